This design comes from an exercise in tuning for small area, a short achievable clock period and few clock cycles per item on the open sky130 flow, not from production work. The RTL was checked by simulation tests, not by an equivalence proof against the original design. Order is by start time. A run may have started before the one above it ended, and the first run may already hold edits. The series may have gaps, and a smaller design here may also do less where the tests do not look.

`flow/run.sh`:
```
#!/bin/bash
# synth_recipe.tcl (not shown) runs the flow's synth.tcl, then flattens the netlist and writes it again
# the make line also repeats each setting of config.mk as NAME=value (left out here)
make -C /OpenROAD-flow-scripts/flow DESIGN_CONFIG=/design/flow/config.mk WORK_HOME=/design/flow/orfs CLKGATE_MAP_FILE= SYNTH_SCRIPT=/design/flow/synth_recipe.tcl finish
```
`flow/config.mk`:
```
export PLATFORM = sky130hd
export DESIGN_NAME = rv_exec_core
export DESIGN_NICKNAME = rv_exec_core
export VERILOG_FILES = /design/flow/design.v
export SDC_FILE = /design/flow/constraint.sdc
export NUM_CORES = 4
export LEC_CHECK = 0
export CAP_MARGIN = 20
export CORE_MARGIN = 2
export CORE_UTILIZATION = 25
export PLACE_DENSITY = 0.45
export SLEW_MARGIN = 20
```
`flow/constraint.sdc`:
```
create_clock -name core_clock -period 7.0 [get_ports {clk}]
set_input_delay 1.4000 -clock core_clock [delete_from_list [all_inputs] [get_ports {clk}]]
set_output_delay 1.4000 -clock core_clock [all_outputs]
set_load 0.01 [all_outputs]
```
`flow/design.v`:
```
package rv_exec_pkg;
    localparam logic [6:0] OPC_OP    = 7'b0110011;
    localparam logic [6:0] OPC_OPIMM = 7'b0010011;
    localparam logic [2:0] F3_ADD  = 3'b000;
    localparam logic [2:0] F3_SLL  = 3'b001;
    localparam logic [2:0] F3_SLT  = 3'b010;
    localparam logic [2:0] F3_SLTU = 3'b011;
    localparam logic [2:0] F3_XOR  = 3'b100;
    localparam logic [2:0] F3_SR   = 3'b101;
    localparam logic [2:0] F3_OR   = 3'b110;
    localparam logic [2:0] F3_AND  = 3'b111;
endpackage
module rv_regfile #(
    parameter int unsigned XLEN  = 32,
    parameter int unsigned NREGS = 32
) (
    input  logic            clk,
    input  logic            reset_n,
    input  logic [4:0]      raddr1,
    input  logic [4:0]      raddr2,
    output logic [XLEN-1:0] rdata1,
    output logic [XLEN-1:0] rdata2,
    input  logic            we,
    input  logic [4:0]      waddr,
    input  logic [XLEN-1:0] wdata
);
    logic [NREGS-1:1]           vld;
    logic [NREGS-1:1][XLEN-1:0] regs;
    logic [NREGS-1:1]           wsel;
    for (genvar i = 1; i < int'(NREGS); i++) begin : g_reg
        assign wsel[i] = we && (waddr == 5'(i));
        always_ff @(posedge clk or negedge reset_n) begin
            if (!reset_n)     vld[i] <= 1'b0;
            else if (wsel[i]) vld[i] <= 1'b1;
        end
        always_ff @(posedge clk) begin
            if (wsel[i]) regs[i] <= wdata;
        end
    end
    always_comb begin
        rdata1 = '0;
        rdata2 = '0;
        for (int i = 1; i < int'(NREGS); i++) begin
            if (raddr1 == 5'(i) && vld[i]) rdata1 = rdata1 | regs[i];
            if (raddr2 == 5'(i) && vld[i]) rdata2 = rdata2 | regs[i];
        end
    end
endmodule
module rv_exec_core #(
    parameter int unsigned XLEN  = 32,
    parameter int unsigned NREGS = 32,
    parameter int unsigned CNT_W = 32
) (
    input  logic             clk,
    input  logic             reset_n,
    input  logic             instr_valid,
    input  logic [31:0]      instr,
    output logic             instr_ready,
    output logic             result_valid,
    output logic [XLEN-1:0]  result,
    output logic [4:0]       result_rd,
    output logic             illegal,
    output logic [CNT_W-1:0] retired
);
    logic        id_v;
    logic [31:0] id_ir;
    assign instr_ready = 1'b1;
    always_ff @(posedge clk or negedge reset_n) begin
        if (!reset_n) id_v <= 1'b0;
        else          id_v <= instr_valid;
    end
    always_ff @(posedge clk) id_ir <= instr;
    logic [6:0] opc, f7;
    logic [2:0] f3;
    logic [4:0] rs1, rs2, rd;
    logic       is_op, is_imm, ill;
    logic [XLEN-1:0] rf_r1, rf_r2, rs1_val, rs2_val, imm_ext;
    assign opc = id_ir[6:0];
    assign rd  = id_ir[11:7];
    assign f3  = id_ir[14:12];
    assign rs1 = id_ir[19:15];
    assign rs2 = id_ir[24:20];
    assign f7  = id_ir[31:25];
    assign imm_ext = {{(XLEN-12){id_ir[31]}}, id_ir[31:20]};
    assign is_op  = (opc == rv_exec_pkg::OPC_OP);
    assign is_imm = (opc == rv_exec_pkg::OPC_OPIMM);
    always_comb begin
        ill = 1'b1;
        if (is_op) begin
            ill = !(f7 == 7'h00 ||
                    (f7 == 7'h20 && (f3 == rv_exec_pkg::F3_ADD || f3 == rv_exec_pkg::F3_SR)));
        end else if (is_imm) begin
            if (f3 == rv_exec_pkg::F3_SLL)     ill = (f7 != 7'h00);
            else if (f3 == rv_exec_pkg::F3_SR) ill = !(f7 == 7'h00 || f7 == 7'h20);
            else                               ill = 1'b0;
        end
    end
    logic            wb_v, wb_ill;
    logic [4:0]      wb_rd;
    logic [XLEN-1:0] wb_res;
    logic            wb_we;
    assign wb_we = wb_v && !wb_ill && wb_rd != 5'd0;
    rv_regfile #(.XLEN(XLEN), .NREGS(NREGS)) u_regfile (
        .clk     (clk),
        .reset_n (reset_n),
        .raddr1  (rs1),
        .raddr2  (rs2),
        .rdata1  (rf_r1),
        .rdata2  (rf_r2),
        .we      (wb_we),
        .waddr   (wb_rd),
        .wdata   (wb_res)
    );
    assign rs1_val = (wb_we && wb_rd == rs1) ? wb_res : rf_r1;
    assign rs2_val = (wb_we && wb_rd == rs2) ? wb_res : rf_r2;
    logic            ex_v, ex_ill;
    logic [4:0]      ex_rd;
    logic [XLEN-1:0] ex_a, ex_b;
    logic            ex_fa, ex_fb;       
    logic            ex_sub;             
    logic            ex_sra;
    logic            s_add, s_sll, s_slt, s_sltu, s_xor, s_sr, s_or, s_and;
    logic            ex_wr;
    assign ex_wr = ex_v && !ex_ill && ex_rd != 5'd0;
    always_ff @(posedge clk or negedge reset_n) begin
        if (!reset_n) ex_v <= 1'b0;
        else          ex_v <= id_v;
    end
    always_ff @(posedge clk) begin
        ex_ill <= ill;
        ex_rd  <= rd;
        ex_a   <= rs1_val;
        ex_b   <= is_imm ? imm_ext : rs2_val;
        ex_fa  <= ex_wr && ex_rd == rs1;
        ex_fb  <= ex_wr && ex_rd == rs2 && !is_imm;
        ex_sub <= (is_op && f3 == rv_exec_pkg::F3_ADD && id_ir[30]) ||
                  f3 == rv_exec_pkg::F3_SLT || f3 == rv_exec_pkg::F3_SLTU;
        ex_sra <= id_ir[30];
        s_add  <= !ill && f3 == rv_exec_pkg::F3_ADD;
        s_sll  <= !ill && f3 == rv_exec_pkg::F3_SLL;
        s_slt  <= !ill && f3 == rv_exec_pkg::F3_SLT;
        s_sltu <= !ill && f3 == rv_exec_pkg::F3_SLTU;
        s_xor  <= !ill && f3 == rv_exec_pkg::F3_XOR;
        s_sr   <= !ill && f3 == rv_exec_pkg::F3_SR;
        s_or   <= !ill && f3 == rv_exec_pkg::F3_OR;
        s_and  <= !ill && f3 == rv_exec_pkg::F3_AND;
    end
    logic [XLEN-1:0] a, b, bx, sum, sll_r, sr_r, alu;
    logic [XLEN:0]   sum_c;
    logic [4:0]      sh;
    logic            lt_s, lt_u;
    assign a  = ex_fa ? wb_res : ex_a;
    assign b  = ex_fb ? wb_res : ex_b;
    assign sh = b[4:0];
    assign bx = b ^ {XLEN{ex_sub}};
    assign sum_c = {1'b0, a} + {1'b0, bx} + {{XLEN{1'b0}}, ex_sub};
    assign sum   = sum_c[XLEN-1:0];
    assign lt_u  = !sum_c[XLEN];
    assign lt_s  = (a[XLEN-1] ^ b[XLEN-1]) ? a[XLEN-1] : sum[XLEN-1];
    assign sll_r = a << sh;
    assign sr_r  = XLEN'($signed({ex_sra & a[XLEN-1], a}) >>> sh);
    assign alu = ({XLEN{s_add}} & sum)
               | ({XLEN{s_sll}} & sll_r)
               | ({XLEN{s_sr}}  & sr_r)
               | ({XLEN{s_xor}} & (a ^ b))
               | ({XLEN{s_or}}  & (a | b))
               | ({XLEN{s_and}} & (a & b))
               | {{(XLEN-1){1'b0}}, (s_slt & lt_s) | (s_sltu & lt_u)};
    always_ff @(posedge clk or negedge reset_n) begin
        if (!reset_n) begin
            wb_v   <= 1'b0;
            wb_ill <= 1'b0;
        end else begin
            wb_v   <= ex_v;
            wb_ill <= ex_v && ex_ill;
        end
    end
    always_ff @(posedge clk) begin
        wb_res <= alu;
        wb_rd  <= ex_rd;
    end
    assign result_valid = wb_v;
    assign result       = wb_res;
    assign result_rd    = wb_rd;
    assign illegal      = wb_ill;
    always_ff @(posedge clk or negedge reset_n) begin
        if (!reset_n)              retired <= '0;
        else if (wb_v && !wb_ill)  retired <= retired + CNT_W'(1);
    end
endmodule
```
==> run notes, run 1 <==
* Commonest non-fill, non-tap cell in the layout: edfxtp_1
* FF-to-FF End: wb_res[24]
* WS Path Type: flop to flop
* Post-DR vias/cell at ~6.3
* WL per Instance at approximately 40 um
* CP startpoint kind: flop
* Post-CTS Resized at 0
* Crit-path slowest cell: a211oi_1
* Unique cell type count in the Yosys netlist at a little over 80
* Worst-Margin Slew at about 1.3 ns
* Status: complete, no violations
* RSZ-0062 raised after global routing: no
* Post-synthesis cell area at between 50000 and 60000 um2
* Clk Latency, worst-skew pair at 0.84 ns
* Site row count at approximately 170
* Post-synth top flop: edfxtp_1
* Final Hold Fails at 0
* Total CTS buffers at 138
* Seq/Total Area, Yosys at between 60 and 70%
* Clk slew on worst S/H paths at around 0.060 ns
* Clk buf depth at 3
* Die Width at 477 um
* Hold endpoint: ex_rd[2]
* YS warnings at 2
* Final setup viols at 0
* Slew margin rel. at a little over an eighth
* Delay-heaviest family, CP: compound AO/OA/AOI/OAI gates
* Num Clock Sinks at between 1000 and 1500
* Hold Crit Depth at 0
* FFs w/ async S/R, synth at between 5 and 6%
* Flop-to-flop setup slack at approximately 2.4 ns
* Initial antenna violation count at 17
* Initial core utilization at approximately a quarter
* Routed wire length at 302000 um
* DIE AREA at 227000 um2
* Reg2Reg Launch Point: ex_fa
* Area Growth Syn to Fin at 18.4%
* Min-Delay Path Class: flop to flop
* DR vias at around 47000
* Setup TNS Final at 0 ns
* Worst R2R Path Depth at 12
* Iter 0 DRT Violations at 9723
* Drt first pass iters at 10
* Ports at 107
* Max_cap viols at 0
* Placer Congestion at just over 0.9
* Number of hold buffers added after cts at 0
* DRT antenna net count at 0
* Crit path max fanout at 23
* Syn_area_per_cell at ~13 um2
* I/O Buffers at between 100 and 150
* Final HPWL DP at about 180000 um
* Crit end category: flop
* WP data required at a little under 8 ns
* Minimum clock period at 4.62 ns
* Seq cells post-synth at between 1000 and 1500
* Fmax at approximately 220 MHz
* Ordered list of cells on the worst path: buf_4 > mux2i_1 > inv_1 > ha_1 > nand4_1 > or3_1 > a211oi_1 > o21ai_1 > a31oi_1 > o21ai_0 > mux2_2 > a211o_1
* Total track usage at between 20 and 30%
* Nets at 4517
* Final worst path period share at approximately two thirds
* Mapped Nets at 4439
* First-pass GRT wire length at ~400000 um
* Min-delay src: id_ir[9]
* Core region area at ~220000 um2
* Number of H-tree levels at 4
* PnR worst setup slack at approximately 2.4 ns
* Global route total overflow at 0
* Share of cells above drive strength 1 at ~14%
* DRC Markers at 0
* EDFF count, synth at just under 1000
* WP data arrival at between 5 and 6 ns
* Cells after Synth at approximately 4300
* Fillers at between 20000 and 25000
* Clock root cell: clkbuf_16
* CTS tree: done
* Leading cell types in the layout, fill and taps excluded: edfxtp_1 (992), a221oi_1 (313), a22o_1 (308), a22oi_1 (295), buf_4 (184)
* Dpl ws at ~2.4 ns
* Fin Clk Skew at about 0.036 ns
* Chip height at ~480 um
* Vias in the first global route at around 44000
* Crit path buffers/inverters at 2
* Postcts setup bufs at 0
* Largest net degree at the start of global routing at 68
* Final Slew Violations at 0
* Largest stage delay, worst path at roughly 0.63 ns
==> routing by layer <==
layer	global-route usage, %	part of all wire [%]
met5	0	0.034
met4	13.6	6.2
met3	8.51	14
met2	37.6	43
met1	32.6	38
==> flip-flops by register name, indices dropped and copies added (netlist names), 5 cells and up <==
signal          flops
u_regfile.regs    992
ex_a               32
ex_b               32
id_ir              32
retired            32
wb_res             32
u_regfile.vld      31
ex_rd               5
wb_rd               5
==> cells in the mapped netlist, drive strengths merged, types with 10 or more instances <==
master   instances  share of area, %
a22o           308               4.8
xor2            25              0.39
dfrtp           67               3.0
a211oi          25              0.34
buf             80              0.69
ha              97               2.2
a222oi          64               1.1
clkbuf         287               1.9
and2            12              0.13
xnor2           77               1.2
a21oi           92              0.82
a31oi           11              0.12
a22oi          295               4.0
nand4          125               1.4
nand3          114               1.0
mux2            26              0.52
edfxtp         992                53
o2111ai         15              0.24
nor3            78              0.70
a221o           12              0.22
nor2           175               1.2
o21ai           80              0.72
o21a            10              0.13
a221oi         313               4.9
o31ai           15              0.20
o311ai          10              0.16
nor3b           19              0.26
a21o            31              0.42
dfxtp          151               5.4
nand2          180               1.2
or2             37              0.41
nor2b           20              0.22
and3            70              0.78
a211o           14              0.22
mux2i          182               3.3
o211ai          34              0.46
inv             77              0.52
==> worst max-delay path by stage <==
| stage | end | depth (start not counted) | slack (ns) | start |
|---|---|---|---|---|
| after floorplan | wb_res[24] | 15 | 2.85 | wb_res[2] |
| final | wb_res[24] | 12 | 2.38 | ex_fa |
| after detailed placement | wb_res[24] | 12 | 2.43 | ex_fa |
| after CTS | wb_res[24] | 12 | 2.40 | ex_fa |
| after global routing | wb_res[24] | 12 | 2.09 | ex_fa |
| after global placement | wb_res[24] | 15 | 2.42 | wb_res[0] |
==> metrics by stage <==
step / instances / hold WS, ns / area [um2] / utilization, %
after floorplan: 4306 / 0.310 / 55900 / -
after global placement: 7215 / 0.315 / 61200 / 27.5
after detailed placement: 7219 / 0.315 / 61300 / 27.6
after CTS: 7473 / 0.328 / 66100 / 29.7
after global routing: 7474 / 0.337 / 66100 / 29.7
final: 7479 / 0.315 / 66100 / 29.7
==> logic make-up after synthesis <==
| logic type | count (synthesis) | share of synthesized area [%] |
|---|---|---|
| xor+xnor | 102 | 1.60 |
| fa+ha+maj | 98 | 2.21 |
| flops | 1210 | 61.7 |
| simple gates | 873 | 7.90 |
| compound gates | 1367 | 19.5 |
| other cells | 1 | 0.00671 |
| mux | 210 | 3.91 |
| buf+inv | 445 | 3.14 |
==> cell type report <==
type                            count  area, um2  share of cell area [%]
Antenna cell                        6       15.0                  0.0227
Clock buffer                      166       3650                    5.52
Clock inverter                     88       1150                    1.75
Inverter                           78        295                   0.447
Multi-Input combinational cell   2651      20000                    30.3
Sequential cell                  1210      34500                    52.2
Tap cell                         2975       3720                    5.63
Timing Repair Buffer              305       2790                    4.21
Testbench counts, summed over its fixed seeds: cycles 12,024, items 12,000.
Power of run 1 is not shown: the default activity estimate is doubtful for this run.
==> inputs of run 2 (changes only) <==
==> flow/design.v (replaced) <==
package rv_exec_pkg;
    localparam logic [6:0] OPC_OP    = 7'b0110011;
    localparam logic [6:0] OPC_OPIMM = 7'b0010011;
    localparam logic [2:0] F3_ADD  = 3'b000;
    localparam logic [2:0] F3_SLL  = 3'b001;
    localparam logic [2:0] F3_SLT  = 3'b010;
    localparam logic [2:0] F3_SLTU = 3'b011;
    localparam logic [2:0] F3_XOR  = 3'b100;
    localparam logic [2:0] F3_SR   = 3'b101;
    localparam logic [2:0] F3_OR   = 3'b110;
    localparam logic [2:0] F3_AND  = 3'b111;
endpackage
module rv_regfile #(
    parameter int unsigned XLEN  = 32,
    parameter int unsigned NREGS = 32
) (
    input  logic             clk,
    input  logic             reset_n,
    input  logic [NREGS-1:1] rsel1,
    input  logic [NREGS-1:1] rsel2,
    output logic [XLEN-1:0]  rdata1,
    output logic [XLEN-1:0]  rdata2,
    input  logic             vwe,
    input  logic [4:0]       vaddr,
    output logic [NREGS-1:1] vld_nxt,
    input  logic             we,
    input  logic [4:0]       waddr,
    input  logic [XLEN-1:0]  wdata
);
    logic [NREGS-1:1]           vld;
    logic [NREGS-1:1][XLEN-1:0] regs;
    for (genvar i = 1; i < int'(NREGS); i++) begin : g_reg
        assign vld_nxt[i] = vld[i] || (vwe && vaddr == 5'(i));
        always_ff @(posedge clk or negedge reset_n) begin
            if (!reset_n) vld[i] <= 1'b0;
            else          vld[i] <= vld_nxt[i];
        end
        always_ff @(posedge clk) begin
            if (we && waddr == 5'(i)) regs[i] <= wdata;
        end
    end
    always_comb begin
        rdata1 = '0;
        rdata2 = '0;
        for (int i = 1; i < int'(NREGS); i++) begin
            if (rsel1[i]) rdata1 = rdata1 | regs[i];
            if (rsel2[i]) rdata2 = rdata2 | regs[i];
        end
    end
endmodule
module rv_exec_core #(
    parameter int unsigned XLEN  = 32,
    parameter int unsigned NREGS = 32,
    parameter int unsigned CNT_W = 32
) (
    input  logic             clk,
    input  logic             reset_n,
    input  logic             instr_valid,
    input  logic [31:0]      instr,
    output logic             instr_ready,
    output logic             result_valid,
    output logic [XLEN-1:0]  result,
    output logic [4:0]       result_rd,
    output logic             illegal,
    output logic [CNT_W-1:0] retired
);
    logic             id_v;
    logic [31:0]      id_ir;
    logic [NREGS-1:1] id_sel1, id_sel2;
    logic             id_fa, id_fb, id_ba, id_bb;
    logic             id_wr;              
    logic             ex_wr;              
    logic [4:0]       ex_rd;
    logic [NREGS-1:1] vld_nxt;            
    assign instr_ready = 1'b1;
    always_ff @(posedge clk or negedge reset_n) begin
        if (!reset_n) begin
            id_v  <= 1'b0;
            id_sel1 <= '0;
            id_sel2 <= '0;
            id_fa <= 1'b0;
            id_fb <= 1'b0;
            id_ba <= 1'b0;
            id_bb <= 1'b0;
        end else begin
            id_v  <= instr_valid;
            id_fa <= id_wr && instr[19:15] == id_ir[11:7];
            id_fb <= id_wr && instr[24:20] == id_ir[11:7] && instr[6:0] != rv_exec_pkg::OPC_OPIMM;
            id_ba <= ex_wr && instr[19:15] == ex_rd;
            id_bb <= ex_wr && instr[24:20] == ex_rd;
            for (int i = 1; i < int'(NREGS); i++) begin
                id_sel1[i] <= vld_nxt[i] && instr[19:15] == 5'(i);
                id_sel2[i] <= vld_nxt[i] && instr[24:20] == 5'(i);
            end
        end
    end
    always_ff @(posedge clk) id_ir <= instr;
    logic [6:0] opc, f7;
    logic [2:0] f3;
    logic [4:0] rd;
    logic       is_op, is_imm, ill;
    logic [XLEN-1:0] rf_r1, rf_r2, rs1_val, rs2_val, imm_ext;
    assign opc = id_ir[6:0];
    assign rd  = id_ir[11:7];
    assign f3  = id_ir[14:12];
    assign f7  = id_ir[31:25];
    assign imm_ext = {{(XLEN-12){id_ir[31]}}, id_ir[31:20]};
    assign is_op  = (opc == rv_exec_pkg::OPC_OP);
    assign is_imm = (opc == rv_exec_pkg::OPC_OPIMM);
    always_comb begin
        ill = 1'b1;
        if (is_op) begin
            ill = !(f7 == 7'h00 ||
                    (f7 == 7'h20 && (f3 == rv_exec_pkg::F3_ADD || f3 == rv_exec_pkg::F3_SR)));
        end else if (is_imm) begin
            if (f3 == rv_exec_pkg::F3_SLL)     ill = (f7 != 7'h00);
            else if (f3 == rv_exec_pkg::F3_SR) ill = !(f7 == 7'h00 || f7 == 7'h20);
            else                               ill = 1'b0;
        end
    end
    assign id_wr = id_v && !ill && rd != 5'd0;
    logic [4:0]      wb_rd;              
    logic [XLEN-1:0] wb_res, wb_res_n;   
    assign wb_res = ~wb_res_n;
    logic            wb_we;
    assign wb_we = wb_rd != 5'd0;
    rv_regfile #(.XLEN(XLEN), .NREGS(NREGS)) u_regfile (
        .clk     (clk),
        .reset_n (reset_n),
        .rsel1   (id_sel1),
        .rsel2   (id_sel2),
        .rdata1  (rf_r1),
        .rdata2  (rf_r2),
        .vwe     (ex_wr),
        .vaddr   (ex_rd),
        .vld_nxt (vld_nxt),
        .we      (wb_we),
        .waddr   (wb_rd),
        .wdata   (wb_res)
    );
    assign rs1_val = id_ba ? wb_res : rf_r1;
    assign rs2_val = id_bb ? wb_res : rf_r2;
    logic            ex_v, ex_ill;
    logic [XLEN-1:0] ex_a;
    logic [XLEN-1:0] ex_b;               
    logic [4:0]      ex_sh;              
    logic            ex_sub;             
    logic            ex_sra;
    logic            s_add, s_sll, s_slt, s_sltu, s_xor, s_sr, s_or, s_and;
    logic            sub_d, shift_d, fwd_a, fwd_b;
    logic [XLEN-1:0] b_reg;
    assign ex_wr   = ex_v && !ex_ill && ex_rd != 5'd0;
    assign sub_d   = (is_op && f3 == rv_exec_pkg::F3_ADD && id_ir[30]) ||
                     f3 == rv_exec_pkg::F3_SLT || f3 == rv_exec_pkg::F3_SLTU;
    assign shift_d = f3 == rv_exec_pkg::F3_SLL || f3 == rv_exec_pkg::F3_SR;
    assign fwd_a   = id_fa;
    assign fwd_b   = id_fb;
    assign b_reg   = is_imm ? imm_ext : rs2_val;
    logic [XLEN-1:0] a, b, p, g, sll_r, sr_r, other;
    logic [XLEN-1:0] cy;                 
    logic [XLEN-1:0] alu0, alu1, alu;
    logic [XLEN-1:0] pg_g [6];
    logic [XLEN-1:0] pg_p [6];
    logic [4:0]      sh;
    logic            sum0;
    assign a  = ex_a;
    assign b  = ex_b;
    assign sh = ex_sh;
    assign p  = a ^ b;
    assign g  = a & b;
    always_comb begin
        pg_g[0] = g;
        pg_p[0] = p;
        pg_g[0][0] = g[0] | (p[0] & ex_sub);
        for (int l = 1; l < 6; l++) begin
            for (int i = 0; i < int'(XLEN); i++) begin
                if (i >= (1 << (l - 1))) begin
                    pg_g[l][i] = pg_g[l-1][i] | (pg_p[l-1][i] & pg_g[l-1][i - (1 << (l - 1))]);
                    pg_p[l][i] = pg_p[l-1][i] & pg_p[l-1][i - (1 << (l - 1))];
                end else begin
                    pg_g[l][i] = pg_g[l-1][i];
                    pg_p[l][i] = pg_p[l-1][i];
                end
            end
        end
    end
    assign cy    = {pg_g[5][XLEN-2:0], pg_g[5][XLEN-2]};
    assign sll_r = a << sh;
    assign sr_r  = XLEN'($signed({ex_sra & a[XLEN-1], a}) >>> sh);
    assign sum0  = p[0] ^ ex_sub;
    assign other   = ({XLEN{s_sll}} & sll_r) | ({XLEN{s_sr}} & sr_r)
                   | ({XLEN{s_xor}} & (a ^ b)) | ({XLEN{s_or}} & (a | b))
                   | ({XLEN{s_and}} & (a & b));
    always_comb begin
        alu0 = ({XLEN{s_add}} & p) | other;
        alu1 = ({XLEN{s_add}} & ~p) | other;
        alu0[0] = (s_add & sum0) | other[0] | (s_slt & (p[XLEN-1] | a[XLEN-1]))
                | (s_sltu & !g[XLEN-1]);
        alu1[0] = (s_add & sum0) | other[0] | (s_slt & !p[XLEN-1] & a[XLEN-1])
                | (s_sltu & !g[XLEN-1] & !p[XLEN-1]);
    end
    assign alu   = (cy & alu1)   | (~cy & alu0);
    logic [XLEN-1:0] na0, na1, nb0, nb1;
    logic [4:0]      ns0, ns1;
    assign na0 = fwd_a ? alu0 : rs1_val;
    assign na1 = fwd_a ? alu1 : rs1_val;
    assign nb0 = (fwd_b ? alu0 : b_reg) ^ {XLEN{sub_d}};
    assign nb1 = (fwd_b ? alu1 : b_reg) ^ {XLEN{sub_d}};
    assign ns0 = shift_d ? (fwd_b ? alu0[4:0] : b_reg[4:0]) : 5'd0;
    assign ns1 = shift_d ? (fwd_b ? alu1[4:0] : b_reg[4:0]) : 5'd0;
    always_ff @(posedge clk or negedge reset_n) begin
        if (!reset_n) ex_v <= 1'b0;
        else          ex_v <= id_v;
    end
    always_ff @(posedge clk) begin
        ex_ill <= ill;
        ex_rd  <= rd;
        ex_a   <= (cy & na1) | (~cy & na0);
        ex_b   <= (cy & nb1) | (~cy & nb0);
        ex_sh  <= (cy[4:0] & ns1) | (~cy[4:0] & ns0);
        ex_sub <= sub_d;
        ex_sra <= id_ir[30];
        s_add  <= !ill && f3 == rv_exec_pkg::F3_ADD;
        s_sll  <= !ill && f3 == rv_exec_pkg::F3_SLL;
        s_slt  <= !ill && f3 == rv_exec_pkg::F3_SLT;
        s_sltu <= !ill && f3 == rv_exec_pkg::F3_SLTU;
        s_xor  <= !ill && f3 == rv_exec_pkg::F3_XOR;
        s_sr   <= !ill && f3 == rv_exec_pkg::F3_SR;
        s_or   <= !ill && f3 == rv_exec_pkg::F3_OR;
        s_and  <= !ill && f3 == rv_exec_pkg::F3_AND;
    end
    logic wb_inc;
    always_ff @(posedge clk or negedge reset_n) begin
        if (!reset_n) begin
            result_valid <= 1'b0;
            illegal      <= 1'b0;
            wb_inc       <= 1'b0;
            wb_rd        <= '0;
        end else begin
            result_valid <= ex_v;
            illegal      <= ex_v && ex_ill;
            wb_inc       <= ex_v && !ex_ill;
            wb_rd        <= ex_wr ? ex_rd : 5'd0;
        end
    end
    always_ff @(posedge clk) begin
        result    <= alu;
        wb_res_n  <= ~alu;
        result_rd <= ex_rd;
    end
    always_ff @(posedge clk or negedge reset_n) begin
        if (!reset_n)    retired <= '0;
        else if (wb_inc) retired <= retired + CNT_W'(1);
    end
endmodule
--- a/flow/config.mk
+++ b/flow/config.mk
@@ -9,4 +9,8 @@
 export CORE_MARGIN = 2
-export CORE_UTILIZATION = 25
-export PLACE_DENSITY = 0.45
+export CORE_UTILIZATION = 30
+export CTS_CLUSTER_DIAMETER = 60
+export CTS_CLUSTER_SIZE = 20
+export PLACE_DENSITY = 0.5
+export SETUP_SLACK_MARGIN = 4.3
 export SLEW_MARGIN = 20
+export TNS_END_PERCENT = 30
==> run 2 against run 1 <==
Effect of this change:
- still clean on timing, DRC and antenna
- synthesized area rose by 5.3%
- setup slack gained 1.6 ns
- final cell count grew 0.47%
- sequential share of layout area is 0.16 points higher
- maximum frequency grew 53%
- clock-buffer cell count decreased by 42
- critical path type unchanged
- critical endpoint is now ex_b[0]
- highest routed layer unchanged
==> run notes, run 2 <==
* Area contributors post-synth: edfxtp_1 (51%), dfxtp_1 (6.2%), a22oi_1 (5.9%)
* Post-Layout Cell Count at 7514 (+0.47%)
* Worst-Margin Slew at 1.24 ns (-0.0550 ns)
* Site row count at 162 (-6.4%)
* Delay-heaviest family, CP: multiplexers
* Vias in the first global route at 47209 (+6.6%)
* Min-Delay Path Class: flop to flop
* Crit end category: flop
* Area Growth Syn to Fin at 20.9%
* Leading cell types in the layout, fill and taps excluded: edfxtp_1 (992), a22oi_1 (464), buf_4 (261), a221oi_1 (244), a22o_1 (240)
* Ordered list of cells on the worst path: buf_12 > buf_12 > mux2_4 > mux4_2 > nor2_2 > a21oi_2 > a311o_1 > a211o_4 > mux2_4 > xor2_1
* Die Width at 447 um (-6.3%)
* Ports at 107 (unchanged)
* Crit-path slowest cell: mux4_2
* Status: complete, no violations
* WP data required at 7.63 ns (-0.07 ns)
* EDFF count, synth at 992 (unchanged)
* Number of hold buffers added after cts at 0 (unchanged)
* DRT antenna net count at 0 (unchanged)
* Iter 0 DRT Violations at 10989 (+13%)
* WS Path Type: flop to flop
* Multi-input combinational cell area at 21600 um2 (+8.1%)
* Clk buf depth at 3 (unchanged)
* Largest register FFs at 992 (unchanged)
* Most frequent cell after synthesis: edfxtp_1
* Routed wire length at 306000 um (+1.3%)
* Nets at 4883 (+8.1%)
* Mapped Nets at 4644 (+4.6%)
* Met1 global-route usage at 37.7% (+5.1 points)
* Num Clock Sinks at 1312 (+8.4%)
* Initial antenna violation count at 22 (+5)
* Initial core utilization at 30.2% (+5.0 points)
* Final setup viols at 0 (unchanged)
* Commonest cells post-synth: edfxtp_1 (992), a22oi_1 (465), clkbuf_1 (257)
* Post-synth top flop: edfxtp_1
* Placer Congestion at 0.909 (-1.3%)
* Total track usage at 29.5% (+4.1 points)
* Core region area at 195000 um2 (-12%)
* Clk Latency, worst-skew pair at 0.82 ns (-0.02 ns)
* Setup TNS Final at 0 ns (unchanged)
* Number of H-tree levels at 3 (-1)
* Fillers at 18875 (-15%)
* CP startpoint kind: flop
* Clock root cell: clkbuf_16
* GR peak layer: met2
* Cells after Synth at 4543 (+5.5%)
* I/O Buffers at 105 (unchanged)
* CP Depth at 10 (-2)
* FF-to-FF End: ex_b[0]
* Reg2Reg Launch Point: ex_sh[1]
* M2 GR Usage at 42.7% (+5.1 points)
* YS warnings at 4 (+2)
* Final Slew Violations at 0 (unchanged)
* WL per Instance at 40.7 um (+0.82%)
* Crit path max fanout at 5 (-78%)
* Final worst path period share at 43.0% (-23 points)
* Crit path buffers/inverters at 2 (unchanged)
* GR Util met3 at 12.3% (+3.8 points)
* Seq/Total Area, Yosys at 62.7% (+0.97 points)
* Post-synthesis cell area at 58800 um2 (+5.3%)
* Largest Register: u_regfile.regs
* Largest stage delay, worst path at 0.49 ns (-0.14 ns)
* Max_cap viols at 0 (unchanged)
* First-pass GRT wire length at 407000 um (+1.9%)
* CP Capture Point: ex_b[0]
* Syn_area_per_cell at 13.0 um2 (-0.19%)
* Placed Cells at 7064 (-2.1%)
* Post-DR vias/cell at 6.69 (+6.2%)
* Largest net degree at the start of global routing at 86 (+26%)
* FFs w/ async S/R, synth at 10.6% (+5.1 points)
* Fin Clk Skew at 0.0953 ns (+0.0595 ns)
* Final Hold Fails at 0 (unchanged)
* Worst R2R Path Depth at 10 (-2)
* Cell taking the most area after synthesis: edfxtp_1
* DRC Markers at 0 (unchanged)
* Final HPWL DP at 162000 um (-8.8%)
* Seq cells post-synth at 1312 (+8.4%)
* Yosys top cell area share at 50.6% (-2.7 points)
* CTS tree: done
* Drt first pass iters at 10 (unchanged)
* Unique cell type count in the Yosys netlist at 92 (+12%)
* Commonest non-fill, non-tap cell in the layout: edfxtp_1
* Fmax at 332 MHz (+53%)
* Minimum clock period at 3.01 ns (-1.60 ns)
* DIE AREA at 200000 um2 (-12%)
* Share of cells above drive strength 1 at 22.4% (+8.7 points)
* Flop-to-flop setup slack at 3.99 ns (+1.60 ns)
* Crit path from: ex_sh[1]
* DR vias at 50267 (+6.7%)
* Total CTS buffers at 109 (-21%)
* WP data arrival at 3.65 ns (-1.66 ns)
* Global route total overflow at 0 (unchanged)
* Clk slew on worst S/H paths at 0.07 ns (about the same)
* RSZ-0062 raised after global routing: yes
* Slew margin rel. at 17.4% (+4.3 points)
* Reg area at 37200 um2 (+7.9%)
* Chip height at 447 um (-6.3%)
[run 2: cell count changes after synthesis, moves of 72 or more]
cell | previous run | this run
inv_1 | 64 | 161
dfrtp_1 | 67 | 139
a21oi_1 | 92 | 208
a22oi_1 | 295 | 465
mux2i_1 | 178 | 56
[run 2: how the worst min path moves through the flow]
stage                  start      endpoint  cells after the start
floorplan           ex_rd[4]  result_rd[4]                      0
global placement        id_v          ex_v                      0
detailed placement      id_v          ex_v                      0
CTS                     id_v          ex_v                      0
global route            id_v          ex_v                      0
finish                  id_v          ex_v                      0
[run 2: per-stage QoR]
step	setup WS [ns]	instance area [um2]	util, %	hold slack, ns
after floorplan	4.28	59000	-	0.329
after global placement	3.07	63200	32.4	0.387
after detailed placement	3.10	63200	32.4	0.385
after CTS	4.04	70100	36.0	0.403
after global routing	3.94	71100	36.5	0.403
final	3.99	71200	36.5	0.396
[run 2: cells by family (layout without fill, tap and decap cells)]
kind of cell    Yosys count  after routing  share of synthesized area [%]
mux                     148            148                           3.84
fa+ha+maj                66             66                           1.42
buf+inv                 521            855                           3.54
compound gates         1521           1521                           19.5
other cells               1             13                        0.00637
simple gates            875            876                           7.49
xor+xnor                 99             99                           1.47
flops                  1312           1312                           62.7
[run 2: routing by layer]
layer	wire (um)	up-vias	share of wire [%]
met1	111000	25199	36
li1	-	18874	-
met3	47800	1232	16
met5	368	-	0.12
met4	19900	28	6.5
met2	127000	4934	42
[run 2: what timing repair did]
item                       4_1_cts  5_1_grt
cloned                           8        1
gates resized for setup        455      208
setup endpoints to repair      257      230
setup buffers                  155       67
pin swaps                       57       37
[run 2: area by class of cell]
class	instances	share of cell area [%]
flip-flops and latches	1312	52.3
inverters	183	1.01
clock inverters	83	1.39
multi-input cells	2711	30.4
clock buffers	124	4.05
repair buffers	465	6.17
well taps	2624	4.61
diodes	12	0.0422
Testbench counts for the RTL of run 2, summed over its fixed seeds: cycles 12,024, items 12,000.
Power of run 2 is not shown: the default activity estimate is doubtful for this run.
==> inputs of run 3 (changes only) <==
--- a/flow/config.mk
+++ b/flow/config.mk
@@ -7,8 +7,9 @@
 export LEC_CHECK = 0
+export ABC_AREA = 1
 export CAP_MARGIN = 20
 export CORE_MARGIN = 2
-export CORE_UTILIZATION = 30
+export CORE_UTILIZATION = 40
 export CTS_CLUSTER_DIAMETER = 60
 export CTS_CLUSTER_SIZE = 20
-export PLACE_DENSITY = 0.5
+export PLACE_DENSITY = 0.55
 export SETUP_SLACK_MARGIN = 4.3
==> run 3 against run 2 <==
Effect of this change:
- still clean on timing, DRC and antenna
- synthesized area rose by 5.8%
- via count rose by 16%
- maximum frequency up 3.9%
- first-iteration DRC count is 1.6% lower
- setup slack better by 0.11 ns
- critical endpoint is now ex_a[15]
- largest cell class unchanged
- highest routed layer unchanged
==> run notes, run 3 <==
* Status: complete, no violations
* Number of hold buffers added after cts at 0 (unchanged)
* CP startpoint kind: flop
* Chip height at 398 um (-11%)
* Reg2Reg Launch Point: id_sel1[27]
* EDFF count, synth at 992 (unchanged)
* DIE AREA at 159000 um2 (-20%)
* Largest net degree at the start of global routing at 74 (-14%)
* YS warnings at 4 (unchanged)
* Crit end category: flop
* Fmax at 345 MHz (+3.9%)
* Vias in the first global route at 53342 (+13%)
* Initial antenna violation count at 20 (-9.1%)
* Routed wire length at 333000 um (+8.8%)
* Syn_area_per_cell at 9.44 um2 (-27%)
* Leading cell types in the layout, fill and taps excluded: nand2_1 (1277), inv_1 (1006), edfxtp_1 (992), o22ai_1 (525), nand3_1 (445)
* Largest register FFs at 992 (unchanged)
* WP data required at 7.63 ns (about the same)
* WL per Instance at 37.0 um (-8.9%)
* Drt first pass iters at 9 (-1)
* Mapped Nets at 6697 (+44%)
* CP dominant cell by count: a21oi_1
* Seq cells post-synth at 1312 (unchanged)
* Largest Register: u_regfile.regs
* WS Path Type: flop to flop
* Largest stage delay, worst path at 0.56 ns (+0.07 ns)
* Crit-path slowest cell: nand4_1
* Final worst path period share at 41.4% (-1.6 points)
* Seq/Total Area, Yosys at 59.3% (-3.4 points)
* Unique cell type count in the Yosys netlist at 60 (-35%)
* Max_cap viols at 0 (unchanged)
* Worst R2R Path Depth at 8 (-2)
* Commonest non-fill, non-tap cell in the layout: nand2_1
* Share of cells above drive strength 1 at 12.6% (-9.8 points)
* Worst-Margin Slew at 1.20 ns (-0.0404 ns)
* DRT antenna net count at 0 (unchanged)
* Cells after Synth at 6596 (+45%)
* Hold endpoint: ex_rd[3]
* Ordered list of cells on the worst path: buf_4 > clkinvlp_4 > buf_6 > o22ai_1 > a2111oi_0 > nand4_1 > a21oi_1 > a21oi_1
* Total CTS buffers at 116 (+6.4%)
* Placed Cells at 8622 (+22%)
* Die Width at 398 um (-11%)
* DR vias at 58089 (+16%)
* Clock root cell: clkbuf_16
* Minimum clock period at 2.90 ns (-0.114 ns)
* Iter 0 DRT Violations at 10812 (-1.6%)
* Clk buf depth at 3 (unchanged)
* Area contributors post-synth: edfxtp_1 (48%), nand2_1 (7.8%), inv_1 (6.4%)
* Number of H-tree levels at 3 (unchanged)
* Final Hold Fails at 0 (unchanged)
* Post-Layout Cell Count at 8979 (+19%)
* WP data arrival at 3.52 ns (-0.13 ns)
* Hold Crit Depth at 0 (unchanged)
* Post-synth top flop: edfxtp_1
* FFs w/ async S/R, synth at 10.6% (unchanged)
* RSZ-0062 raised after global routing: yes
* Fin Clk Skew at 0.0581 ns (-0.0372 ns)
* Global route total overflow at 0 (unchanged)
* Min Hold Slack at 0.415 ns (+0.0195 ns)
* Crit path max fanout at 10 (+5)
* Nets at 6916 (+42%)
* Yosys top cell area share at 47.9% (-2.8 points)
* Post-DR vias/cell at 6.47 (-3.3%)
* Slew margin rel. at 20.0% (+2.6 points)
* Final Util at 47.2% (+11 points)
* Clk slew on worst S/H paths at 0.08 ns (about the same)
* FF-to-FF End: ex_a[15]
* Cell taking the most area after synthesis: edfxtp_1
* Setup TNS Final at 0 ns (unchanged)
* Site row count at 144 (-11%)
* Area Growth Syn to Fin at 16.8%
* Final Slew Violations at 0 (unchanged)
* Final setup viols at 0 (unchanged)
* Min-Delay Path Class: flop to flop
* Total track usage at 40.6% (+11 points)
* Ports at 107 (unchanged)
* Core region area at 154000 um2 (-21%)
* Post-synthesis cell area at 62200 um2 (+5.8%)
* DRC Markers at 0 (unchanged)
* Final HPWL DP at 204000 um (+25%)
* I/O Buffers at 105 (unchanged)
* Clk Latency, worst-skew pair at 0.81 ns (about the same)
* Crit path buffers/inverters at 3 (+1)
* Most frequent cell after synthesis: nand2_1
* Delay-heaviest family, CP: buffers and inverters
* First-pass GRT wire length at 442000 um (+8.6%)
* Initial core utilization at 40.4% (+10 points)
* Flop-to-flop setup slack at 4.10 ns (+0.11 ns)
* Placer Congestion at 1.06 (+17%)
* CTS tree: done
* Min-delay src: id_ir[10]
* Commonest cells post-synth: nand2_1 (1299), inv_1 (1060), edfxtp_1 (992)
* Num Clock Sinks at 1312 (unchanged)
-- run 3: how the worst max path moves through the flow --
stage                 from                  end  slack [ns]  cells after the start
2_1_floorplan     wb_rd[4]  u_regfile.regs[512]        4.34                      4
3_3_place_gp      ex_a[19]             ex_b[20]        3.03                     14
3_5_place_dp      ex_a[16]             ex_b[20]        3.33                     14
4_1_cts         result[25]           result[25]        4.10                      1
5_1_grt         result[27]           result[27]        4.18                      1
6_report       id_sel1[27]             ex_a[15]        4.10                      8
-- run 3: metrics by stage --
stage                     instance area [um2]  setup slack, ns
after floorplan                         62200             4.34
after global placement                  66100             3.03
after detailed placement                66100             3.33
after CTS                               71600             4.10
after global routing                    72700             4.18
final                                   72700             4.10
-- run 3: worst register-to-register path, cell delays in order, from the launching register on --
cell and delay (ns):
dfrtp_1 0.38, buf_4 0.21, clkinvlp_4 0.35, buf_6 0.37, o22ai_1 0.11, a2111oi_0 0.38, nand4_1 0.56, a21oi_1 0.33
a21oi_1 0.06
-- run 3: logic make-up after synthesis --
| group | share of synthesized area (%) |
|---|---|
| simple gates | 18.1 |
| mux | 0.0161 |
| compound gates | 11.9 |
| fa+ha+maj | 1.34 |
| other cells | 0.00602 |
| xor+xnor | 0.675 |
| flops | 59.3 |
| buf+inv | 8.73 |
-- run 3: repair_timing --
| item | in CTS | in global routing |
|---|---|---|
| endpoints found under the setup margin | 214 | 146 |
| pin swaps | 7 | 21 |
| resized for setup | 406 | 240 |
| setup buffers | 74 | 34 |
| gates cloned | 1 | 5 |
-- run 3: area by class of cell --
type,instances,area [um2]
Fill cell,14701,81500
Timing Repair Buffer,402,3830
Antenna cell,23,57.6
Sequential cell,1312,37000
Multi-Input combinational cell,3895,20800
Tap cell,2044,2560
Clock inverter,93,1080
Clock buffer,122,2980
Inverter,1088,4440
-- run 3: per-layer routing --
layer  vias to the layer above  share of wire [%]  track usage [%]
li1                      23297                  -                -
met3                      1546                 15             14.8
met2                      5402                 41             59.2
met5                         -              0.052                0
met1                     27830                 34             50.0
met4                        14                8.8             28.5
Power of run 3 is not shown: the default activity estimate is doubtful for this run.
==> inputs of run 4 (changes only) <==
--- a/flow/design.v
+++ b/flow/design.v
@@ -27,6 +27,6 @@
     input  logic [4:0]       waddr,
-    input  logic [XLEN-1:0]  wdata
+    input  logic [XLEN-1:0]  wdata_n     
 );
     logic [NREGS-1:1]           vld;
-    logic [NREGS-1:1][XLEN-1:0] regs;
+    logic [NREGS-1:1][XLEN-1:0] regs_n;
     for (genvar i = 1; i < int'(NREGS); i++) begin : g_reg
@@ -38,3 +38,3 @@
         always_ff @(posedge clk) begin
-            if (we && waddr == 5'(i)) regs[i] <= wdata;
+            if (we && waddr == 5'(i)) regs_n[i] <= wdata_n;
         end
@@ -45,4 +45,4 @@
         for (int i = 1; i < int'(NREGS); i++) begin
-            if (rsel1[i]) rdata1 = rdata1 | regs[i];
-            if (rsel2[i]) rdata2 = rdata2 | regs[i];
+            if (rsel1[i]) rdata1 = rdata1 | ~regs_n[i];
+            if (rsel2[i]) rdata2 = rdata2 | ~regs_n[i];
         end
@@ -138,3 +138,3 @@
         .waddr   (wb_rd),
-        .wdata   (wb_res)
+        .wdata_n (wb_res_n)
     );
--- a/flow/config.mk
+++ b/flow/config.mk
@@ -16,2 +16,2 @@
 export SLEW_MARGIN = 20
-export TNS_END_PERCENT = 30
+export TNS_END_PERCENT = 5
==> run 4 against run 3 <==
Effect of this change:
- still clean on timing, DRC and antenna
- utilization shrank 0.52 points
- routed wire length shrank 11%
- synthesized cell count shrank 15%
- maximum frequency shrank 0.42%
- critical endpoint is now ex_a[3]
- highest routed layer unchanged
==> run notes, run 4 <==
* Status: complete, no violations
* Clk buf depth at 3 (unchanged)
* Post-synth top flop: edfxtp_1
* Routed wire length at 296000 um (-11%)
* Crit-path slowest cell: buf_8
* Worst-Margin Slew at 1.23 ns (+0.0303 ns)
* Initial antenna violation count at 16 (-20%)
* Leading cell types in the layout, fill and taps excluded: edfxtp_1 (992), o22ai_1 (915), nand2_1 (737), nor2_1 (440), nand3_1 (435)
* Setup TNS Final at 0 ns (unchanged)
* Ports at 107 (unchanged)
* Nets at 5813 (-16%)
* Ordered list of cells on the worst path: inv_2 > buf_8 > o22ai_1 > nor4_1 > nand4_1 > nand2_1 > o211ai_1 > o21ai_0 > inv_1
* Flop-to-flop setup slack at 4.09 ns (about the same)
* DIE AREA at 150000 um2 (-5.3%)
* Crit path max fanout at 24 (+14)
* DRC Markers at 0 (unchanged)
* WL per Instance at 38.3 um (+3.4%)
* Total track usage at 37.9% (-2.7 points)
* Total CTS buffers at 107 (-7.8%)
* Crit path buffers/inverters at 3 (unchanged)
* CP startpoint kind: flop
* Commonest non-fill, non-tap cell in the layout: edfxtp_1
* Largest stage delay, worst path at 0.44 ns (-0.12 ns)
* Initial core utilization at 40.4% (about the same)
* DR vias at 53419 (-8.0%)
* Yosys top cell area share at 50.5% (+2.7 points)
* Iter 0 DRT Violations at 11093 (+2.6%)
* WS Path Type: flop to flop
* Chip height at 388 um (-2.7%)
* Die Width at 388 um (-2.7%)
* Seq/Total Area, Yosys at 62.6% (+3.3 points)
* Reg2Reg Launch Point: id_sel1[15]
* Clock root cell: clkbuf_16
* Hold endpoint: ex_v
* Seq cells post-synth at 1312 (unchanged)
* Mapped Nets at 5706 (-15%)
* Commonest cells post-synth: edfxtp_1 (992), o22ai_1 (916), nand2_1 (751)
* Delay-heaviest family, CP: buffers and inverters
* WP data required at 7.65 ns (+0.02 ns)
* Clk Latency, worst-skew pair at 0.78 ns (-0.03 ns)
* Largest Register: u_regfile.regs_n
* Area contributors post-synth: edfxtp_1 (51%), o22ai_1 (9.7%), dfxtp_1 (6.1%)
* Cell taking the most area after synthesis: edfxtp_1
* Largest net degree at the start of global routing at 93 (+26%)
* Slew margin rel. at 17.7% (-2.3 points)
* Global route total overflow at 0 (unchanged)
* Post-synthesis cell area at 58900 um2 (-5.3%)
* Final HPWL DP at 170000 um (-16%)
* FFs w/ async S/R, synth at 10.6% (unchanged)
* WP data arrival at 3.56 ns (+0.04 ns)
* Min-Delay Path Class: flop to flop
* Max_cap viols at 0 (unchanged)
* Minimum clock period at 2.91 ns (+0.0122 ns)
* Min-delay src: id_v
* Vias in the first global route at 49232 (-7.7%)
* Placer Congestion at 1.04 (-2.1%)
* Fmax at 343 MHz (-0.42%)
* First-pass GRT wire length at 398000 um (-9.9%)
* Hold Crit Depth at 0 (unchanged)
* YS warnings at 4 (unchanged)
* Final Slew Violations at 0 (unchanged)
* Area Growth Syn to Fin at 15.5%
* Num Clock Sinks at 1312 (unchanged)
* Fin Clk Skew at 0.0448 ns (-0.0132 ns)
* Crit end category: flop
* Final Hold Fails at 0 (unchanged)
* I/O Buffers at 105 (unchanged)
* Number of H-tree levels at 3 (unchanged)
* Share of cells above drive strength 1 at 13.6% (+0.99 points)
* CTS tree: done
* Drt first pass iters at 8 (-1)
* FF-to-FF End: ex_a[3]
* EDFF count, synth at 992 (unchanged)
* Most frequent cell after synthesis: edfxtp_1
* Worst R2R Path Depth at 9 (+1)
* Syn_area_per_cell at 10.5 um2 (+11%)
* Cells after Synth at 5605 (-15%)
* DRT antenna net count at 0 (unchanged)
* RSZ-0062 raised after global routing: yes
* Clk slew on worst S/H paths at 0.08 ns (about the same)
* Unique cell type count in the Yosys netlist at 62 (+3.3%)
* Core region area at 146000 um2 (-5.4%)
* Largest register FFs at 992 (unchanged)
* Fillers at 13401 (-8.8%)
* Final setup viols at 0 (unchanged)
* Final worst path period share at 41.6% (+0.17 points)
* Site row count at 140 (-2.8%)
* Post-DR vias/cell at 6.91 (+6.8%)
run 4: cell count changes after synthesis, moves of 22 or more:
| cell | before | now |
|---|---|---|
| a21oi_1 | 177 | 109 |
| a221oi_1 | 60 | 18 |
| a22o_1 | 53 | 1 |
| buf_2 | 92 | 130 |
| clkbuf_1 | 173 | 151 |
| inv_1 | 1060 | 390 |
| nand2_1 | 1299 | 751 |
| nor2_1 | 397 | 490 |
| nor4_1 | 99 | 143 |
| o21ai_0 | 294 | 159 |
| o22ai_1 | 534 | 916 |
| or2_2 | 4 | 50 |
run 4: kinds of logic (layout without fill, tap and decap cells):
kind of cell,after synthesis,in the layout,share of synthesized area (%)
muxes,1,1,0.0170
other,1,8,0.00636
xor gates and xnor gates,47,47,0.699
DFF,1312,1312,62.6
and+or+nand+nor,2148,2148,16.6
buffers and inverters,717,916,5.03
adders and majority gates,66,66,1.41
AOI/OAI and AO/OA,1313,1313,13.6
run 4: worst max path at each step:
stage / start / to / slack (ns) / cells after the start
final: id_sel1[15] / ex_a[3] / 4.09 / 9
after global routing: ex_sh[3] / ex_b[27] / 4.18 / 12
after CTS: retired[23] / retired[23] / 4.09 / 1
after detailed placement: ex_sh[1] / ex_b[18] / 3.28 / 14
after global placement: ex_sh[1] / ex_b[18] / 3.24 / 14
after floorplan: wb_rd[4] / u_regfile.regs_n[512] / 4.34 / 4
run 4: through the flow:
stage	utilization (%)	hold slack (ns)	area, um2	worst slack (ns)	std cells
2_1_floorplan	-	0.329	58900	4.34	5605
3_3_place_gp	42.6	0.368	62200	3.24	7453
3_5_place_dp	42.7	0.368	62200	3.28	7453
4_1_cts	45.8	0.384	66800	4.09	7683
5_1_grt	46.6	0.400	68000	4.18	7722
6_report	46.6	0.381	68000	4.09	7728
run 4: routing by layer:
layer	vias to the layer above	track usage [%]	wire length (um)
met2	5176	55.9	123000
met1	25604	46.7	99600
met3	1556	14.0	48000
met5	-	0.128	309
met4	24	24.4	25300
li1	21059	-	-
run 4: what timing repair did:
item / CTS / global route
pin swaps: 5 / 11
hold buffers: 0 / 0
endpoints found under the setup margin: 239 / 170
setup buffers: 28 / 31
cloned: 1 / 7
gates resized for setup: 243 / 349
run 4: layout make-up:
class                           count  area, um2  area share (%)
Sequential cell                  1312      37000            54.4
Multi-Input combinational cell   3576      19700            29.0
Timing Repair Buffer              308       3140            4.62
Clock buffer                      122       2840            4.17
Tap cell                         1917       2400            3.53
Inverter                          406       1860            2.74
Clock inverter                     79       1020            1.51
Antenna cell                        7       17.5          0.0257
Timing Repair inverter              1       8.76          0.0129
Testbench counts for the RTL of run 4, summed over its fixed seeds: cycles 12,024, items 12,000.
Power of run 4 is not shown: the default activity estimate is doubtful for this run.
==> inputs of run 5 (changes only) <==
--- a/flow/design.v
+++ b/flow/design.v
@@ -18,4 +18,4 @@
     input  logic             reset_n,
-    input  logic [NREGS-1:1] rsel1,
-    input  logic [NREGS-1:1] rsel2,
+    input  logic [NREGS-1:1] rsel1_n,
+    input  logic [NREGS-1:1] rsel2_n,
     output logic [XLEN-1:0]  rdata1,
@@ -45,4 +45,4 @@
         for (int i = 1; i < int'(NREGS); i++) begin
-            if (rsel1[i]) rdata1 = rdata1 | ~regs_n[i];
-            if (rsel2[i]) rdata2 = rdata2 | ~regs_n[i];
+            if (!rsel1_n[i]) rdata1 = rdata1 | ~regs_n[i];
+            if (!rsel2_n[i]) rdata2 = rdata2 | ~regs_n[i];
         end
@@ -68,3 +68,3 @@
     logic [31:0]      id_ir;
-    logic [NREGS-1:1] id_sel1, id_sel2;
+    logic [NREGS-1:1] id_sel1_n, id_sel2_n;   
     logic             id_fa, id_fb, id_ba, id_bb;
@@ -78,4 +78,4 @@
             id_v  <= 1'b0;
-            id_sel1 <= '0;
-            id_sel2 <= '0;
+            id_sel1_n <= '1;
+            id_sel2_n <= '1;
             id_fa <= 1'b0;
@@ -91,4 +91,4 @@
             for (int i = 1; i < int'(NREGS); i++) begin
-                id_sel1[i] <= vld_nxt[i] && instr[19:15] == 5'(i);
-                id_sel2[i] <= vld_nxt[i] && instr[24:20] == 5'(i);
+                id_sel1_n[i] <= !(vld_nxt[i] && instr[19:15] == 5'(i));
+                id_sel2_n[i] <= !(vld_nxt[i] && instr[24:20] == 5'(i));
             end
@@ -129,4 +129,4 @@
         .reset_n (reset_n),
-        .rsel1   (id_sel1),
-        .rsel2   (id_sel2),
+        .rsel1_n (id_sel1_n),
+        .rsel2_n (id_sel2_n),
         .rdata1  (rf_r1),
==> run 5 against run 4 <==
Effect of this change:
- routed wire length increased by 2.8%
- final cell count is 3.0% higher
- cell area up 2.8%
- register-to-register slack worse by 0.03 ns
- clock skew decreased by 0.0054 ns
- highest routed layer unchanged
- flip-flop and latch count stayed put
- synthesized area rose by 1.1%
- global-route usage rose by 0.27 points
- first-iteration DRC count grew 2.1%
- largest cell class unchanged
- synthesized cell count rose by 1.3%
- maximum frequency down 1.2%
==> run notes, run 5 <==
* Max_cap viols at 0 (unchanged)
* CTS tree: done
* Most frequent cell after synthesis: edfxtp_1
* Crit path max fanout at 18 (-25%)
* Compound-gate portion of the synthesized area at 12.9% (-0.74 points)
* Total CTS buffers at 112 (+4.7%)
* Global route total overflow at 0 (unchanged)
* Number of hold buffers added after cts at 0 (unchanged)
* Worst R2R Path Depth at 8 (-1)
* First-pass GRT wire length at 403000 um (+1.4%)
* Placer Congestion at 1.03 (-1.6%)
* Area Growth Syn to Fin at 17.3%
* DR vias at 54653 (+2.3%)
* Drt first pass iters at 12 (+4)
* Xor/xnor cell area share of the yosys netlist at 0.720% (+0.021 points)
* Reg area at 37200 um2 (+0.54%)
* Initial core utilization at 40.3% (-0.068 points)
* Met1 global-route usage at 46.0% (-0.68 points)
* Minimum clock period at 2.95 ns (+0.0342 ns)
* Worst-Margin Slew at 1.22 ns (-0.00985 ns)
* Dpl ws at 3.61 ns (+0.331 ns)
* EDFF count, synth at 992 (unchanged)
* Area share of fa/ha/maj cells after synthesis at 1.40% (-0.016 points)
* GR Util met3 at 15.2% (+1.2 points)
* Ordered list of cells on the worst path: buf_12 > o22ai_1 > nor4_1 > nand4_1 > nand2_1 > nand3_1 > nand2_1 > nor2_1
* I/O Buffers at 105 (unchanged)
* Routed wire length at 304000 um (+2.8%)
* Fmax at 340 MHz (-1.2%)
* Area contributors post-synth: edfxtp_1 (50%), o22ai_1 (8.4%), dfxtp_1 (6.1%)
* GR peak layer: met2
* Core region area at 148000 um2 (+1.3%)
* Post-DR vias/cell at 6.87 (-0.67%)
* Crit end category: flop
* Min-Delay Path Class: flop to flop
* DRT antenna net count at 0 (unchanged)
* Chip height at 390 um (+0.57%)
* Min Hold Slack at 0.388 ns (+0.00709 ns)
* Post-synthesis simple-gate area fraction at 18.2% (+1.6 points)
* Seq/Total Area, Yosys at 62.0% (-0.58 points)
* WP data required at 7.61 ns (-0.04 ns)
* Mapped Nets at 5780 (+1.3%)
* Clk buf depth at 3 (unchanged)
* WP data arrival at 3.55 ns (about the same)
* Num Clock Sinks at 1312 (unchanged)
* Leading cell types in the layout, fill and taps excluded: edfxtp_1 (992), o22ai_1 (797), nand2_1 (788), nor2_1 (545), nand3_1 (505)
* Clk Latency, worst-skew pair at 0.80 ns (+0.02 ns)
* Die Width at 390 um (+0.57%)
* Commonest cells post-synth: edfxtp_1 (992), nand2_1 (802), o22ai_1 (797)
* Post-synthesis mux area share at 0.0168% (-0.00019 points)
* Syn_area_per_cell at 10.5 um2 (-0.17%)
* WL per Instance at 38.2 um (-0.22%)
* Largest register FFs at 992 (unchanged)
* Final Hold Fails at 0 (unchanged)
* RSZ-0062 raised after global routing: yes
* Final setup viols at 0 (unchanged)
* FFs w/ async S/R, synth at 10.6% (unchanged)
* CP Capture Point: ex_sh[2]
* Clock root cell: clkbuf_16
* Total track usage at 38.2% (+0.27 points)
* Largest Register: u_regfile.regs_n
* Setup TNS Final at 0 ns (unchanged)
* Final worst path period share at 42.1% (+0.49 points)
* Main combinational cell family by area after synthesis: simple AND/OR/NAND/NOR gates
* WS Path Type: flop to flop
* Fillers at 13540 (+1.0%)
* Post-synthesis cell area at 59600 um2 (+1.1%)
* CP dominant cell by count: nand2_1
* Post-synth top flop: edfxtp_1
* Final HPWL DP at 168000 um (-1.6%)
* YS warnings at 4 (unchanged)
* Final Slew Violations at 0 (unchanged)
* Min-delay src: id_v
* Reg2Reg Launch Point: id_sel2_n[30]
* Commonest non-fill, non-tap cell in the layout: edfxtp_1
* Clk slew on worst S/H paths at 0.08 ns (about the same)
* Ports at 107 (unchanged)
* Nets at 6029 (+3.7%)
* FF-to-FF End: ex_sh[2]
* CP startpoint kind: flop
* Slew margin rel. at 18.6% (+0.91 points)
* DIE AREA at 152000 um2 (+1.1%)
* Initial antenna violation count at 18 (+2)
* Seq cells post-synth at 1312 (unchanged)
* Largest net degree at the start of global routing at 74 (-20%)
* Number of H-tree levels at 3 (unchanged)
* Vias in the first global route at 50331 (+2.2%)
* Multi-input combinational cell area at 20300 um2 (+3.1%)
* Crit path from: id_sel2_n[30]
* Crit-path slowest cell: dfstp_4
* Cells after Synth at 5679 (+1.3%)
* Site row count at 141 (+0.71%)
* Hold Crit Depth at 0 (unchanged)
* Fin Clk Skew at 0.0395 ns (-0.00537 ns)
* Yosys top cell area share at 50.0% (-0.57 points)
* Share of cells above drive strength 1 at 16.5% (+2.9 points)
* Largest stage delay, worst path at 0.84 ns (+0.40 ns)
* DRC Markers at 0 (unchanged)
* M2 GR Usage at 56.2% (+0.26 points)
* Unique cell type count in the Yosys netlist at 68 (+9.7%)
* Status: complete, no violations
* PnR worst setup slack at 4.05 ns (-0.0342 ns)
* Flop-to-flop setup slack at 4.05 ns (-0.03 ns)
* Iter 0 DRT Violations at 11329 (+2.1%)
* Cell taking the most area after synthesis: edfxtp_1
run 5: worst min path at each step:
stage / endpoint / slack (ns)
final: ex_v / 0.39
after global routing: ex_v / 0.41
after CTS: ex_v / 0.39
after detailed placement: ex_v / 0.37
after global placement: ex_v / 0.37
after floorplan: ex_v / 0.35
run 5: kinds of logic after synthesis:
group                    after synthesis
AND/OR/NAND/NOR                     2377
XOR/XNOR                              49
buffers and inverters                670
flip-flops                          1312
multiplexers                           1
adder cells (fa/ha/maj)               66
AO/OA/AOI/OAI                       1203
other                                  1
run 5: layout make-up:
| type | count | share of cell area (%) |
|---|---|---|
| repair buffers | 445 | 6.60 |
| diodes | 7 | 0.0250 |
| well taps | 1930 | 3.45 |
| multi-input cells | 3697 | 29.1 |
| clock inverters | 90 | 1.60 |
| flip-flops and latches | 1312 | 53.2 |
| inverters | 360 | 1.96 |
| clock buffers | 119 | 4.10 |
run 5: metrics by stage:
| step | area [um2] | utilization [%] | cells |
|---|---|---|---|
| floorplan | 59600 | - | 5679 |
| global placement | 62900 | 42.6 | 7543 |
| detailed placement | 62900 | 42.6 | 7543 |
| CTS | 67900 | 45.9 | 7822 |
| global route | 69900 | 47.3 | 7953 |
| finish | 69900 | 47.3 | 7960 |
run 5: timing repair:
action	4_1_cts	5_1_grt
pin swaps	5	19
setup endpoints to repair	189	152
gates cloned	0	9
setup buffers	70	120
gates resized for setup	380	184
run 5: per-layer routing:
layer | routed length (um) | vias up
met5 | 171 | -
met4 | 27100 | 24
met3 | 48600 | 1479
met2 | 127000 | 5430
met1 | 102000 | 26249
li1 | - | 21471
run 5: worst max-delay path: cells and delay by family, from the launching register on:
family | cells | cell delay, ns
flops | 1 | 0.84
simple gates | 6 | 1.45
buf+inv | 1 | 0.30
compound gates | 1 | 0.13
Testbench counts for the RTL of run 5, summed over its fixed seeds: cycles 12,024, items 12,000.
Power of run 5 is not shown: the default activity estimate is doubtful for this run.
==> inputs of run 6 (changes only) <==
--- a/flow/design.v
+++ b/flow/design.v
@@ -18,4 +18,4 @@
     input  logic             reset_n,
-    input  logic [NREGS-1:1] rsel1_n,
-    input  logic [NREGS-1:1] rsel2_n,
+    input  logic [NREGS-1:1] rsel1,
+    input  logic [NREGS-1:1] rsel2,
     output logic [XLEN-1:0]  rdata1,
@@ -45,4 +45,4 @@
         for (int i = 1; i < int'(NREGS); i++) begin
-            if (!rsel1_n[i]) rdata1 = rdata1 | ~regs_n[i];
-            if (!rsel2_n[i]) rdata2 = rdata2 | ~regs_n[i];
+            if (rsel1[i]) rdata1 = rdata1 | ~regs_n[i];
+            if (rsel2[i]) rdata2 = rdata2 | ~regs_n[i];
         end
@@ -68,3 +68,3 @@
     logic [31:0]      id_ir;
-    logic [NREGS-1:1] id_sel1_n, id_sel2_n;   
+    logic [NREGS-1:1] id_sel1, id_sel2;
     logic             id_fa, id_fb, id_ba, id_bb;
@@ -78,4 +78,4 @@
             id_v  <= 1'b0;
-            id_sel1_n <= '1;
-            id_sel2_n <= '1;
+            id_sel1 <= '0;
+            id_sel2 <= '0;
             id_fa <= 1'b0;
@@ -91,4 +91,4 @@
             for (int i = 1; i < int'(NREGS); i++) begin
-                id_sel1_n[i] <= !(vld_nxt[i] && instr[19:15] == 5'(i));
-                id_sel2_n[i] <= !(vld_nxt[i] && instr[24:20] == 5'(i));
+                id_sel1[i] <= vld_nxt[i] && instr[19:15] == 5'(i);
+                id_sel2[i] <= vld_nxt[i] && instr[24:20] == 5'(i);
             end
@@ -129,4 +129,4 @@
         .reset_n (reset_n),
-        .rsel1_n (id_sel1_n),
-        .rsel2_n (id_sel2_n),
+        .rsel1   (id_sel1),
+        .rsel2   (id_sel2),
         .rdata1  (rf_r1),
--- a/flow/config.mk
+++ b/flow/config.mk
@@ -10,6 +10,6 @@
 export CORE_MARGIN = 2
-export CORE_UTILIZATION = 40
+export CORE_UTILIZATION = 45
 export CTS_CLUSTER_DIAMETER = 60
 export CTS_CLUSTER_SIZE = 20
-export PLACE_DENSITY = 0.55
+export PLACE_DENSITY = 0.6
 export SETUP_SLACK_MARGIN = 4.3
==> run 6 against run 5 <==
Effect of this change:
- sequential share of layout area is 2.6 points higher
- critical path depth decreased by 1
- cell area decreased by 5.2%
- clock-buffer cell count rose by 1
- worst hold slack lost 0.0017 ns
- routed wire length fell by 7.9%
- non-clock buffer count is 169 lower
- largest cell class unchanged
==> run notes, run 6 <==
* Crit path buffers/inverters at 2 (+1)
* Slew margin rel. at 19.7% (+1.1 points)
* Crit path max fanout at 32 (+14)
* Commonest non-fill, non-tap cell in the layout: edfxtp_1
* DRT antenna net count at 0 (unchanged)
* Total CTS buffers at 102 (-8.9%)
* Fmax at 312 MHz (-8.1%)
* Largest stage delay, worst path at 0.92 ns (+0.08 ns)
* Seq/Total Area, Yosys at 62.6% (+0.58 points)
* Setup TNS Final at 0 ns (unchanged)
* Placed Area at 62000 um2 (-1.5%)
* Final Slew Violations at 0 (unchanged)
* Placer Congestion at 1.02 (-0.21%)
* Multi-input combinational cell area at 19500 um2 (-4.4%)
* Drt first pass iters at 13 (+1)
* Total track usage at 40.3% (+2.1 points)
* EDFF count, synth at 992 (unchanged)
* Core region area at 130000 um2 (-12%)
* Clk Latency, worst-skew pair at 0.77 ns (-0.03 ns)
* Post-synthesis cell area at 58900 um2 (-1.1%)
* Vias in the first global route at 48975 (-2.7%)
* DRC Markers at 0 (unchanged)
* Area Growth Syn to Fin at 12.5%
* Chip height at 366 um (-6.2%)
* FFs w/ async S/R, synth at 10.6% (unchanged)
* Routed length on met2 at 113000 um (-11%)
* DR vias at 53342 (-2.4%)
* Die Width at 366 um (-6.2%)
* Crit-path slowest cell: o21ai_0
* Post-DR vias/cell at 7.11 (+3.5%)
* Minimum clock period at 3.21 ns (+0.260 ns)
* Commonest cells post-synth: edfxtp_1 (992), o22ai_1 (916), nand2_1 (751)
* Site row count at 132 (-6.4%)
* Top layer in use: met5
* CP startpoint kind: flop
* Unique cell type count in the Yosys netlist at 62 (-8.8%)
* RSZ-0062 raised after global routing: yes
* Clk slew on worst S/H paths at 0.09 ns (about the same)
* Status: complete, no violations
* Share of cells above drive strength 1 at 11.8% (-4.7 points)
* Largest Register: u_regfile.regs_n
* YS warnings at 4 (unchanged)
* Clk buf depth at 3 (unchanged)
* Cells after Synth at 5605 (-1.3%)
* Met1 wire length at 94300 um (-7.3%)
* WP data arrival at 3.79 ns (+0.24 ns)
* I/O Buffers at 105 (unchanged)
* Final worst path period share at 45.8% (+3.7 points)
* WL per Instance at 37.3 um (-2.3%)
* Fillers at 11585 (-14%)
* Leading cell types in the layout, fill and taps excluded: edfxtp_1 (992), o22ai_1 (915), nand2_1 (746), nor2_1 (451), nand3_1 (438)
* Final Hold Fails at 0 (unchanged)
* Crit end category: flop
* Iter 0 DRT Violations at 12655 (+12%)
* Clock root cell: clkbuf_16
* Reg area at 37000 um2 (-0.66%)
* Most frequent cell after synthesis: edfxtp_1
* Area contributors post-synth: edfxtp_1 (51%), o22ai_1 (9.7%), dfxtp_1 (6.1%)
* Final setup viols at 0 (unchanged)
* Ports at 107 (unchanged)
* Final Instance Area at 66300 um2 (-5.2%)
* WP data required at 7.58 ns (-0.03 ns)
* Initial core utilization at 45.4% (+5.1 points)
* Yosys top cell area share at 50.5% (+0.57 points)
* Number of hold buffers added after cts at 0 (unchanged)
* Mapped Nets at 5706 (-1.3%)
* WS Path Type: flop to flop
* First-pass GRT wire length at 380000 um (-5.7%)
* Largest register FFs at 992 (unchanged)
* DR WL met3 at 48200 um (-0.74%)
* Global route total overflow at 0 (unchanged)
* Min Hold Slack at 0.386 ns (-0.00174 ns)
* Initial antenna violation count at 16 (-2)
* Delay-heaviest family, CP: compound AO/OA/AOI/OAI gates
* Max_cap viols at 0 (unchanged)
* Post-synth top flop: edfxtp_1
* DIE AREA at 134000 um2 (-12%)
* Fin Clk Skew at 0.0569 ns (+0.0175 ns)
* Syn_area_per_cell at 10.5 um2 (+0.17%)
* Nets at 5775 (-4.2%)
* Worst-Margin Slew at 1.20 ns (-0.0161 ns)
* Flop-to-flop setup slack at 3.79 ns (-0.26 ns)
* Largest net degree at the start of global routing at 99 (+34%)
* Routed wire length at 280000 um (-7.9%)
* Min-Delay Path Class: flop to flop
* Seq cells post-synth at 1312 (unchanged)
* Ordered list of cells on the worst path: inv_2 > buf_4 > o22ai_1 > nor4_1 > nand2_1 > o21ai_0 > o21ai_1
* Number of H-tree levels at 3 (unchanged)
* Cell taking the most area after synthesis: edfxtp_1
* CTS tree: done
* Num Clock Sinks at 1312 (unchanged)
* Final HPWL DP at 161000 um (-3.8%)
==> run 6: final cells by class <==
| type | count | share of cell area (%) |
|---|---|---|
| inverters | 406 | 2.48 |
| flip-flops and latches | 1312 | 55.7 |
| repair buffers | 276 | 3.76 |
| clock inverters | 68 | 1.29 |
| multi-input cells | 3576 | 29.3 |
| well taps | 1742 | 3.29 |
| diodes | 6 | 0.0226 |
| clock buffers | 120 | 4.08 |
==> run 6: timing repair <==
item,CTS,global route
pin swaps,2,1
setup buffers,1,38
setup endpoints to repair,445,442
resized for setup,158,80
==> run 6: cell families after synthesis <==
kind of cell / after synthesis / synth area share, %
buf+inv: 717 / 5.03
mux: 1 / 0.0170
other cells: 1 / 0.00636
flops: 1312 / 62.6
compound gates: 1313 / 13.6
simple gates: 2148 / 16.6
fa+ha+maj: 66 / 1.41
xor+xnor: 47 / 0.699
==> run 6: final timing paths <==
check / startpoint / end / cells past startpoint
min in group asynchronous: reset_n / illegal / 1
setup reg to reg: id_sel1[23] / ex_a[29] / 7
setup / recovery: id_sel1[23] / ex_a[29] / 7
hold / removal: id_v / ex_v / 0
max in group asynchronous: reset_n / retired[10] / 2
hold reg to reg: id_v / ex_v / 0
==> run 6: worst register-to-register path, cell delays in order (launching register included) <==
cell     delay [ns]
dfrtp_1        0.37
inv_2          0.04
buf_4          0.77
o22ai_1        0.18
nor4_1         0.47
nand2_1        0.11
o21ai_0        0.92
o21ai_1        0.18
==> run 6: per-layer routing <==
metal	track usage [%]	up-vias
li1	-	20953
met1	50.4	25201
met2	57.0	5664
met3	16.5	1510
met4	27.1	14
met5	0.0712	-
==> run 6: metrics by stage <==
stage	setup WS (ns)	instances	util [%]
2_1_floorplan	4.34	5605	-
3_3_place_gp	3.31	7273	47.7
3_5_place_dp	3.33	7273	47.7
4_1_cts	3.83	7462	50.8
5_1_grt	3.92	7500	51.1
6_report	3.79	7506	51.1
Testbench counts for the RTL of run 6, summed over its fixed seeds: cycles 12,024, items 12,000.
Power of run 6 is not shown: the default activity estimate is doubtful for this run.
==> inputs of run 7 (changes only) <==
--- a/flow/config.mk
+++ b/flow/config.mk
@@ -10,6 +10,6 @@
 export CORE_MARGIN = 2
-export CORE_UTILIZATION = 45
-export CTS_CLUSTER_DIAMETER = 60
-export CTS_CLUSTER_SIZE = 20
-export PLACE_DENSITY = 0.6
+export CORE_UTILIZATION = 40
+export CTS_CLUSTER_DIAMETER = 75
+export CTS_CLUSTER_SIZE = 25
+export PLACE_DENSITY = 0.55
 export SETUP_SLACK_MARGIN = 4.3
==> run 7 against run 6 <==
Effect of this change:
- maximum frequency rose by 10%
- via count is 0.10% lower
- cell area grew 1.4%
- clock-buffer cell count is 24 lower
- die area grew 12%
- first-iteration DRC count fell by 9.1%
- critical path type unchanged
- critical endpoint is now ex_a[3]
==> run notes, run 7 <==
* Clk slew on worst S/H paths at 0.10 ns (about the same)
* Ports at 107 (unchanged)
* Total CTS buffers at 80 (-22%)
* CP startpoint kind: flop
* Final worst path period share at 41.5% (-4.3 points)
* First-pass GRT wire length at 397000 um (+4.4%)
* Crit end category: flop
* Fmax at 345 MHz (+10%)
* Number of hold buffers added after cts at 0 (unchanged)
* Global route total overflow at 0 (unchanged)
* Site row count at 140 (+6.1%)
* Commonest cells post-synth: edfxtp_1 (992), o22ai_1 (916), nand2_1 (751)
* Syn_area_per_cell at 10.5 um2 (unchanged)
* Chip height at 388 um (+6.0%)
* WL per Instance at 38.4 um (+2.9%)
* Number of H-tree levels at 3 (unchanged)
* Ordered list of cells on the worst path: inv_2 > buf_8 > o22ai_1 > nor4_1 > nand4_1 > nand2_1 > o211ai_1 > o21ai_0 > inv_1
* Reg area at 37000 um2 (+0.15%)
* Slew margin rel. at 16.7% (-3.0 points)
* Seq/Total Area, Yosys at 62.6% (unchanged)
* Yosys top cell area share at 50.5% (unchanged)
* FFs w/ async S/R, synth at 10.6% (unchanged)
* Total track usage at 37.8% (-2.5 points)
* Status: complete, no violations
* WS Path Type: flop to flop
* Final HPWL DP at 170000 um (+5.6%)
* Clock root cell: clkbuf_16
* DIE AREA at 150000 um2 (+12%)
* RSZ-0062 raised after global routing: yes
* Clk buf depth at 3 (unchanged)
* Final setup viols at 0 (unchanged)
* Num Clock Sinks at 1312 (unchanged)
* EDFF count, synth at 992 (unchanged)
* Fillers at 13490 (+16%)
* Initial core utilization at 40.4% (-5.0 points)
* Die Width at 388 um (+6.0%)
* I/O Buffers at 105 (unchanged)
* Share of cells above drive strength 1 at 13.2% (+1.4 points)
* Minimum clock period at 2.90 ns (-0.303 ns)
* Crit-path slowest cell: buf_8
* Seq cells post-synth at 1312 (unchanged)
* Core region area at 146000 um2 (+12%)
* Drt first pass iters at 9 (-4)
* Min-Delay Path Class: flop to flop
* WP data required at 7.63 ns (+0.05 ns)
* Setup TNS Final at 0 ns (unchanged)
* Final Hold Fails at 0 (unchanged)
* Worst-Margin Slew at 1.25 ns (+0.0452 ns)
* Iter 0 DRT Violations at 11505 (-9.1%)
* CTS tree: done
* Final Slew Violations at 0 (unchanged)
* DRT antenna net count at 0 (unchanged)
* Post-DR vias/cell at 6.92 (-2.6%)
* Area Growth Syn to Fin at 14.1%
* Largest stage delay, worst path at 0.45 ns (-0.47 ns)
* YS warnings at 4 (unchanged)
* Fin Clk Skew at 0.0498 ns (-0.00709 ns)
* Post-synth top flop: edfxtp_1
* Cells after Synth at 5605 (unchanged)
* Clk Latency, worst-skew pair at 0.76 ns (about the same)
* Crit path max fanout at 24 (-25%)
* DRC Markers at 0 (unchanged)
* Largest register FFs at 992 (unchanged)
* Largest Register: u_regfile.regs_n
* Largest net degree at the start of global routing at 93 (-6.1%)
* Vias in the first global route at 49134 (+0.32%)
* Unique cell type count in the Yosys netlist at 62 (unchanged)
* Max_cap viols at 0 (unchanged)
* DR vias at 53286 (-0.10%)
* Routed wire length at 296000 um (+5.6%)
* Cell taking the most area after synthesis: edfxtp_1
* Commonest non-fill, non-tap cell in the layout: edfxtp_1
* Mapped Nets at 5706 (unchanged)
* Multi-input combinational cell area at 19800 um2 (+1.8%)
* Nets at 5808 (+0.57%)
* Most frequent cell after synthesis: edfxtp_1
* Area contributors post-synth: edfxtp_1 (51%), o22ai_1 (9.7%), dfxtp_1 (6.1%)
* Post-synthesis cell area at 58900 um2 (unchanged)
* Placer Congestion at 1.04 (+1.8%)
* Initial antenna violation count at 12 (-4)
* WP data arrival at 3.54 ns (-0.25 ns)
* Leading cell types in the layout, fill and taps excluded: edfxtp_1 (992), o22ai_1 (915), nand2_1 (736), nor2_1 (439), nand3_1 (436)
==> run 7: stage by stage <==
step           cells  worst slack (ns)  util [%]  area, um2  hold slack [ns]
2_1_floorplan   5605              4.34         -      58900            0.329
3_3_place_gp    7453              3.24      42.6      62200            0.368
3_5_place_dp    7453              3.28      42.7      62200            0.368
4_1_cts         7632              4.09      45.0      65700            0.392
5_1_grt         7690              4.14      46.1      67200            0.401
6_report        7701              4.10      46.1      67200            0.385
==> run 7: timing repair <==
action                     CTS  global route
cloned                       1             8
setup buffers               32            48
resized for setup          243           374
setup endpoints to repair  239           173
pin swaps                    5            14
==> run 7: critical path, delay by kind of cell (launching register included) <==
family,cells,cell delay (ns)
buf+inv,3,0.93
simple gates,3,0.87
compound gates,3,0.59
flops,1,0.38
==> run 7: cell type report <==
type                       instances  area share [%]
sequential                      1312            55.0
multi-input combinational       3576            29.5
timing repair buffer             329            4.94
tap                             1917            3.57
clock buffer                      96            3.10
inverter                         406            2.80
clock inverter                    50            1.03
antenna                           13          0.0484
timing repair inverter             2          0.0205
==> run 7: final timing paths <==
| path | slack [ns] | startpoint | endpoint | cells past startpoint |
|---|---|---|---|---|
| max | 4.10 | id_sel1[15] | ex_a[3] | 9 |
| min | 0.39 | id_v | ex_v | 0 |
| max reg2reg | 4.10 | id_sel1[15] | ex_a[3] | 9 |
| min reg2reg | 0.39 | id_v | ex_v | 0 |
| max in group asynchronous | 5.03 | reset_n | retired[9] | 2 |
| min in group asynchronous | 0.71 | reset_n | id_fb | 1 |
==> run 7: metal layers <==
layer,track usage (%),routed length [um]
met5,0,324
met4,24.4,24100
met3,14.0,46800
met2,55.8,124000
met1,46.7,101000
==> run 7: logic make-up after synthesis <==
group / Yosys count / synth area share (%)
compound gates: 1313 / 13.6
xor+xnor: 47 / 0.699
fa+ha+maj: 66 / 1.41
buf+inv: 717 / 5.03
flops: 1312 / 62.6
mux: 1 / 0.0170
other cells: 1 / 0.00636
simple gates: 2148 / 16.6
Power of run 7 is not shown: the default activity estimate is doubtful for this run.

[re-timing with driven ports]
No port has a modelled driver above. Below, the same layouts with a new extraction and two added sets of constraints.
Step 1 (the two cells are an assumption about what drives the block):
set clk [get_ports {clk}]
set_driving_cell -lib_cell sky130_fd_sc_hd__clkbuf_16 $clk
set_driving_cell -lib_cell sky130_fd_sc_hd__buf_2 [delete_from_list [all_inputs] $clk]
Step 2 also shifts input and output timing later by t, the mid clock arrival at the registers, as if the neighbouring blocks saw the same clock.
Slacks: no drivers / after step 1 / after step 2; pairs: no drivers / after step 1.
| run | t (ns) | setup slack, ns | latest minus earliest clock arrival (ns) |
|---|---|---|---|
| run 1 | 0.914 | 2.383 / 2.383 / 2.383 | 0.036 / 0.036 |
| run 2 | 0.853 | 3.987 / 3.987 / 3.437 | 0.097 / 0.097 |
| run 3 | 0.859 | 4.101 / 4.101 / 3.835 | 0.060 / 0.060 |
| run 4 | 0.837 | 4.089 / 4.089 / 3.412 | 0.050 / 0.050 |
| run 5 | 0.855 | 4.054 / 4.054 / 3.688 | 0.057 / 0.057 |
| run 6 | 0.818 | 3.795 / 3.795 / 3.503 | 0.060 / 0.059 |
| run 7 | 0.832 | 4.098 / 4.098 / 3.488 | 0.054 / 0.053 |
After both steps every run listed still meets setup and hold. The setup slack of run 4, which loses most, moves by 0.000 ns with the drivers and by -0.677 ns with both steps.
